Background: an optimization exercise with open tools, aiming at small area, a short achievable clock period and few clock cycles. Do not read the settings as production practice.
Only simulation tests tie the RTL to the original design; equivalence was not proved.
The runs stand in the order in which they began. Some may have run side by side, so a run need not build on the results above it, and the first need not be the original design.
The series may have gaps, and a smaller design here may also do less where the tests do not look.
Power and IR drop assume default switching activity.

===== run.sh =====
#!/bin/bash
# synth_recipe.tcl (not shown) runs the flow's synth.tcl, then flattens the netlist and writes it again
# the make line also repeats each setting of config.mk as NAME=value (left out here)
make -C /OpenROAD-flow-scripts/flow DESIGN_CONFIG=/design/flow/config.mk WORK_HOME=/design/flow/orfs CLKGATE_MAP_FILE= SYNTH_SCRIPT=/design/flow/synth_recipe.tcl finish

===== config.mk =====
export PLATFORM = sky130hd
export DESIGN_NAME = sstf_disk_scheduler
export DESIGN_NICKNAME = sstf_disk_scheduler
export VERILOG_FILES = /design/flow/design.v
export SDC_FILE = /design/flow/constraint.sdc
export NUM_CORES = 4
export LEC_CHECK = 0
export CAP_MARGIN = 20
export CORE_MARGIN = 2
export CORE_UTILIZATION = 40
export SLEW_MARGIN = 20

===== constraint.sdc =====
create_clock -name core_clock -period 7.5 [get_ports {clk}]
set_input_delay 1.5000 -clock core_clock [delete_from_list [all_inputs] [get_ports {clk}]]
set_output_delay 1.5000 -clock core_clock [all_outputs]
set_load 0.01 [all_outputs]

===== design.v =====
package sstf_pkg;
	localparam int TOTAL_W = 17;
	localparam logic [TOTAL_W-1:0] TOTAL_MAX = 17'h1FFFF;
	localparam logic OP_LOAD = 1'b0;
	localparam logic OP_RUN  = 1'b1;
	localparam int OUT_USER_W      = 2;
	localparam int OUT_USER_NO_REQ = 0;
	localparam int OUT_USER_OVF    = 1;
	typedef enum logic [4:0] {
		ST_IDLE  = 5'b00001,
		ST_SCAN  = 5'b00010,
		ST_DRAIN = 5'b00100,
		ST_FINAL = 5'b01000,
		ST_EMPTY = 5'b10000
	} sstf_state_t;
	typedef struct packed {
		logic load;         
		logic start;        
		logic issue;        
		logic finalize;     
		logic emit_empty;   
	} sstf_cmd_t;
	typedef struct packed {
		logic count_zero;    
		logic scan_last;     
		logic last_served;   
		logic out_free;      
	} sstf_sts_t;
endpackage
module sstf_ctrl (
	input  logic                clk,
	input  logic                arst_n,
	input  logic                s_tvalid,
	output logic                s_tready,
	input  logic                s_op,
	output sstf_pkg::sstf_cmd_t cmd,
	input  sstf_pkg::sstf_sts_t sts
);
	sstf_pkg::sstf_state_t state_q;
	sstf_pkg::sstf_state_t state_d;
	logic                  accept;
	assign s_tready = (state_q == sstf_pkg::ST_IDLE);
	assign accept   = s_tvalid & s_tready;
	always_comb begin
		state_d        = state_q;
		cmd            = '0;
		case (state_q)
			sstf_pkg::ST_IDLE: begin
				if (accept) begin
					if (s_op == sstf_pkg::OP_LOAD) begin
						cmd.load = 1'b1;
					end else begin
						cmd.start = 1'b1;
						state_d   = sts.count_zero ? sstf_pkg::ST_EMPTY : sstf_pkg::ST_SCAN;
					end
				end
			end
			sstf_pkg::ST_SCAN: begin
				cmd.issue = 1'b1;
				if (sts.scan_last) begin
					state_d = sstf_pkg::ST_DRAIN;
				end
			end
			sstf_pkg::ST_DRAIN: begin
				state_d = sstf_pkg::ST_FINAL;
			end
			sstf_pkg::ST_FINAL: begin
				if (sts.out_free) begin
					cmd.finalize = 1'b1;
					state_d      = sts.last_served ? sstf_pkg::ST_IDLE : sstf_pkg::ST_SCAN;
				end
			end
			sstf_pkg::ST_EMPTY: begin
				if (sts.out_free) begin
					cmd.emit_empty = 1'b1;
					state_d        = sstf_pkg::ST_IDLE;
				end
			end
			default: begin
				state_d = sstf_pkg::ST_IDLE;
			end
		endcase
	end
	always_ff @(posedge clk or negedge arst_n) begin
		if (!arst_n) begin
			state_q <= sstf_pkg::ST_IDLE;
		end else begin
			state_q <= state_d;
		end
	end
endmodule
module sstf_datapath #(
	parameter  int MAX_REQUESTS  = 32,
	parameter  int POSITION_BITS = 12,
	localparam int OUT_DATA_W    = ((3 * POSITION_BITS + sstf_pkg::TOTAL_W + 7) / 8) * 8
) (
	input  logic                              clk,
	input  logic                              arst_n,
	input  sstf_pkg::sstf_cmd_t               cmd,
	output sstf_pkg::sstf_sts_t               sts,
	input  logic [POSITION_BITS-1:0]          position,
	input  logic                              m_tready,
	output logic                              m_tvalid,
	output logic [OUT_DATA_W-1:0]             m_tdata,
	output logic                              m_tlast,
	output logic [sstf_pkg::OUT_USER_W-1:0]   m_tuser
);
	localparam int CNT_W = $clog2(MAX_REQUESTS + 1);
	localparam int IDX_W = (MAX_REQUESTS > 1) ? $clog2(MAX_REQUESTS) : 1;
	localparam int TW    = sstf_pkg::TOTAL_W;
	localparam int SUM_W = (POSITION_BITS + 1 > TW + 1) ? POSITION_BITS + 1 : TW + 1;
	localparam int FLD_W = 3 * POSITION_BITS + TW;
	logic [POSITION_BITS-1:0] table_mem [MAX_REQUESTS];
	logic [MAX_REQUESTS-1:0]  served_q;
	logic [CNT_W-1:0]         count_q;
	logic                     ovf_q;
	logic                     ovf_run_q;
	logic [POSITION_BITS-1:0] head_q;
	logic [TW-1:0]            total_q;
	logic [POSITION_BITS-1:0] max_q;
	logic [CNT_W-1:0]         done_q;
	logic [CNT_W-1:0]         scan_q;
	logic [POSITION_BITS-1:0] rdata_s1;
	logic [IDX_W-1:0]         idx_s1;
	logic                     vld_s1;
	logic                     found_q;
	logic [IDX_W-1:0]         best_idx_q;
	logic [POSITION_BITS-1:0] best_pos_q;
	logic [POSITION_BITS-1:0] best_d_q;
	logic                            out_vld_q;
	logic [FLD_W-1:0]                out_data_q;
	logic                            out_last_q;
	logic [sstf_pkg::OUT_USER_W-1:0] out_user_q;
	logic [POSITION_BITS-1:0]        cand_d;
	logic                            better;
	logic [SUM_W-1:0]                sum;
	logic [TW-1:0]                   new_total;
	logic [POSITION_BITS-1:0]        new_max;
	logic [sstf_pkg::OUT_USER_W-1:0] fin_user;
	logic [sstf_pkg::OUT_USER_W-1:0] empty_user;
	assign cand_d = (rdata_s1 >= head_q) ? rdata_s1 - head_q : head_q - rdata_s1;
	assign better = vld_s1 && !served_q[idx_s1] && (!found_q || cand_d < best_d_q);
	assign sum       = SUM_W'(total_q) + SUM_W'(best_d_q);
	assign new_total = (sum > SUM_W'(sstf_pkg::TOTAL_MAX)) ? sstf_pkg::TOTAL_MAX : sum[TW-1:0];
	assign new_max   = (best_d_q > max_q) ? best_d_q : max_q;
	always_comb begin
		fin_user                                = '0;
		fin_user[sstf_pkg::OUT_USER_OVF]        = ovf_run_q;
		empty_user                              = '0;
		empty_user[sstf_pkg::OUT_USER_NO_REQ]   = 1'b1;
	end
	assign sts.count_zero  = (count_q == '0);
	assign sts.scan_last   = (scan_q + CNT_W'(1) == count_q);
	assign sts.last_served = (done_q + CNT_W'(1) == count_q);
	assign sts.out_free    = !out_vld_q || m_tready;
	always_ff @(posedge clk) begin
		if (cmd.load && (count_q < CNT_W'(MAX_REQUESTS))) begin
			table_mem[count_q[IDX_W-1:0]] <= position;
		end
		rdata_s1 <= table_mem[scan_q[IDX_W-1:0]];
		idx_s1   <= scan_q[IDX_W-1:0];
	end
	always_ff @(posedge clk) begin
		if (better) begin
			best_idx_q <= idx_s1;
			best_pos_q <= rdata_s1;
			best_d_q   <= cand_d;
		end
	end
	always_ff @(posedge clk or negedge arst_n) begin
		if (!arst_n) begin
			served_q  <= '0;
			count_q   <= '0;
			ovf_q     <= 1'b0;
			ovf_run_q <= 1'b0;
			head_q    <= '0;
			total_q   <= '0;
			max_q     <= '0;
			done_q    <= '0;
			scan_q    <= '0;
			vld_s1    <= 1'b0;
			found_q   <= 1'b0;
		end else begin
			vld_s1 <= cmd.issue;
			if (cmd.issue) begin
				scan_q <= scan_q + CNT_W'(1);
			end
			if (better) begin
				found_q <= 1'b1;
			end
			if (cmd.load) begin
				if (count_q < CNT_W'(MAX_REQUESTS)) begin
					served_q[count_q[IDX_W-1:0]] <= 1'b0;
					count_q                      <= count_q + CNT_W'(1);
				end else begin
					ovf_q <= 1'b1;
				end
			end
			if (cmd.start) begin
				head_q    <= position;
				total_q   <= '0;
				max_q     <= '0;
				done_q    <= '0;
				scan_q    <= '0;
				found_q   <= 1'b0;
				ovf_run_q <= ovf_q;
			end
			if (cmd.finalize) begin
				head_q  <= best_pos_q;
				total_q <= new_total;
				max_q   <= new_max;
				done_q  <= done_q + CNT_W'(1);
				scan_q  <= '0;
				found_q <= 1'b0;
			end
			if ((cmd.finalize && sts.last_served) || cmd.emit_empty) begin
				served_q <= '0;
				count_q  <= '0;
				ovf_q    <= 1'b0;
			end else if (cmd.finalize) begin
				served_q[best_idx_q] <= 1'b1;
			end
		end
	end
	always_ff @(posedge clk or negedge arst_n) begin
		if (!arst_n) begin
			out_vld_q <= 1'b0;
		end else if (cmd.finalize || cmd.emit_empty) begin
			out_vld_q <= 1'b1;
		end else if (m_tready) begin
			out_vld_q <= 1'b0;
		end
	end
	always_ff @(posedge clk) begin
		if (cmd.finalize) begin
			out_data_q <= {new_max, new_total, best_d_q, best_pos_q};
			out_last_q <= sts.last_served;
			out_user_q <= fin_user;
		end else if (cmd.emit_empty) begin
			out_data_q <= '0;
			out_last_q <= 1'b1;
			out_user_q <= empty_user;
		end
	end
	assign m_tvalid = out_vld_q;
	assign m_tdata  = OUT_DATA_W'(out_data_q);
	assign m_tlast  = out_last_q;
	assign m_tuser  = out_user_q;
endmodule
module sstf_disk_scheduler #(
	parameter  int MAX_REQUESTS  = 32,
	parameter  int POSITION_BITS = 12,
	localparam int IN_DATA_W     = ((POSITION_BITS + 7) / 8) * 8,
	localparam int OUT_DATA_W    = ((3 * POSITION_BITS + sstf_pkg::TOTAL_W + 7) / 8) * 8
) (
	input  logic                            clk,
	input  logic                            arst_n,
	input  logic                            s_tvalid,
	output logic                            s_tready,
	input  logic [IN_DATA_W-1:0]            s_tdata,   
	input  logic                            s_tuser,   
	output logic                            m_tvalid,
	input  logic                            m_tready,
	output logic [OUT_DATA_W-1:0]           m_tdata,
	output logic                            m_tlast,   
	output logic [sstf_pkg::OUT_USER_W-1:0] m_tuser    
);
	sstf_pkg::sstf_cmd_t cmd;
	sstf_pkg::sstf_sts_t sts;
	sstf_ctrl u_ctrl (
		.clk      (clk),
		.arst_n   (arst_n),
		.s_tvalid (s_tvalid),
		.s_tready (s_tready),
		.s_op     (s_tuser),
		.cmd      (cmd),
		.sts      (sts)
	);
	sstf_datapath #(
		.MAX_REQUESTS  (MAX_REQUESTS),
		.POSITION_BITS (POSITION_BITS)
	) u_datapath (
		.clk      (clk),
		.arst_n   (arst_n),
		.cmd      (cmd),
		.sts      (sts),
		.position (s_tdata[POSITION_BITS-1:0]),
		.m_tready (m_tready),
		.m_tvalid (m_tvalid),
		.m_tdata  (m_tdata),
		.m_tlast  (m_tlast),
		.m_tuser  (m_tuser)
	);
endmodule

==> reports/qor.csv, run 1 <==
metric,value,unit
gp_congestion,0.868,
drc,0,
netlist-cell-type-count,76,
hold_class,reg2reg,
yosysSeqAreaShare,66.5,%
total_power,0.00948,W
ys.warnings.count,2,
grtUsageMet3,2.96,%
dieHeight,256,µm
crit_fanout,21,
core_area,63100,µm²
drive_gt1_share,18.1,%
synth_area_leader_cell,edfxtp_1,
tightest_slew,1.08,ns
wirelength,55.8,mm
fill_cells,5551,
cts-root-buf,clkbuf_16,
worstSetupStartpointType,flip-flop,
place_hpwl,36.1,mm
fin_util,46.3,%
fin_crit_sh,61.5,%
period_needed,4.62,ns
synth_edf_count,468,
synth_top_area_share,55.1,%
clockBufferDepth,3,
ctsHoldBuffers,0,
die_w,256,µm
grt_max_degree,71,
postCtsSetupBuffers,0,
initial_utilization,40.4,%
dieArea,65700,µm²
final_nets,1807,
viasPerCell,5.35,
peakVddDrop,229,µV
mostFrequentLayoutCells,"edfxtp_1, mux4_2, nor2_1, dfrtp_1, nand2_1",
clock.fmax,0.217,GHz
path_buf_inv,3,
clk_latency,0.65,ns
finalSetupViolCount,0,
syn_avg_cell_area,15.8,µm²
drt_iter0_drc,1065,
clk_pin_slew,0.06,ns
netlist_area,25500,µm²
critPathMaxStageDelay,0.45,ns
path_cells,inv_1 -> ha_1 -> a21oi_1 -> nand2_1 -> a41o_1 -> nand3_1 -> a31oi_1 -> buf_4 -> mux2_2 -> ha_1 -> a21boi_0 -> o21a_1 -> o21a_1 -> o211ai_1 -> a21oi_1 -> nor4_1 -> o211a_1 -> buf_4,
cts_tree,done,
busiest_layer,met2,
synthCells,1613,
area_delta_synth_final,14.7,%
cts_resized,0,
gr-usage-met1,24.4,%
cts_buffers,60,
worst_ep_arrival_time,4.89,ns
powerDensity,324,nW/µm²
synthFlopType,edfxtp_1,
grt_use_met2,27.4,%
outcome,no timing/DRC/antenna violations,
grt_pass1_vias,14300,
crit_family,compound AO/OA/AOI/OAI gates,
htreeDepth,2,
fin_setup_tns,0,ns
path_class,reg2reg,
critical_path_required,7.78,ns
ys_ff_latch,587,
report.final.hold_viol_count,0,
drtAntennaViolNets,0,
rsz0062_at_grt,no,
insertedDiodeCount,0,
maxCapViolations,0,
fin_skew,0.0474,ns
relSlewSlack,27.7,%
rows,92,
vias,14000,
final_common_cell,edfxtp_1,
power.leakage,10.3,nW
grt_use_total,17.1,%
grt_overflow,0,
wl_per_cell,21.4,µm
clock_sinks,587,
io_pins,82,
cp_slowest_cell,o211a_1,
antenna_found_initial,0,
synthTopCellsByArea,"edfxtp_1, mux4_2, dfrtp_1",
synthArstFlopShare,17.2,%
portBuffers,74,
grt_first_pass_wirelength,86.4,mm
end_kind,flip-flop,
maxSlewViolCount,0,
drt_pass1_iterations,5,
## logic make-up (layout without fill, tap and decap cells)
kind of cell | count (synthesis) | in the layout | share of synthesized area, %
flip-flops | 587 | 587 | 66.5
other | 1 | 3 | 0.0147
AND/OR/NAND/NOR | 343 | 343 | 6.45
multiplexers | 159 | 159 | 12.7
adder cells (fa/ha/maj) | 71 | 71 | 3.57
buffers and inverters | 141 | 292 | 2.41
AO/OA/AOI/OAI | 255 | 255 | 6.46
XOR/XNOR | 56 | 56 | 1.92
## metrics by stage
stage	hold slack, ns	cell area, µm²	std cells	setup slack (ns)
global placement	0.441	27200	2491	2.91
CTS	0.459	29200	2612	2.85
finish	0.460	29200	2612	2.88
global route	0.479	29200	2612	2.52
detailed placement	0.447	27300	2499	2.93
floorplan	0.345	25500	1615	3.14
## final timing paths
path / startpoint / endpoint / slack [ns] / cells past startpoint
setup reg to reg: u_datapath.rdata_s1[3] / u_datapath.best_idx_q[3] / 2.88 / 18
hold / removal: u_datapath.rdata_s1[0] / u_datapath.best_pos_q[0] / 0.46 / 0
hold reg to reg: u_datapath.rdata_s1[0] / u_datapath.best_pos_q[0] / 0.46 / 0
setup / recovery: u_datapath.rdata_s1[3] / u_datapath.best_idx_q[3] / 2.88 / 18
max in group asynchronous: arst_n / u_datapath.scan_q[1] / 5.28 / 2
min in group asynchronous: arst_n / u_datapath.max_q[3] / 0.81 / 1
## cell type report
| class | instances | area, µm² | area share (%) |
|---|---|---|---|
| tap | 846 | 1060 | 3.62 |
| timing repair buffer | 116 | 1020 | 3.50 |
| inverter | 63 | 236 | 0.809 |
| clock inverter | 27 | 279 | 0.955 |
| sequential | 587 | 17000 | 58.0 |
| multi-input combinational | 887 | 7970 | 27.3 |
| clock buffer | 86 | 1700 | 5.82 |
## Yosys cell counts, types with 11 or more instances
library cell,n
nor2_1,116
dfxtp_1,18
o21a_1,13
nor2b_1,11
a21oi_1,76
mux4_2,130
clkbuf_1,36
a22o_1,26
mux2_2,13
ha_1,68
a31oi_1,20
inv_1,62
nor3_1,17
and2_1,21
a21o_1,23
buf_4,13
edfxtp_1,468
o21ai_0,30
xor2_1,26
xnor2_1,30
mux2i_1,16
o21ai_1,26
dfrtp_1,100
nand2_1,90
nand3_1,31
buf_2,23
## flip-flops by register name, indices dropped and copies added, names as in the netlist, 6 cells and up
| name | flops |
|---|---|
| u_datapath.best_pos_q | 12 |
| u_datapath.table_mem | 384 |
| u_datapath.max_q | 12 |
| u_datapath.rdata_s1 | 12 |
| u_datapath.best_d_q | 12 |
| u_datapath.total_q | 17 |
| u_datapath.count_q | 6 |
| u_datapath.served_q | 32 |
| u_datapath.out_data_q | 53 |
| u_datapath.head_q | 12 |
| u_datapath.scan_q | 6 |
| u_datapath.done_q | 6 |
## routing by layer
layer,routed length [µm],share of wire (%)
met4,940,1.7
met3,2920,5.2
met1,25400,46
met2,26500,48
met5,0,0
## power breakdown
| part | total, W | internal (W) | switching (W) | leakage (nW) |
|---|---|---|---|---|
| combinational | 0.00248 | 0.00115 | 0.00133 | 3.56 |
| sequential | 0.00404 | 0.00375 | 0.000289 | 5.74 |
| clock | 0.00296 | 0.00172 | 0.00125 | 0.960 |
| total | 0.00948 | 0.00662 | 0.00286 | 10.3 |
Testbench counts, summed over its fixed seeds: cycles 199,294.
==> run 2: changes to the inputs <==
==> design.v (replaced) <==
package sstf_pkg;
	localparam int TOTAL_W = 17;
	localparam logic [TOTAL_W-1:0] TOTAL_MAX = 17'h1FFFF;
	localparam logic OP_LOAD = 1'b0;
	localparam logic OP_RUN  = 1'b1;
	localparam int OUT_USER_W      = 2;
	localparam int OUT_USER_NO_REQ = 0;
	localparam int OUT_USER_OVF    = 1;
endpackage
module sstf_disk_scheduler #(
	parameter  int MAX_REQUESTS  = 32,
	parameter  int POSITION_BITS = 12,
	localparam int IN_DATA_W     = ((POSITION_BITS + 7) / 8) * 8,
	localparam int OUT_DATA_W    = ((3 * POSITION_BITS + sstf_pkg::TOTAL_W + 7) / 8) * 8
) (
	input  logic                            clk,
	input  logic                            arst_n,
	input  logic                            s_tvalid,
	output logic                            s_tready,
	input  logic [IN_DATA_W-1:0]            s_tdata,   
	input  logic                            s_tuser,   
	output logic                            m_tvalid,
	input  logic                            m_tready,
	output logic [OUT_DATA_W-1:0]           m_tdata,
	output logic                            m_tlast,   
	output logic [sstf_pkg::OUT_USER_W-1:0] m_tuser    
);
	localparam int N   = MAX_REQUESTS;
	localparam int W   = POSITION_BITS;
	localparam int GW  = (N > 1) ? $clog2(N) : 1;
	localparam int CW  = $clog2(N + 1);
	localparam int TW  = sstf_pkg::TOTAL_W;
	logic          in_rdy_q;
	logic [W-1:0]  x_q;
	logic          xld_q;
	logic          ph_split_q;
	logic          ph_fetch_q;
	logic          ph_pop_q;
	logic [W-1:0]  tab_q [N];
	logic [GW-1:0] grp_q [N];
	logic [CW-1:0] cnt_q;
	logic [CW-1:0] rem_q;    
	logic          ovf_q;
	logic [N-1:0]  pl_q;     
	logic [N-1:0]  pr_q;     
	logic          plv_q;    
	logic [W-1:0]  vl_q, vr_q, head_q;
	logic [GW-1:0] gl_q, gr_q;
	logic          vlv_q, vrv_q;
	logic          first_q;
	logic          ovf_run_q;
	logic          sv_q;
	logic [W-1:0]  sd_q;
	logic          slast_q, sfirst_q, sempty_q, sovf_q;
	logic          ov_q;
	logic [W-1:0]  o_cyl_q, o_d_q, o_max_q;
	logic [TW-1:0] o_tot_q;
	logic          o_last_q;
	logic [1:0]    o_user_q;
	logic [N-1:0]  vld;      
	logic [N-1:0]  lv;       
	logic [N-1:0]  ev;       
	logic [GW-1:0] g_eq;
	logic          ins;
	always_comb begin
		for (int i = 0; i < N; i++) begin
			vld[i] = (CW'(i) < cnt_q);
			lv[i]  = vld[i] && (tab_q[i] <= x_q);
			ev[i]  = vld[i] && (tab_q[i] == x_q);
		end
		g_eq = '0;
		for (int i = 0; i < N; i++) begin
			g_eq = g_eq | (ev[i] ? grp_q[i] : '0);
		end
	end
	assign ins = xld_q && (cnt_q != CW'(N));
	logic [GW-1:0] g_new;
	assign g_new = (|ev) ? g_eq : cnt_q[GW-1:0];
	always_ff @(posedge clk) begin
		for (int i = 0; i < N; i++) begin
			if (ins && !lv[i]) begin
				if (i == 0 || lv[(i == 0) ? 0 : i-1]) begin
					tab_q[i] <= x_q;
					grp_q[i] <= g_new;
				end else begin
					tab_q[i] <= tab_q[(i == 0) ? 0 : i-1];
					grp_q[i] <= grp_q[(i == 0) ? 0 : i-1];
				end
			end
		end
	end
	logic [N-1:0] split_l, split_r;
	always_comb begin
		for (int i = 0; i < N; i++) begin
			split_l[i] = lv[i] && ((i == N-1) ? 1'b1 : !lv[(i == N-1) ? 0 : i+1]);
			split_r[i] = vld[i] && !lv[i] && ((i == 0) ? 1'b1 : lv[(i == 0) ? 0 : i-1]);
		end
	end
	logic [W-1:0]  fl, fr;
	logic [GW-1:0] fgl, fgr;
	logic          frv;
	always_comb begin
		fl  = '0;
		fr  = '0;
		fgl = '0;
		fgr = '0;
		frv = 1'b0;
		for (int i = 0; i < N; i++) begin
			fl  = fl  | (pl_q[i] ? tab_q[i] : '0);
			fgl = fgl | (pl_q[i] ? grp_q[i] : '0);
			fr  = fr  | (pr_q[i] ? tab_q[i] : '0);
			fgr = fgr | (pr_q[i] ? grp_q[i] : '0);
			frv = frv | (pr_q[i] & vld[i]);
		end
	end
	logic [W-1:0] dl, dr;
	logic         pop_r;
	assign dl    = head_q - vl_q;
	assign dr    = vr_q - head_q;
	assign pop_r = vrv_q && (!vlv_q || (dr < dl) || ((dr == dl) && (gr_q < gl_q)));
	logic move, adv, accept;
	assign move   = sv_q && (!ov_q || m_tready);
	assign adv    = !sv_q || move;
	assign accept = s_tvalid && in_rdy_q;
	always_ff @(posedge clk or negedge arst_n) begin
		if (!arst_n) begin
			in_rdy_q   <= 1'b1;
			xld_q      <= 1'b0;
			ph_split_q <= 1'b0;
			ph_fetch_q <= 1'b0;
			ph_pop_q   <= 1'b0;
			cnt_q      <= '0;
			rem_q      <= '0;
			ovf_q      <= 1'b0;
			sv_q       <= 1'b0;
			ov_q       <= 1'b0;
		end else begin
			xld_q <= accept && (s_tuser == sstf_pkg::OP_LOAD);
			if (accept && (s_tuser == sstf_pkg::OP_RUN)) begin
				in_rdy_q   <= 1'b0;
				ph_split_q <= 1'b1;
			end
			if (xld_q) begin
				if (cnt_q != CW'(N)) cnt_q <= cnt_q + CW'(1);
				else                 ovf_q <= 1'b1;
			end
			if (ph_split_q) begin
				if (cnt_q == '0) begin
					if (adv) begin
						ph_split_q <= 1'b0;
						in_rdy_q   <= 1'b1;
						ovf_q      <= 1'b0;
					end
				end else begin
					ph_split_q <= 1'b0;
					ph_fetch_q <= 1'b1;
					ovf_q      <= 1'b0;
					rem_q      <= cnt_q;
				end
			end
			if (ph_fetch_q && adv) begin
				ph_fetch_q <= 1'b0;
				ph_pop_q   <= 1'b1;
			end
			if (ph_pop_q && adv) begin
				rem_q <= rem_q - CW'(1);
				if (rem_q == CW'(1)) begin
					cnt_q    <= '0;
					ph_pop_q <= 1'b0;
					in_rdy_q <= 1'b1;
				end
			end
			if ((ph_pop_q && adv) || (ph_split_q && (cnt_q == '0) && adv)) begin
				sv_q <= 1'b1;
			end else if (move) begin
				sv_q <= 1'b0;
			end
			if (move) begin
				ov_q <= 1'b1;
			end else if (m_tready) begin
				ov_q <= 1'b0;
			end
		end
	end
	always_ff @(posedge clk) begin
		if (accept) begin
			x_q <= s_tdata[W-1:0];
		end
		if (ph_split_q) begin
			pl_q      <= split_l;
			pr_q      <= split_r;
			plv_q     <= lv[0];
			ovf_run_q <= ovf_q;
		end
		if (ph_fetch_q && adv) begin
			head_q  <= x_q;
			first_q <= 1'b1;
			vl_q    <= fl;
			gl_q    <= fgl;
			vlv_q   <= plv_q;
			plv_q   <= plv_q && !pl_q[0];
			pl_q    <= pl_q >> 1;
			vr_q    <= fr;
			gr_q    <= fgr;
			vrv_q   <= frv;
			pr_q    <= pr_q << 1;
		end
		if (ph_pop_q && adv) begin
			first_q <= 1'b0;
			if (pop_r) begin
				head_q <= vr_q;
				sd_q   <= dr;
				vr_q   <= fr;
				gr_q   <= fgr;
				vrv_q  <= frv;
				pr_q   <= pr_q << 1;
			end else begin
				head_q <= vl_q;
				sd_q   <= dl;
				vl_q   <= fl;
				gl_q   <= fgl;
				vlv_q  <= plv_q;
				plv_q  <= plv_q && !pl_q[0];
				pl_q   <= pl_q >> 1;
			end
		end
		if (ph_pop_q && adv) begin
			slast_q  <= (rem_q == CW'(1));
			sfirst_q <= first_q;
			sempty_q <= 1'b0;
			sovf_q   <= ovf_run_q;
		end else if (ph_split_q && (cnt_q == '0) && adv) begin
			slast_q  <= 1'b1;
			sempty_q <= 1'b1;
		end
	end
	logic [TW:0]   sum;
	logic [TW-1:0] tot_new;
	logic [W-1:0]  max_new;
	assign sum     = {1'b0, o_tot_q} + (TW+1)'(sd_q);
	assign tot_new = sfirst_q ? TW'(sd_q) : (sum[TW] ? sstf_pkg::TOTAL_MAX : sum[TW-1:0]);
	assign max_new = (sfirst_q || (sd_q > o_max_q)) ? sd_q : o_max_q;
	always_ff @(posedge clk) begin
		if (move) begin
			if (sempty_q) begin
				o_cyl_q  <= '0;
				o_d_q    <= '0;
				o_tot_q  <= '0;
				o_max_q  <= '0;
				o_last_q <= 1'b1;
				o_user_q <= 2'b01;
			end else begin
				o_cyl_q  <= head_q;
				o_d_q    <= sd_q;
				o_tot_q  <= tot_new;
				o_max_q  <= max_new;
				o_last_q <= slast_q;
				o_user_q <= {sovf_q, 1'b0};
			end
		end
	end
	assign s_tready = in_rdy_q;
	assign m_tvalid = ov_q;
	assign m_tdata  = OUT_DATA_W'({o_max_q, o_tot_q, o_d_q, o_cyl_q});
	assign m_tlast  = o_last_q;
	assign m_tuser  = o_user_q;
endmodule
==> reports/qor.csv, run 2 <==
metric,value,unit
outcome,no timing/DRC/antenna violations,
initial_utilization,40.3,%
cts_buffers,94,
setup_ws,1.19,ns
grt_pass1_vias,47800,
maxSlewViolCount,0,
clockBufferDepth,3,
place_hpwl,232,mm
io_pins,82,
die_w,362,µm
worstSetupEndpoint,grp_q[1][1],
synth_edf_count,640,
rsz0062_at_grt,no,
viasPerCell,7.49,
yosysSeqAreaShare,42.4,%
power.leakage,21.6,nW
largest_register_ff_count,384,
fin_crit_sh,84.2,%
cts-root-buf,clkbuf_16,
design_area,57800,µm²
synthFlopType,edfxtp_1,
cts_tree,done,
antenna_found_initial,24,
crit_fanout,14,
peakVddDrop,266,µV
pre_cts_ws,1.50,ns
period_needed,6.31,ns
clk_pin_slew,0.06,ns
synthArstFlopShare,2.62,%
final_nets,5717,
netlist_area,51400,µm²
clock.fmax,0.158,GHz
tightest_slew,1.32,ns
htreeDepth,3,
wirelength,314,mm
fin_setup_tns,0,ns
relSlewSlack,12.1,%
postCtsSetupBuffers,0,
drtAntennaViolNets,0,
drt_pass1_iterations,9,
ctsHoldBuffers,0,
ys_ff_latch,763,
finalSetupViolCount,0,
area_delta_synth_final,12.6,%
cts_resized,0,
grt_overflow,0,
reg2regPathDepth,12,
grt_use_total,46.3,%
maxCapViolations,0,
core_area,128000,µm²
worstSetupStartpointType,flip-flop,
dieHeight,362,µm
worst_ep_arrival_time,6.76,ns
synth_top_area_share,37.4,%
synthCells,5251,
final_common_cell,nand2_1,
vias,52400,
netlist-cell-type-count,97,
clk_latency,0.75,ns
drc,0,
syn_avg_cell_area,9.79,µm²
mostFrequentLayoutCells,"nand2_1, edfxtp_1, ha_1, o21ai_0, a22oi_1",
rr_endpoint,grp_q[1][1],
startpoint,x_q[4],
drt_iter0_drc,9962,
grt_max_degree,85,
path_class,reg2reg,
r2r-start,x_q[4],
hold_start,ovf_run_q,
rows,131,
drive_gt1_share,12.0,%
synth_area_leader_cell,edfxtp_1,
yosysMostFrequentCell,nand2_1,
powerDensity,396,nW/µm²
report.final.hold_viol_count,0,
r2r_slack,1.19,ns
dpl.cell_count,6806,
wl_per_cell,44.9,µm
fin_cells,6996,
fin_skew,0.0318,ns
ys_top_cells_by_count,"nand2_1, edfxtp_1, ha_1",
ys.warnings.count,3,
gp_congestion,1.02,
portBuffers,74,
critical_path_required,7.94,ns
place_area,54700,µm²
dieArea,131000,µm²
end_kind,flip-flop,
grt_first_pass_wirelength,414,mm
fin_util,45.4,%
clock_sinks,763,
hold_class,reg2reg,
synthTopCellsByArea,"edfxtp_1, ha_1, nand2_1",
[run 2: cell count changes in the layout (fill, tap and decap cells not counted), moves of 175 or more]
cell | previous run | this run
ha_1 | 68 | 450
nand4_1 | 5 | 210
a21oi_1 | 76 | 256
a22oi_1 | 1 | 303
a221oi_1 | 0 | 175
nand2_1 | 90 | 643
o21ai_0 | 30 | 413
[run 2: how the worst min path moves through the flow]
| stage | endpoint | slack [ns] | cells past startpoint |
|---|---|---|---|
| 2_1_floorplan | sovf_q | 0.40 | 0 |
| 3_3_place_gp | sovf_q | 0.41 | 0 |
| 3_5_place_dp | sovf_q | 0.41 | 0 |
| 4_1_cts | sovf_q | 0.43 | 0 |
| 5_1_grt | sovf_q | 0.43 | 0 |
| 6_report | sovf_q | 0.43 | 0 |
[run 2: layout make-up]
type                    count  area (µm²)
diodes                     11        27.5
clock buffers             129        2590
clock inverters            47         468
fillers                 12200       69700
inverters                 170         638
multi-input cells        3920       27700
flip-flops and latches    763       21800
well taps                1662        2080
repair buffers            294        2480
[run 2: worst max-delay path, cell delays in order, from the launching register on]
cell       delay [ns]
edfxtp_1         1.09
inv_2            0.52
buf_4            0.37
buf_4            0.20
ha_1             0.29
nand4_1          0.34
nor3_1           1.06
and2_1           0.46
nand4bb_1        0.19
and4b_1          0.47
buf_4            0.32
a21oi_1          0.49
a211oi_1         0.17
[run 2: kinds of logic after synthesis]
family / share of synthesized area [%]
compound gates: 24.8
xor+xnor: 0.614
fa+ha+maj: 11.1
buf+inv: 4.54
flops: 42.4
mux: 2.45
other cells: 0.00730
simple gates: 14.1
[run 2: metrics by stage]
stage,hold WS [ns],total power (W)
global placement,0.410,0.0175
CTS,0.426,0.0222
floorplan,0.400,0.0125
detailed placement,0.409,0.0175
global route,0.434,0.0234
finish,0.426,0.0229
[run 2: power by group]
group / internal [W] / switching [W]
combinational: 0.00357 / 0.00706
clock: 0.00266 / 0.00206
sequential: 0.00578 / 0.00181
total: 0.0120 / 0.0109
[run 2: routing by layer]
layer  track usage [%]  vias up  routed length, µm
met5             0.629        -                411
met3              22.6     1047              50400
met1              58.8    26000             119000
met2              64.4     4671             125000
li1                  -    20700                  -
met4              23.8       30              20200
Testbench counts for the RTL of run 2, summed over its fixed seeds: cycles 15,226.
==> run 3: changes to the inputs <==
==> design.v (replaced) <==
package sstf_pkg;
	localparam int TOTAL_W = 17;
	localparam logic [TOTAL_W-1:0] TOTAL_MAX = 17'h1FFFF;
	localparam logic OP_LOAD = 1'b0;
	localparam logic OP_RUN  = 1'b1;
	localparam int OUT_USER_W      = 2;
	localparam int OUT_USER_NO_REQ = 0;
	localparam int OUT_USER_OVF    = 1;
endpackage
module sstf_disk_scheduler #(
	parameter  int MAX_REQUESTS  = 32,
	parameter  int POSITION_BITS = 12,
	localparam int IN_DATA_W     = ((POSITION_BITS + 7) / 8) * 8,
	localparam int OUT_DATA_W    = ((3 * POSITION_BITS + sstf_pkg::TOTAL_W + 7) / 8) * 8
) (
	input  logic                            clk,
	input  logic                            arst_n,
	input  logic                            s_tvalid,
	output logic                            s_tready,
	input  logic [IN_DATA_W-1:0]            s_tdata,   
	input  logic                            s_tuser,   
	output logic                            m_tvalid,
	input  logic                            m_tready,
	output logic [OUT_DATA_W-1:0]           m_tdata,
	output logic                            m_tlast,   
	output logic [sstf_pkg::OUT_USER_W-1:0] m_tuser    
);
	localparam int N   = MAX_REQUESTS;
	localparam int W   = POSITION_BITS;
	localparam int GW  = (N > 1) ? $clog2(N) : 1;
	localparam int CW  = $clog2(N + 1);
	localparam int TW  = sstf_pkg::TOTAL_W;
	logic          in_rdy_q;
	logic [W-1:0]  x_q;
	logic          xv_q;      
	logic          xrun_q;    
	logic [W-1:0]  y_q;       
	logic          yv_q;
	logic          yrun_q;
	logic [W-1:0]  tab_q [N];
	logic [GW-1:0] grp_q [N];
	logic [N-1:0]  nx_q;      
	logic [N-1:0]  rn_q;      
	logic [N-1:0]  wl_q;      
	logic [N-1:0]  wr_q;      
	logic [CW-1:0] m_q;       
	logic          mz_q;      
	logic          mf_q;      
	logic          ovf_q;
	logic          run_q;     
	logic          f1_q;      
	logic          f2_q;      
	logic          spred_q;   
	logic          pop_q;     
	logic [CW-1:0] rem_q;     
	logic          r1_q;      
	logic [N-1:0]  pl_q;      
	logic [N-1:0]  pr_q;      
	logic          rvf_q;     
	logic [W-1:0]  vl_q, vr_q, head_q;
	logic [W-1:0]  dl_q, dr_q;    
	logic [GW-1:0] gl_q, gr_q;
	logic          vlv_q, vrv_q;
	logic [W-1:0]  vl2_q, vr2_q;
	logic [GW-1:0] gl2_q, gr2_q;
	logic          vlv2_q, vrv2_q;
	logic          first_q;
	logic          ovf_run_q;
	logic          pend_q;
	logic          pend_e_q;    
	logic [W-1:0]  pend_h_q;
	logic [CW-1:0] pend_m_q;
	logic          pend_r1_q;
	logic          pend_ovf_q;
	logic          sv_q;
	logic [W-1:0]  sc_q, sd_q;
	logic          slast_q, sfirst_q, sempty_q, sovf_q;
	logic          ov_q;
	logic [W-1:0]  o_cyl_q, o_d_q, o_max_q;
	logic [TW-1:0] o_tot_q;
	logic          o_last_q;
	logic [1:0]    o_user_q;
	function automatic logic [1:0] cmp_ge(input logic [W-1:0] a, input logic [W-1:0] b);
		logic gt, eq;
		gt = 1'b0;
		eq = 1'b1;
		for (int k = W-1; k >= 0; k--) begin
			gt = gt | (eq & a[k] & ~b[k]);
			eq = eq & ~(a[k] ^ b[k]);
		end
		cmp_ge = {gt, eq};
	endfunction
	function automatic logic [W:0] ks_add(input logic [W-1:0] a, input logic [W-1:0] b,
	                                      input logic ci);
		logic [W-1:0] g, p, gg, pp, gn, pn, c;
		g  = a & b;
		p  = a ^ b;
		gg = g;
		pp = p;
		for (int d = 1; d < W; d = d * 2) begin
			gn = gg;
			pn = pp;
			for (int k = d; k < W; k++) begin
				gn[k] = gg[k] | (pp[k] & gg[k-d]);
				pn[k] = pp[k] & pp[k-d];
			end
			gg = gn;
			pp = pn;
		end
		c[0] = ci;
		for (int k = 1; k < W; k++) begin
			c[k] = gg[k-1] | (pp[k-1] & ci);
		end
		ks_add = {gg[W-1] | (pp[W-1] & ci), p ^ c};
	endfunction
	function automatic logic [TW:0] ks_add_t(input logic [TW-1:0] a, input logic [TW-1:0] b);
		logic [TW-1:0] g, p, gg, pp, gn, pn, c;
		g  = a & b;
		p  = a ^ b;
		gg = g;
		pp = p;
		for (int d = 1; d < TW; d = d * 2) begin
			gn = gg;
			pn = pp;
			for (int k = d; k < TW; k++) begin
				gn[k] = gg[k] | (pp[k] & gg[k-d]);
				pn[k] = pp[k] & pp[k-d];
			end
			gg = gn;
			pp = pn;
		end
		c[0] = 1'b0;
		for (int k = 1; k < TW; k++) begin
			c[k] = gg[k-1];
		end
		ks_add_t = {gg[TW-1], p ^ c};
	endfunction
	function automatic logic [W-1:0] ks_sub(input logic [W-1:0] a, input logic [W-1:0] b);
		logic [W:0] r;
		r = ks_add(a, ~b, 1'b1);
		ks_sub = r[W-1:0];
	endfunction
	function automatic logic ks_lt(input logic [W-1:0] a, input logic [W-1:0] b);
		logic [W:0] r;
		r = ks_add(a, ~b, 1'b1);
		ks_lt = !r[W];
	endfunction
	logic [N-1:0] nxt;    
	logic [N-1:0] run;    
	logic [N-1:0] free;
	logic [N-1:0] len;    
	logic [N-1:0] gtn;    
	logic [N-1:0] evn;    
	logic [1:0]   cmp_r [N];
	always_comb begin
		for (int i = 0; i < N; i++) begin
			nxt[i]   = nx_q[i];
			run[i]   = rn_q[i];
			free[i]  = !nx_q[i] && !rn_q[i] && !wl_q[i] && !wr_q[i];
			cmp_r[i] = cmp_ge(tab_q[i], x_q);
			len[i]   = nxt[i] && !cmp_r[i][1];
			gtn[i]   = nxt[i] && cmp_r[i][1];
			evn[i]   = nxt[i] && cmp_r[i][0];
		end
	end
	logic ins, drop, up_ok, blk_empty;
	logic [N-1:0] first;
	assign blk_empty = mz_q;
	logic dn_ok, first_ok;
	assign ins       = xv_q && !xrun_q && !mf_q && (blk_empty ? first_ok : (up_ok || dn_ok));
	assign drop      = xv_q && !xrun_q && mf_q;
	logic          gap_mode, sh_r, sh_l, gfr_any;
	logic [N-1:0]  gfr, gfl;
	logic          start;    
	assign gap_mode = pend_q && !pend_e_q;
	always_comb begin
		up_ok = 1'b0;
		dn_ok = 1'b0;
		sh_r  = 1'b0;
		sh_l  = 1'b0;
		for (int i = 0; i < N-1; i++) begin
			up_ok = up_ok | (nxt[i] & !nxt[i+1] & free[i+1]);
			dn_ok = dn_ok | (nxt[i+1] & !nxt[i] & free[i]);
			sh_r  = sh_r  | (wr_q[i] & free[i+1]);
			sh_l  = sh_l  | (wl_q[i+1] & free[i]);
		end
		sh_r = sh_r && gap_mode && !start;
		sh_l = sh_l && gap_mode && !start && !sh_r;
		for (int i = 0; i < N; i++) begin
			gfr[i] = free[i] && ((i < N-1) ? wr_q[(i < N-1) ? i+1 : 0] : 1'b0);
			gfl[i] = free[i] && ((i > 0)   ? wl_q[(i > 0) ? i-1 : 0]   : 1'b0);
		end
		gfr_any = |gfr;
		for (int i = 0; i < N; i++) begin
			if (gap_mode) first[i] = gfr_any ? gfr[i] : gfl[i];
			else if (run_q) first[i] = rvf_q ? ((i < N-1) ? pr_q[(i < N-1) ? i+1 : 0] : 1'b0)
			                                 : ((i > 0)   ? pl_q[(i > 0) ? i-1 : 0]   : 1'b0);
			else          first[i] = (i == 0);
		end
		first_ok = |(first & free);
	end
	logic [N-1:0] t_x, t_dn, t_up, t_hold, t_new;
	logic [N-1:0] t_geq;    
	always_comb begin
		for (int i = 0; i < N; i++) begin
			logic nb, na, lb, la, gb, eb;
			nb = (i > 0)   ? nxt[(i > 0) ? i-1 : 0]     : 1'b0;
			na = (i < N-1) ? nxt[(i < N-1) ? i+1 : 0]   : 1'b0;
			lb = (i > 0)   ? len[(i > 0) ? i-1 : 0]     : 1'b0;
			la = (i < N-1) ? len[(i < N-1) ? i+1 : 0]   : 1'b0;
			gb = (i > 0)   ? gtn[(i > 0) ? i-1 : 0]     : 1'b0;
			eb = (i > 0)   ? evn[(i > 0) ? i-1 : 0]     : 1'b0;
			if (blk_empty) begin
				t_x[i]   = first[i];
				t_dn[i]  = 1'b0;
				t_up[i]  = 1'b0;
				t_new[i] = first[i];
				t_geq[i] = 1'b0;
			end else if (up_ok) begin
				t_x[i]   = (nxt[i] | nb) & !len[i] & (lb | !nb);
				t_dn[i]  = gb;
				t_up[i]  = 1'b0;
				t_new[i] = nb & !nxt[i];
				t_geq[i] = eb;
			end else begin
				t_x[i]   = (nxt[i] ? len[i] : na) & !la;
				t_dn[i]  = 1'b0;
				t_up[i]  = la;
				t_new[i] = na & !nxt[i];
				t_geq[i] = evn[i];
			end
			t_x[i]    = t_x[i] & ins;
			t_dn[i]   = (t_dn[i] & ins) | (sh_r & ((i > 0) ? wr_q[(i > 0) ? i-1 : 0] : 1'b0));
			t_up[i]   = (t_up[i] & ins) | (sh_l & ((i < N-1) ? wl_q[(i < N-1) ? i+1 : 0] : 1'b0));
			t_new[i]  = t_new[i] & ins;
			t_hold[i] = !(t_x[i] | t_dn[i] | t_up[i]);
		end
	end
	logic [GW-1:0] gx [N];
	always_comb begin
		for (int i = 0; i < N; i++) begin
			if (!t_geq[i]) begin
				gx[i] = m_q[GW-1:0];
			end else if (up_ok) begin
				gx[i] = grp_q[(i > 0) ? i-1 : 0];
			end else begin
				gx[i] = grp_q[i];
			end
		end
	end
	always_ff @(posedge clk) begin
		for (int i = 0; i < N; i++) begin
			logic [W-1:0]  tb, ta;
			logic [GW-1:0] gb, ga;
			tb = (i > 0)   ? tab_q[(i > 0) ? i-1 : 0]   : '0;
			ta = (i < N-1) ? tab_q[(i < N-1) ? i+1 : 0] : '0;
			gb = (i > 0)   ? grp_q[(i > 0) ? i-1 : 0]   : '0;
			ga = (i < N-1) ? grp_q[(i < N-1) ? i+1 : 0] : '0;
			tab_q[i] <= ({W{t_hold[i]}} & tab_q[i]) | ({W{t_x[i]}} & x_q)
			          | ({W{t_dn[i]}} & tb) | ({W{t_up[i]}} & ta);
			grp_q[i] <= ({GW{t_hold[i]}} & grp_q[i]) | ({GW{t_x[i]}} & gx[i])
			          | ({GW{t_dn[i]}} & gb) | ({GW{t_up[i]}} & ga);
		end
	end
	logic [N-1:0] split_l, split_r;
	always_comb begin
		for (int i = 0; i < N; i++) begin
			split_l[i] = len[i] && ((i == N-1) ? 1'b1 : !len[(i == N-1) ? 0 : i+1]);
			split_r[i] = gtn[i] && ((i == 0) ? 1'b1 : !gtn[(i == 0) ? 0 : i-1]);
		end
	end
	logic [N-1:0] start_l, start_r;
	always_comb begin
		for (int i = 0; i < N; i++) begin
			start_l[i] = wl_q[i] && ((i == N-1) ? 1'b1 : !wl_q[(i == N-1) ? 0 : i+1]);
			start_r[i] = wr_q[i] && ((i == 0) ? 1'b1 : !wr_q[(i == 0) ? 0 : i-1]);
		end
	end
	logic [W-1:0]  fl, fr;
	logic [GW-1:0] fgl, fgr;
	logic          flv, frv;
	logic [N-1:0]  sel_l, sel_r, rd_tag;
	assign sel_l  = spred_q ? start_l : pl_q;
	assign sel_r  = spred_q ? start_r : pr_q;
	assign rd_tag = spred_q ? (wl_q | wr_q) : rn_q;
	always_comb begin
		fl  = '0;
		fr  = '0;
		fgl = '0;
		fgr = '0;
		flv = 1'b0;
		frv = 1'b0;
		for (int i = 0; i < N; i++) begin
			fl  = fl  | (sel_l[i] ? tab_q[i] : '0);
			fgl = fgl | (sel_l[i] ? grp_q[i] : '0);
			flv = flv | (sel_l[i] & rd_tag[i]);
			fr  = fr  | (sel_r[i] ? tab_q[i] : '0);
			fgr = fgr | (sel_r[i] ? grp_q[i] : '0);
			frv = frv | (sel_r[i] & rd_tag[i]);
		end
	end
	logic pop_r;
	assign pop_r = vrv_q && (!vlv_q || ks_lt(dr_q, dl_q) || ((dr_q == dl_q) && (gr_q < gl_q)));
	logic move, adv, accept;
	assign move   = sv_q && (!ov_q || m_tready);
	assign adv    = !sv_q || move;
	assign accept = s_tvalid && in_rdy_q;
	logic serve, split, split_empty, take_l, take_r, last;
	assign serve       = pop_q && adv;
	logic presplit, start_empty, run_cmd;
	assign run_cmd     = xv_q && xrun_q && !pend_q;
	assign split       = run_cmd && (blk_empty ? (!run_q && adv) : (!run_q || last));
	assign split_empty = split && blk_empty;
	assign presplit    = run_cmd && run_q && !(last && !blk_empty);
	assign start       = spred_q && (!run_q || last);
	assign start_empty = pend_q && pend_e_q && !run_q && adv;
	logic fetch_any;
	assign fetch_any   = f1_q || f2_q || start;
	assign take_l      = fetch_any || (serve && !pop_r);
	assign take_r      = fetch_any || (serve && pop_r);
	assign last        = serve && r1_q;
	logic [N-1:0] clr;
	always_comb begin
		for (int i = 0; i < N; i++) begin
			clr[i] = rd_tag[i] && ((take_l && sel_l[i]) || (take_r && sel_r[i]));
		end
	end
	logic [CW-1:0] m_n, rem_n;
	logic          mz_n, mf_n, r1_n;
	logic          consumed, free_l, free_r, split_run;
	assign split_run = (split || presplit) && !blk_empty;
	assign free_l    = take_l && flv;
	assign free_r    = take_r && frv;
	always_comb begin
		if (split || presplit) begin
			m_n  = '0;
			mz_n = 1'b1;
			mf_n = 1'b0;
		end else begin
			m_n  = m_q + CW'(ins);
			mz_n = mz_q && !ins;
			mf_n = mf_q || (ins && (m_q == CW'(N-1)));
		end
		if (split) begin
			rem_n = m_q;
			r1_n  = (m_q == CW'(1));
		end else if (start) begin
			rem_n = pend_m_q;
			r1_n  = pend_r1_q;
		end else if (serve) begin
			rem_n = rem_q - CW'(1);
			r1_n  = (rem_q == CW'(2));
		end else begin
			rem_n = rem_q;
			r1_n  = r1_q;
		end
		consumed = xv_q && (xrun_q ? (split || presplit) : (ins || drop));
	end
	logic pend_n, pend_e_n, run_n, pop_n, spred_n;
	always_comb begin
		pend_n   = presplit ? 1'b1 : ((start || start_empty) ? 1'b0 : pend_q);
		pend_e_n = presplit ? blk_empty : pend_e_q;
		run_n    = ((split && !blk_empty) || start) ? 1'b1 : (last ? 1'b0 : run_q);
		pop_n    = f2_q ? 1'b1 : (last ? 1'b0 : pop_q);
		spred_n  = pend_n && !pend_e_n && (!run_n || (pop_n && r1_n));
	end
	always_ff @(posedge clk or negedge arst_n) begin
		if (!arst_n) begin
			in_rdy_q <= 1'b1;
			xv_q     <= 1'b0;
			nx_q     <= '0;
			rn_q     <= '0;
			m_q      <= '0;
			mz_q     <= 1'b1;
			mf_q     <= 1'b0;
			yv_q     <= 1'b0;
			rem_q    <= '0;
			r1_q     <= 1'b0;
			ovf_q    <= 1'b0;
			wl_q     <= '0;
			wr_q     <= '0;
			pend_q   <= 1'b0;
			run_q    <= 1'b0;
			f1_q     <= 1'b0;
			f2_q     <= 1'b0;
			spred_q  <= 1'b0;
			pop_q    <= 1'b0;
			sv_q     <= 1'b0;
			ov_q     <= 1'b0;
		end else begin
			if (consumed || !xv_q) begin
				xv_q <= yv_q || accept;
				yv_q <= yv_q && accept;
			end else begin
				yv_q <= yv_q || accept;
			end
			in_rdy_q <= (consumed || !xv_q) ? !(yv_q && accept) : !(yv_q || accept);
			m_q      <= m_n;
			mz_q     <= mz_n;
			mf_q     <= mf_n;
			rem_q    <= rem_n;
			r1_q     <= r1_n;
			if (split_run) begin
				nx_q <= '0;
			end else begin
				nx_q <= nx_q | t_new;
			end
			if (split && !blk_empty) begin
				rn_q <= nx_q;
			end else if (start) begin
				rn_q <= (wl_q | wr_q) & ~clr;
			end else begin
				rn_q <= rn_q & ~clr;
			end
			if (presplit && !blk_empty) begin
				wl_q <= len;
				wr_q <= gtn;
			end else if (start) begin
				wl_q <= '0;
				wr_q <= '0;
			end else if (sh_r) begin
				wr_q <= wr_q << 1;
			end else if (sh_l) begin
				wl_q <= wl_q >> 1;
			end
			if (presplit) begin
				pend_q <= 1'b1;
			end else if (start || start_empty) begin
				pend_q <= 1'b0;
			end
			if (drop) ovf_q <= 1'b1;
			if (last) begin
				pop_q <= 1'b0;
				run_q <= 1'b0;
			end
			if (split || presplit) begin
				ovf_q <= 1'b0;
			end
			if (split && !blk_empty) begin
				run_q <= 1'b1;
				f1_q  <= 1'b1;
			end
			if (start) begin
				run_q <= 1'b1;
				f2_q  <= 1'b1;
			end
			if (f1_q) begin
				f1_q <= 1'b0;
				f2_q <= 1'b1;
			end
			if (f2_q) begin
				f2_q  <= 1'b0;
				pop_q <= 1'b1;
			end
			spred_q <= spred_n;
			if (serve || split_empty || start_empty) begin
				sv_q <= 1'b1;
			end else if (move) begin
				sv_q <= 1'b0;
			end
			if (move) begin
				ov_q <= 1'b1;
			end else if (m_tready) begin
				ov_q <= 1'b0;
			end
		end
	end
	always_ff @(posedge clk) begin
		if (consumed || !xv_q) begin
			if (yv_q) begin
				x_q    <= y_q;
				xrun_q <= yrun_q;
			end else begin
				x_q    <= s_tdata[W-1:0];
				xrun_q <= (s_tuser == sstf_pkg::OP_RUN);
			end
		end
		if (accept) begin
			y_q    <= s_tdata[W-1:0];
			yrun_q <= (s_tuser == sstf_pkg::OP_RUN);
		end
		if (take_l) pl_q <= sel_l >> 1;
		if (take_r) pr_q <= sel_r << 1;
		if (serve) begin
			first_q  <= 1'b0;
			sfirst_q <= first_q;
			slast_q  <= r1_q;
			sempty_q <= 1'b0;
			sovf_q   <= ovf_run_q;
			if (pop_r) begin
				head_q <= vr_q;
				sc_q   <= vr_q;
				sd_q   <= dr_q;
				vr_q   <= vr2_q;
				gr_q   <= gr2_q;
				vrv_q  <= vrv2_q;
				vr2_q  <= fr;
				gr2_q  <= fgr;
				vrv2_q <= frv;
				dr_q   <= ks_sub(vr2_q, vr_q);
				dl_q   <= ks_sub(vr_q, vl_q);
			end else begin
				head_q <= vl_q;
				sc_q   <= vl_q;
				sd_q   <= dl_q;
				vl_q   <= vl2_q;
				gl_q   <= gl2_q;
				vlv_q  <= vlv2_q;
				vl2_q  <= fl;
				gl2_q  <= fgl;
				vlv2_q <= flv;
				dl_q   <= ks_sub(vl_q, vl2_q);
				dr_q   <= ks_sub(vr_q, vl_q);
			end
		end else if (split_empty || start_empty) begin
			slast_q  <= 1'b1;
			sempty_q <= 1'b1;
		end
		if (f1_q || start) begin
			vl_q  <= fl;
			gl_q  <= fgl;
			vlv_q <= flv;
			vr_q  <= fr;
			gr_q  <= fgr;
			vrv_q <= frv;
			rvf_q <= frv;
		end
		if (f2_q) begin
			vl2_q   <= fl;
			gl2_q   <= fgl;
			vlv2_q  <= flv;
			vr2_q   <= fr;
			gr2_q   <= fgr;
			vrv2_q  <= frv;
			first_q <= 1'b1;
			dl_q    <= ks_sub(head_q, vl_q);
			dr_q    <= ks_sub(vr_q, head_q);
		end
		if (presplit) begin
			pend_e_q   <= blk_empty;
			pend_h_q   <= x_q;
			pend_m_q   <= m_q;
			pend_r1_q  <= (m_q == CW'(1));
			pend_ovf_q <= ovf_q;
		end
		if (split) begin
			pl_q      <= split_l;
			pr_q      <= split_r;
			ovf_run_q <= ovf_q;
			head_q    <= x_q;
		end
		if (split) begin
			rvf_q     <= 1'b0;
		end
		if (start) begin
			ovf_run_q <= pend_ovf_q;
			head_q    <= pend_h_q;
		end
	end
	logic [TW:0]   sum;
	logic [TW-1:0] tot_new;
	logic [W-1:0]  max_new;
	assign sum     = ks_add_t(o_tot_q, TW'(sd_q));
	assign tot_new = sfirst_q ? TW'(sd_q) : (sum[TW] ? sstf_pkg::TOTAL_MAX : sum[TW-1:0]);
	assign max_new = (sfirst_q || ks_lt(o_max_q, sd_q)) ? sd_q : o_max_q;
	always_ff @(posedge clk) begin
		if (move) begin
			if (sempty_q) begin
				o_cyl_q  <= '0;
				o_d_q    <= '0;
				o_tot_q  <= '0;
				o_max_q  <= '0;
				o_last_q <= 1'b1;
				o_user_q <= 2'b01;
			end else begin
				o_cyl_q  <= sc_q;
				o_d_q    <= sd_q;
				o_tot_q  <= tot_new;
				o_max_q  <= max_new;
				o_last_q <= slast_q;
				o_user_q <= {sovf_q, 1'b0};
			end
		end
	end
	assign s_tready = in_rdy_q;
	assign m_tvalid = ov_q;
	assign m_tdata  = OUT_DATA_W'({o_max_q, o_tot_q, o_d_q, o_cyl_q});
	assign m_tlast  = o_last_q;
	assign m_tuser  = o_user_q;
endmodule
--- a/config.mk
+++ b/config.mk
@@ -8,4 +8,6 @@
 export CAP_MARGIN = 20
 export CORE_MARGIN = 2
-export CORE_UTILIZATION = 40
+export CORE_UTILIZATION = 35
+export PLACE_DENSITY = 0.45
+export SETUP_SLACK_MARGIN = 3.0
 export SLEW_MARGIN = 20
==> reports/qor.csv, run 3 <==
metric,value,unit
outcome,no timing/DRC/antenna violations,
dieHeight,454,µm
largest_register_ff_count,384,
netlist_area,70800,µm²
ys_ff_latch,1005,
worst_ep_arrival_time,5.32,ns
clk_latency,0.86,ns
hold_class,reg2reg,
maxCapViolations,0,
dieArea,206000,µm²
viasPerCell,7.15,
rsz0062_at_grt,yes,
grt_max_degree,108,
synthCells,8380,
cts_tree,done,
wl_per_cell,43.8,µm
fin_cells,11000,
core_area,202000,µm²
yosysSeqAreaShare,33.8,%
syn_avg_cell_area,8.45,µm²
cts-root-buf,clkbuf_16,
clockBufferDepth,3,
final_common_cell,nand2_1,
drive_gt1_share,13.9,%
report.final.hold_viol_count,0,
ctsHoldBuffers,0,
drc,0,
synth_edf_count,302,
synthTopCellsByArea,"dfxtp_1, edfxtp_1, a221o_1",
antenna_found_initial,50,
ys.warnings.count,5,
crit_fanout,17,
fin_setup_tns,0,ns
yosysMostFrequentCell,nand2_1,
netlist-cell-type-count,102,
initial_utilization,35.1,%
htreeDepth,4,
die_w,454,µm
tightest_slew,1.26,ns
period_needed,4.60,ns
dpl.cell_count,10700,
wirelength,482,mm
io_pins,82,
critical_path_required,8.22,ns
clock.fmax,0.217,GHz
drtAntennaViolNets,0,
fin_crit_sh,61.3,%
area_delta_synth_final,15.3,%
synthFlopType,dfxtp_1,
relSlewSlack,15.7,%
mostFrequentLayoutCells,"nand2_1, dfxtp_1, nor2_1, buf_4, a22o_1",
grt_first_pass_wirelength,634,mm
rows,165,
portBuffers,74,
synth_top_area_share,15.5,%
grt_pass1_vias,72000,
gp_congestion,1.04,
synth_area_leader_cell,dfxtp_1,
final_nets,8368,
fin_skew,0.0412,ns
grt_use_total,44.8,%
path_class,reg2reg,
drt_pass1_iterations,10,
finalSetupViolCount,0,
worstSetupStartpointType,flip-flop,
clock_sinks,1005,
grt_overflow,0,
end_kind,flip-flop,
synthArstFlopShare,15.4,%
cts_buffers,135,
ys_top_cells_by_count,"nand2_1, clkbuf_1, dfxtp_1",
drt_iter0_drc,12900,
place_hpwl,356,mm
maxSlewViolCount,0,
clk_pin_slew,0.06,ns
vias,78800,
-- run 3: cell count changes after synthesis, moves of 134 or more --
cell      delta
dfxtp_1    +445
a221o_1    +414
nand2_1    +368
edfxtp_1   -338
ha_1       -314
a22o_1     +278
clkbuf_1   +274
nand3_1    +248
nor2_1     +242
nand4_1    -157
xnor2_1    +154
mux2i_1    +153
dfrtp_1    +134
-- run 3: cells by family after synthesis --
group / Yosys count / share of synthesized area, %
AOI/OAI and AO/OA: 2926 / 31.8
xor gates and xnor gates: 247 / 3.05
adders and majority gates: 206 / 3.41
buffers and inverters: 1176 / 6.66
DFF: 1005 / 33.8
muxes: 247 / 3.63
other: 1 / 0.00529
and+or+nand+nor: 2572 / 17.7
-- run 3: cell type report --
| class | count | area, µm² |
|---|---|---|
| Fill cell | 20300 | 120000 |
| Timing Repair Buffer | 568 | 5080 |
| Inverter | 296 | 1180 |
| Clock buffer | 192 | 3810 |
| Clock inverter | 51 | 619 |
| Sequential cell | 1005 | 24000 |
| Antenna cell | 28 | 70.1 |
| Tap cell | 2672 | 3340 |
| Multi-Input combinational cell | 6204 | 43600 |
-- run 3: worst paths after layout --
kind / from / to / slack [ns] / cells past startpoint
max: wr_q[0] / grp_q[8][3] / 2.90 / 12
min: ovf_run_q / sovf_q / 0.42 / 0
max reg2reg: wr_q[0] / grp_q[8][3] / 2.90 / 12
min reg2reg: ovf_run_q / sovf_q / 0.42 / 0
max in group asynchronous: arst_n / spred_q / 5.53 / 2
min in group asynchronous: arst_n / nx_q[2] / 0.61 / 1
-- run 3: timing repair --
action | 4_1_cts | 5_1_grt
pin swaps | 11 | 17
cloned | 1 | 6
setup buffers | 40 | 20
resized for setup | 161 | 86
endpoints found under the setup margin | 650 | 594
-- run 3: routing by layer --
layer  vias to the layer above  GRT usage (%)  part of all wire [%]
li1                      31700              -                     -
met1                     39500           55.6                    38
met2                      6064           64.3                    41
met3                      1535           17.4                    13
met4                        34           28.6                   7.8
met5                         -           1.31                  0.22
-- run 3: through the flow --
step                util, %  area, µm²  worst slack, ns  hold WS (ns)
global placement       37.4      75300             1.70         0.405
floorplan                 -      70900             3.07         0.400
finish                 40.5      81700             2.90         0.420
CTS                    40.1      80900             2.94         0.422
global route           40.5      81600             2.94         0.453
detailed placement     37.4      75400             1.66         0.408
-- run 3: worst max-delay path, cell delays in order (launching register included) --
cell and delay (ns):
dfrtp_1 0.70, nor4_1 0.10, buf_4 0.20, nand2_1 0.10, nand3_1 0.12, nor4_4 0.46
buf_4 0.19, nand2_1 0.31, o21ai_0 0.91, o41a_2 0.64, a211oi_4 0.11, buf_4 0.24
a221o_1 0.32
Testbench counts for the RTL of run 3, summed over its fixed seeds: cycles 8,055.
Power of run 3 is not shown: the default activity estimate is doubtful for this run.
==> run 4: changes to the inputs <==
--- a/config.mk
+++ b/config.mk
@@ -10,4 +10,4 @@
 export CORE_UTILIZATION = 35
 export PLACE_DENSITY = 0.45
-export SETUP_SLACK_MARGIN = 3.0
+export SETUP_SLACK_MARGIN = 3.8
 export SLEW_MARGIN = 20
==> reports/qor.csv, run 4 <==
metric,value,unit
hold_start,ovf_run_q,
route.top_layer_used,met5,
grt_pass1_vias,77200,
clockBufferDepth,3,
rsz0062_at_grt,yes,
fin_crit_sh,58.9,%
period_needed,4.42,ns
drive_gt1_share,23.6,%
met1_length,181,mm
worst_ep_arrival_time,5.12,ns
drtAntennaViolNets,0,
clock.fmax,0.226,GHz
cts-root-buf,clkbuf_16,
hold_end,sovf_q,
synth_top_area_share,15.5,%
wl_per_cell,44.0,µm
wirelength,506,mm
fin_setup_tns,0,ns
fin_util,45.9,%
dieHeight,454,µm
rows,165,
grt_max_degree,78,
reg2regPathDepth,22,
drt_pass1_iterations,13,
critical_path_required,8.20,ns
synthArstFlopShare,15.4,%
clock_sinks,1005,
r2r-start,nx_q[26],
maxSlewViolCount,0,
core_area,202000,µm²
grt_use_total,46.9,%
place_hpwl,343,mm
synthFlopType,dfxtp_1,
yosysMostFrequentCell,nand2_1,
die_w,454,µm
yosysSeqAreaShare,33.8,%
portBuffers,74,
hold_class,reg2reg,
antenna_found_initial,39,
fin_skew,0.0444,ns
drt_iter0_drc,14000,
syn_avg_cell_area,8.45,µm²
ys.warnings.count,5,
r2r_slack,3.08,ns
outcome,no timing/DRC/antenna violations,
fill_cells,19400,
clk_latency,0.84,ns
final_nets,8855,
relSlewSlack,16.5,%
netlist-cell-type-count,102,
worstSetupStartpointType,flip-flop,
report.final.hold_viol_count,0,
largest_register_ff_count,384,
final_common_cell,nand2_1,
synthCells,8380,
tightest_slew,1.25,ns
ys_ff_latch,1005,
io_pins,82,
place_area,75300,µm²
viasPerCell,7.25,
path_class,reg2reg,
initial_utilization,35.1,%
design_area,92500,µm²
mostFrequentLayoutCells,"nand2_1, buf_4, dfxtp_1, a221o_1, a22o_1",
netlist_area,70800,µm²
synth_area_leader_cell,dfxtp_1,
grt_overflow,0,
cts_buffers,133,
wl_met2,203,mm
maxCapViolations,0,
ys_top_cells_by_count,"nand2_1, clkbuf_1, dfxtp_1",
crit_fanout,12,
dieArea,206000,µm²
cts_tree,done,
finalSetupViolCount,0,
end_kind,flip-flop,
grt_first_pass_wirelength,666,mm
synth_edf_count,302,
worstHoldPathCells,0,
drc,0,
area_delta_synth_final,30.6,%
vias,83300,
synthTopCellsByArea,"dfxtp_1, edfxtp_1, a221o_1",
rr_endpoint,tab_q[27][1],
clk_pin_slew,0.06,ns
wl_met3,71.7,mm
gp_congestion,1.06,
htreeDepth,4,
[run 4: stage by stage]
step	hold WS [ns]	setup WS (ns)	instances
finish	0.419	3.08	11500
global route	0.432	3.13	11500
CTS	0.421	3.32	11400
detailed placement	0.407	1.67	10600
global placement	0.402	1.66	10600
floorplan	0.400	3.51	8382
[run 4: how the worst max path moves through the flow]
stage              from       endpoint  slack, ns  cells after the start
3_5_place_dp   m_tready   tab_q[16][3]       1.67                     11
2_1_floorplan   x_q[11]    grp_q[0][1]       3.51                     12
6_report       nx_q[26]   tab_q[27][1]       3.08                     22
3_3_place_gp    x_q[11]   tab_q[1][11]       1.66                     14
4_1_cts           rvf_q  tab_q[26][11]       3.32                     23
5_1_grt           rvf_q   grp_q[26][2]       3.13                     25
[run 4: metal layers]
| layer | vias up | GRT usage (%) |
|---|---|---|
| met5 | - | 2.36 |
| met3 | 2118 | 21.3 |
| li1 | 32800 | - |
| met1 | 41400 | 55.1 |
| met2 | 6870 | 66.5 |
| met4 | 50 | 34.6 |
[run 4: worst max-delay path, cell delays in order, from the launching register on]
cell and delay, ns:
dfrtp_1 0.40, buf_12 0.17, nor4_2 0.27, buf_4 0.30, a22oi_1 0.14, a22oi_2 0.46, o41ai_4 0.18, o211a_1 0.18
o2111a_2 0.19, nand2_4 0.09, o21ai_4 0.07, buf_6 0.13, buf_12 0.14, buf_12 0.13, buf_16 0.13, buf_6 0.11
buf_12 0.12, nor2_4 0.24, nor3_4 0.09, buf_12 0.15, buf_12 0.13, buf_12 0.15, a221o_1 0.29
[run 4: kinds of logic (layout without fill, tap and decap cells)]
| family | Yosys count | count (layout) | share of synthesized area [%] |
|---|---|---|---|
| other | 1 | 20 | 0.00529 |
| buffers and inverters | 1176 | 1586 | 6.66 |
| flip-flops | 1005 | 1005 | 33.8 |
| multiplexers | 247 | 247 | 3.63 |
| AO/OA/AOI/OAI | 2926 | 2927 | 31.8 |
| AND/OR/NAND/NOR | 2572 | 2583 | 17.7 |
| adder cells (fa/ha/maj) | 206 | 206 | 3.41 |
| XOR/XNOR | 247 | 247 | 3.05 |
[run 4: area by class of cell]
| cell class | instances | area, µm² | share of cell area, % |
|---|---|---|---|
| antenna | 17 | 42.5 | 0.0460 |
| clock buffer | 178 | 3720 | 4.03 |
| clock inverter | 64 | 885 | 0.956 |
| inverter | 296 | 1190 | 1.29 |
| multi-input combinational | 6213 | 46800 | 50.6 |
| sequential | 1005 | 24000 | 26.0 |
| tap | 2672 | 3340 | 3.61 |
| timing repair buffer | 1045 | 12400 | 13.4 |
| timing repair inverter | 3 | 42.5 | 0.0460 |
[run 4: what timing repair did]
| action | CTS | global route |
|---|---|---|
| setup buffers | 437 | 66 |
| gates cloned | 89 | 11 |
| hold buffers | 0 | 0 |
| endpoints found under the setup margin | 915 | 778 |
| pin swaps | 301 | 120 |
| gates resized for setup | 1113 | 268 |
Power of run 4 is not shown: the default activity estimate is doubtful for this run.
==> run 5: changes to the inputs <==
--- a/design.v
+++ b/design.v
@@ -42,4 +42,5 @@
 	logic [N-1:0]  nx_q;      
 	logic [N-1:0]  rn_q;      
+	logic [N-1:0]  free_q;    
 	logic [N-1:0]  wl_q;      
 	logic [N-1:0]  wr_q;      
@@ -157,5 +158,5 @@
 			nxt[i]   = nx_q[i];
 			run[i]   = rn_q[i];
-			free[i]  = !nx_q[i] && !rn_q[i] && !wl_q[i] && !wr_q[i];
+			free[i]  = free_q[i];
 			cmp_r[i] = cmp_ge(tab_q[i], x_q);
 			len[i]   = nxt[i] && !cmp_r[i][1];
@@ -365,4 +366,24 @@
 		spred_n  = pend_n && !pend_e_n && (!run_n || (pop_n && r1_n));
 	end
+	logic [N-1:0] nx_n, rn_n, wl_n, wr_n;
+	always_comb begin
+		nx_n = split_run ? '0 : (nx_q | t_new);
+		if (split && !blk_empty) rn_n = nx_q;
+		else if (start)          rn_n = (wl_q | wr_q) & ~clr;
+		else                     rn_n = rn_q & ~clr;
+		wl_n = wl_q;
+		wr_n = wr_q;
+		if (presplit && !blk_empty) begin
+			wl_n = len;
+			wr_n = gtn;
+		end else if (start) begin
+			wl_n = '0;
+			wr_n = '0;
+		end else if (sh_r) begin
+			wr_n = wr_q << 1;
+		end else if (sh_l) begin
+			wl_n = wl_q >> 1;
+		end
+	end
 	always_ff @(posedge clk or negedge arst_n) begin
 		if (!arst_n) begin
@@ -370,4 +391,5 @@
 			xv_q     <= 1'b0;
 			nx_q     <= '0;
+			free_q   <= '1;
 			rn_q     <= '0;
 			m_q      <= '0;
@@ -401,27 +423,9 @@
 			rem_q    <= rem_n;
 			r1_q     <= r1_n;
-			if (split_run) begin
-				nx_q <= '0;
-			end else begin
-				nx_q <= nx_q | t_new;
-			end
-			if (split && !blk_empty) begin
-				rn_q <= nx_q;
-			end else if (start) begin
-				rn_q <= (wl_q | wr_q) & ~clr;
-			end else begin
-				rn_q <= rn_q & ~clr;
-			end
-			if (presplit && !blk_empty) begin
-				wl_q <= len;
-				wr_q <= gtn;
-			end else if (start) begin
-				wl_q <= '0;
-				wr_q <= '0;
-			end else if (sh_r) begin
-				wr_q <= wr_q << 1;
-			end else if (sh_l) begin
-				wl_q <= wl_q >> 1;
-			end
+			nx_q   <= nx_n;
+			rn_q   <= rn_n;
+			wl_q   <= wl_n;
+			wr_q   <= wr_n;
+			free_q <= ~(nx_n | rn_n | wl_n | wr_n);
 			if (presplit) begin
 				pend_q <= 1'b1;
--- a/config.mk
+++ b/config.mk
@@ -10,4 +10,4 @@
 export CORE_UTILIZATION = 35
 export PLACE_DENSITY = 0.45
-export SETUP_SLACK_MARGIN = 3.8
+export SETUP_SLACK_MARGIN = 3.5
 export SLEW_MARGIN = 20
==> reports/qor.csv, run 5 <==
metric,value,unit
portBuffers,74,
die_w,458,µm
dieHeight,458,µm
grt_overflow,0,
grt_use_total,46.1,%
dieArea,209000,µm²
antenna_found_initial,36,
wl_per_cell,45.7,µm
dpl.cell_count,10500,
period_needed,4.34,ns
hold_end,sovf_q,
wl_met2,203,mm
fin_setup_tns,0,ns
syn_avg_cell_area,8.73,µm²
report.final.hold_viol_count,0,
synthCells,8253,
hold_class,reg2reg,
critical_path_required,8.27,ns
gp_congestion,1.06,
drt_pass1_iterations,9,
outcome,no timing/DRC/antenna violations,
maxSlewViolCount,0,
hold_start,ovf_run_q,
path_cells,nor2b_1 -> a32o_1 -> a221oi_2 -> o211a_1 -> nand4_1 -> o21a_4 -> a21bo_4 -> buf_12 -> buf_8 -> buf_12 -> buf_16 -> buf_6 -> nor2_4 -> buf_12 -> a221o_1,
route.top_layer_used,met5,
cts_tree,done,
fin_cells,11100,
grt_pass1_vias,74100,
reg2regPathDepth,15,
r2r-start,nx_q[21],
ys_ff_latch,1037,
maxCapViolations,0,
synthTopCellsByArea,"dfxtp_1, edfxtp_1, a22o_1",
worst_ep_arrival_time,5.11,ns
yosysSeqAreaShare,34.4,%
r2r_slack,3.16,ns
synth_edf_count,302,
htreeDepth,4,
synth_top_area_share,15.2,%
clk_latency,0.86,ns
ys_top_cells_by_count,"nand2_1, a22o_1, clkbuf_1",
final_common_cell,nand2_1,
wirelength,505,mm
clk_pin_slew,0.06,ns
design_area,88100,µm²
crit_cells,15,
path_buf_inv,6,
worstHoldPathCells,0,
io_pins,82,
initial_utilization,35.2,%
grt_max_degree,115,
clock_sinks,1037,
crit_family,compound AO/OA/AOI/OAI gates,
cts_buffers,138,
fin_skew,0.0476,ns
rows,166,
mostFrequentLayoutCells,"nand2_1, a22o_1, dfxtp_1, a221o_1, a22oi_1",
synthArstFlopShare,18.0,%
largest_register_ff_count,384,
crit_fanout,11,
viasPerCell,7.26,
rr_endpoint,tab_q[19][5],
vias,80300,
grt_first_pass_wirelength,663,mm
yosysMostFrequentCell,nand2_1,
synth_area_leader_cell,dfxtp_1,
finalSetupViolCount,0,
critPathMaxStageDelay,0.61,ns
core_area,205000,µm²
cts-root-buf,clkbuf_16,
ys.warnings.count,5,
wl_met3,69.5,mm
netlist_area,72000,µm²
path_class,reg2reg,
drtAntennaViolNets,0,
fin_util,43.0,%
place_hpwl,360,mm
place_area,75800,µm²
synthFlopType,dfxtp_1,
end_kind,flip-flop,
relSlewSlack,17.6,%
drive_gt1_share,18.3,%
tightest_slew,1.22,ns
critPathMostFrequentCell,buf_12,
worstSetupStartpointType,flip-flop,
fin_crit_sh,57.9,%
rsz0062_at_grt,yes,
area_delta_synth_final,22.3,%
netlist-cell-type-count,121,
clock.fmax,0.230,GHz
drc,0,
met1_length,192,mm
cp_slowest_cell,dfrtp_2,
final_nets,8409,
drt_iter0_drc,12400,
clockBufferDepth,3,
-- run 5: stage by stage --
step	worst slack (ns)	hold WS, ns
after floorplan	3.50	0.400
after global placement	1.67	0.409
after CTS	3.30	0.430
final	3.16	0.427
after global routing	3.25	0.441
after detailed placement	1.59	0.414
-- run 5: cell families (layout without fill, tap and decap cells) --
| group | after synthesis | count (layout) | share of synthesized area (%) |
|---|---|---|---|
| flip-flops | 1037 | 1037 | 34.4 |
| XOR/XNOR | 258 | 258 | 3.14 |
| other | 1 | 19 | 0.00521 |
| buffers and inverters | 1192 | 1288 | 7.05 |
| AND/OR/NAND/NOR | 2317 | 2322 | 16.0 |
| AO/OA/AOI/OAI | 3061 | 3061 | 33.5 |
| multiplexers | 203 | 203 | 2.92 |
| adder cells (fa/ha/maj) | 184 | 184 | 3.05 |
-- run 5: layout make-up --
class / instances / area, µm²
diodes: 16 / 40.0
clock buffers: 187 / 3900
clock inverters: 58 / 826
fillers: 20100 / 117000
inverters: 364 / 1460
multi-input cells: 6031 / 45600
flip-flops and latches: 1037 / 24800
well taps: 2688 / 3360
repair buffers: 677 / 8020
repair inverters: 2 / 36.3
-- run 5: timing repair --
action                     CTS  global route
setup endpoints to repair  856           698
setup buffers              173            56
resized for setup          562           267
pin swaps                   96            83
hold buffers                 0             0
gates cloned                44             7
-- run 5: worst reg2reg max path, cell delays in order (launching register included) --
cell      delay (ns)
dfrtp_2         0.61
nor2b_1         0.45
a32o_1          0.56
a221oi_2        0.15
o211a_1         0.18
nand4_1         0.24
o21a_4          0.31
a21bo_4         0.28
buf_12          0.13
buf_8           0.12
buf_12          0.13
buf_16          0.14
buf_6           0.12
nor2_4          0.42
buf_12          0.24
a221o_1         0.17
-- run 5: worst max-delay path by stage --
stage | endpoint | slack, ns | startpoint
floorplan | tab_q[10][2] | 3.50 | m_tready
global placement | grp_q[4][3] | 1.67 | m_tready
detailed placement | tab_q[4][5] | 1.59 | m_tready
CTS | tab_q[1][2] | 3.30 | rvf_q
global route | grp_q[9][2] | 3.25 | rvf_q
finish | tab_q[19][5] | 3.16 | nx_q[21]
-- run 5: metal layers --
layer | vias up | global-route usage [%]
met1 | 40300 | 56.7
met4 | 27 | 27.9
li1 | 32000 | -
met5 | - | 0.987
met3 | 1593 | 20.3
met2 | 6314 | 65.7
Testbench counts for the RTL of run 5, summed over its fixed seeds: cycles 8,055.
Power of run 5 is left out: the tool's default activity adds up to more than one toggle a clock period on the data nets, which glitch-free logic cannot reach.

## port drivers added, routing unchanged
How much do the figures lean on ideal ports? The routed layouts below were timed once more, with nothing changed but the port constraints. Step 1 (the two cells are an assumption about what drives the block):
set clk [get_ports {clk}]
set_driving_cell -lib_cell sky130_fd_sc_hd__clkbuf_16 $clk
set_driving_cell -lib_cell sky130_fd_sc_hd__buf_2 [delete_from_list [all_inputs] $clk]
Step 2 moves the port delays by t, midway between the first and last clock arrival at a register: inputs arrive t later, outputs are due t later. That takes back most of the time a late clock gives input paths. a / b / c = ideal / step 1 / step 2; a / b = the first two.
| run | shift t [ns] | setup slack, ns | hold WS [ns] | worst register clock-pin slew, ns |
|---|---|---|---|---|
| run 1 | 0.678 | 2.885 / 2.885 / 2.885 | 0.460 / 0.460 / 0.460 | 0.06 / 0.06 |
| run 2 | 0.806 | 1.187 / 1.187 / 1.187 | 0.426 / 0.426 / 0.426 | 0.07 / 0.07 |
| run 3 | 0.931 | 2.902 / 2.902 / 2.233 | 0.420 / 0.420 / 0.420 | 0.07 / 0.07 |
| run 4 | 0.917 | 3.080 / 3.080 / 2.704 | 0.419 / 0.419 / 0.419 | 0.07 / 0.07 |
| run 5 | 0.937 | 3.155 / 3.155 / 2.587 | 0.427 / 0.427 / 0.427 | 0.07 / 0.07 |
After both steps setup and hold are still met in every run listed. The setup slack of run 3, which loses most, moves by 0.000 ns with the drivers and by -0.669 ns with both steps.
